Background: an optimization exercise with open tools, aiming at small area, a short achievable clock period and few clock cycles per item. Do not read the settings as production practice.
Only simulation tests tie the RTL to the original design; equivalence was not proved.
The runs stand in the order in which they began. Some may have run side by side, so a run need not build on the results above it, and the first need not be the original design.
The series may have gaps, and a smaller design here may also do less where the tests do not look.

==> flow/design.v <==
module bit_rev_reorder #(
    parameter int LOG2N  = 7,
    parameter int DATA_W = 16
) (
    input  logic              Clk,
    input  logic              reset,
    input  logic              start,
    input  logic              in_valid,
    input  logic [DATA_W-1:0] in_re,
    input  logic [DATA_W-1:0] in_im,
    output logic              out_valid,
    output logic [DATA_W-1:0] out_re,
    output logic [DATA_W-1:0] out_im,
    output logic [LOG2N-1:0]  out_index,
    output logic              busy,
    output logic              tc
);
    localparam int N = 1 << LOG2N;
    typedef enum logic [1:0] {
        S_IDLE,
        S_LOAD,
        S_DRAIN,
        S_DONE
    } state_t;
    state_t              r_state;
    state_t              w_next;
    logic [LOG2N-1:0]    r_wr_cnt;
    logic [LOG2N-1:0]    r_rd_cnt;
    logic [LOG2N-1:0]    w_rev;
    logic [LOG2N-1:0]    w_rd_addr;
    logic                w_last_wr;
    logic                w_last_rd;
    logic [2*DATA_W-1:0] r_mem [N];
    assign w_last_wr = &r_wr_cnt;
    assign w_last_rd = &r_rd_cnt;
    always_comb begin
        w_rev = '0;
        for (int i = 0; i < LOG2N; i++) begin
            w_rev[i] = r_rd_cnt[LOG2N-1-i];
        end
    end
    assign w_rd_addr = w_rev;
    always_ff @(posedge Clk or posedge reset) begin
        if (reset) begin
            r_state <= S_IDLE;
        end else begin
            r_state <= w_next;
        end
    end
    always_comb begin
        w_next = r_state;
        case (r_state)
            S_IDLE:  if (start) w_next = S_LOAD;
            S_LOAD:  if (in_valid && w_last_wr) w_next = S_DRAIN;
            S_DRAIN: if (w_last_rd) w_next = S_DONE;
            S_DONE:  w_next = S_IDLE;
            default: w_next = S_IDLE;
        endcase
    end
    always_ff @(posedge Clk or posedge reset) begin
        if (reset) begin
            r_wr_cnt <= '0;
            r_rd_cnt <= '0;
        end else begin
            case (r_state)
                S_IDLE: begin
                    if (start) r_wr_cnt <= '0;
                end
                S_LOAD: begin
                    if (in_valid) begin
                        r_wr_cnt <= r_wr_cnt + LOG2N'(1);
                        if (w_last_wr) r_rd_cnt <= '0;
                    end
                end
                S_DRAIN: begin
                    r_rd_cnt <= r_rd_cnt + LOG2N'(1);
                end
                default: ;
            endcase
        end
    end
    always_ff @(posedge Clk) begin
        if (r_state == S_LOAD && in_valid) begin
            r_mem[r_wr_cnt] <= {in_re, in_im};
        end
    end
    always_ff @(posedge Clk or posedge reset) begin
        if (reset) begin
            out_valid <= 1'b0;
            out_re    <= '0;
            out_im    <= '0;
            out_index <= '0;
            busy      <= 1'b0;
            tc        <= 1'b0;
        end else begin
            out_valid <= (r_state == S_DRAIN);
            tc        <= (r_state == S_DRAIN) && w_last_rd;
            busy      <= (w_next != S_IDLE);
            if (r_state == S_DRAIN) begin
                out_index         <= r_rd_cnt;
                {out_re, out_im}  <= r_mem[w_rd_addr];
            end
        end
    end
endmodule
==> flow/run.sh <==
#!/bin/bash
# synth_recipe.tcl (not shown) runs the flow's synth.tcl, then flattens the netlist and writes it again
# the make line also repeats each setting of config.mk as NAME=value (left out here)
make -C /OpenROAD-flow-scripts/flow DESIGN_CONFIG=/design/flow/config.mk WORK_HOME=/design/flow/orfs CLKGATE_MAP_FILE= SYNTH_SCRIPT=/design/flow/synth_recipe.tcl finish
==> flow/config.mk <==
export PLATFORM = sky130hd
export DESIGN_NAME = bit_rev_reorder
export DESIGN_NICKNAME = bit_rev_reorder
export VERILOG_FILES = /design/flow/design.v
export SDC_FILE = /design/flow/constraint.sdc
export NUM_CORES = 4
export LEC_CHECK = 0
export CAP_MARGIN = 20
export CORE_MARGIN = 2
export CORE_UTILIZATION = 45
export SLEW_MARGIN = 20
==> flow/constraint.sdc <==
create_clock -name core_clock -period 5.0 [get_ports {Clk}]
set_input_delay 1.0000 -clock core_clock [delete_from_list [all_inputs] [get_ports {Clk}]]
set_output_delay 1.0000 -clock core_clock [all_outputs]
set_load 0.01 [all_outputs]
==> results.yml, run 1 <==
synth:
  synth_top_area_share_pct: 77.7
  synth_top_flop_cell: "edfxtp_1"
  synth_xor_area_share_pct: 0.0387
  async_flop_share_pct: 1.40
  ys_types: 46
  yosys.area_share.simple_pct: 1.10
  syn_nets: 6980
  synth_mux_area_share_pct: 16.7
  ys_warn_count: 1
  synth_area_per_cell_sq_um: 22.8
  synth_area_leaders: "edfxtp_1 78%, mux4_2 14%, mux2i_1 2.9%"
  synth_fa_ha_area_share_pct: 0.0158
  yosys.area.top_type: "edfxtp_1"
  synth_compound_area_share_pct: 2.37
  postSynthCellCount: 6942
  ys_seq_area_share_pct: 78.6
  ys_ff_latch: 4154
  synth-edff-count: 4096
  synth_comb_area_leader: "multiplexers"
  syn_area_sq_mm: 0.158
drt:
  drc: 0
  vias: 76000
  drt_iter0_drc: 10100
  ant_nets: 0
  first_pass_iters: 6
  vias_per_cell: 6.14
  wl_um: 430000
  wl_per_cell_um: 34.7
grt:
  use_met3_pct: 3.98
  grt_pass1_wl_um: 596000
  grt_usage_pct: 23.9
  grt_max_degree: 129
  grt_busiest_layer: "met2"
  grt_pass1_vias: 75100
  overflow: 0
  grt_util_met2_pct: 37.6
  antenna_found_initial: 19
  met1_usage_pct: 34.0
clock_network:
  cts_tree: "done"
  insertion_delay_ps: 980
  postCtsSetupRepairBufs: 0
  cts_max_level: 5
  clk_pin_slew_worst_paths_ps: 60
  cts_root_buffer: "clkbuf_16"
  clock-sinks: 4154
  clockBufferDepth: 4
  cts_hold_buffers: 0
  cts_resized: 0
  cts_buffers: 410
placement:
  hpwl_um: 257000
  placement.io_buffers: 77
  place_ws_ps: 424
  gp_congestion: 0.879
setup_path:
  slowest_delay_ps: 760
  arrival_ps: 4980
  path_cells: "buf_12 -> buf_12 -> buf_4 -> mux2i_1 -> a22oi_1 -> a31oi_1 -> o21ai_0 -> o211ai_1 -> buf_4 -> nand4_1"
  worstSetupEndpointType: "flop"
  crit_path_max_fanout: 28
  required_ps: 5830
  reg2regPathDepth: 10
  crit_path_start_kind: "flop"
  crit_family: "compound AO/OA/AOI/OAI gates"
  crit_type: "reg -> reg"
  slowest_stage: "o211ai_1"
  critPathBufInv: 4
  critical_path_depth: 10
sta:
  period_share_pct: 83.1
  finalSetupViolCount: 0
  worst_pin_slew_ps: 1170
  fin_crit_ps: 4160
  rsz0062_at_grt: "no"
  slew_viol_final: 0
  setup_ws_ps: 844
  fin_worst_skew_ps: 44.9
  fmax_ghz: 0.241
  slew_headroom_pct: 22.1
  hold_viol: 0
  setup-tns-final_ps: 0
floorplan:
  dieArea_sq_mm: 0.357
  dieHeight_um: 597
  io_pins: 78
  num_rows: 217
  core_area_sq_mm: 0.350
  start_util_pct: 45.3
  die-width_um: 597
finish:
  final_common_cell: "edfxtp_1"
  nNetsFinal: 7484
  final_cell_mix: "4,096 x edfxtp_1, 962 x mux4_2, 463 x mux2i_1, 416 x clkbuf_16, 365 x buf_4"
  areaGrowthSynthToFinish_pct: 14.5
  drive_above_1_share_pct: 27.7
worst_hold_path:
  hp-class: "in -> reg"
  holdPathStages: 1
outcome:
  run_status: "complete, no violations"
run:
  maxCapViolCount: 0
## cell type report
class                   instances  area [sq um]
inverters                       6          32.5
diodes                          8          20.0
clock buffers                 495         10800
flip-flops and latches       4154        124000
well taps                    4599          5750
fillers                     26900        168000
multi-input cells            2394         33100
repair buffers                480          4560
clock inverters               252          2630
## worst register-to-register path: cells and delay by family (launching register included)
kind	cells	cell delay, ps
buffers and inverters	4	1080
AND/OR/NAND/NOR	1	80
multiplexers	1	220
flip-flops	1	720
AO/OA/AOI/OAI	4	1900
## kinds of logic after synthesis
logic type               count (synthesis)
AO/OA/AOI/OAI                          550
XOR/XNOR                                 7
multiplexers                          1435
buffers and inverters                  394
AND/OR/NAND/NOR                        400
flip-flops                            4154
adder cells (fa/ha/maj)                  2
## through the flow
step                      utilization (%)  hold slack (ps)  cells  instance area [sq um]
final                                51.8              464  12400                 181000
after global routing                 51.8              466  12400                 181000
after detailed placement             48.0              471  11600                 168000
after global placement               48.0              461  11600                 168000
after floorplan                         -              514   6942                 158000
after CTS                            51.8              400  12400                 181000
## flip-flops by register name, indices dropped and copies added, names as in the netlist
signal / flops
out_index: 7
out_im: 16
r_rd_cnt: 7
out_valid: 1
r_mem: 4096
r_state: 2
r_wr_cnt: 7
busy: 1
tc: 1
out_re: 16
## path summary, 6_finish.rpt
check	start	endpoint	slack [ps]
setup / recovery	r_rd_cnt[6]	out_im[10]	840
hold / removal	in_re[0]	r_mem[22][16]	460
setup reg to reg	r_rd_cnt[6]	out_im[10]	840
hold reg to reg	out_index[1]	out_index[1]	490
max in group asynchronous	reset	r_rd_cnt[4]	3710
min in group asynchronous	reset	out_im[3]	490
## Yosys cell counts (16+ instances only)
cell type and number:
dfrtp_1 58, buf_6 20, nor3_1 16, nand3_1 52
nor2_1 165, mux4_2 962, a31oi_1 23, o211ai_1 18
edfxtp_1 4096, mux2i_1 463, a211oi_1 19, o21ai_0 92
buf_1 56, nand2_1 111, a21oi_1 83, a221oi_1 42
buf_4 45, nand4_1 18, buf_2 96, a22oi_1 215
clkbuf_1 170
## routing by layer
metal	part of all wire [%]	routed length, um
met5	0.0074	32
met4	3.9	16800
met3	8.1	35000
met2	47	204000
met1	41	174000
Testbench counts, summed over its fixed seeds: cycles 33,016, frames 128.
Power of run 1 is not shown: the default activity estimate is doubtful for this run.
==> run 2, diff against run 1 <==
==> flow/design.v (replaced) <==
module bit_rev_reorder #(
    parameter int LOG2N  = 7,
    parameter int DATA_W = 16
) (
    input  logic              Clk,
    input  logic              reset,
    input  logic              start,
    input  logic              in_valid,
    input  logic [DATA_W-1:0] in_re,
    input  logic [DATA_W-1:0] in_im,
    output logic              out_valid,
    output logic [DATA_W-1:0] out_re,
    output logic [DATA_W-1:0] out_im,
    output logic [LOG2N-1:0]  out_index,
    output logic              busy,
    output logic              tc
);
    localparam int N   = 1 << LOG2N;
    localparam int W   = 2 * DATA_W;
    localparam int GB  = 2;
    localparam int G   = 1 << GB;
    localparam int RB  = LOG2N - GB;
    localparam int R   = 1 << RB;
    localparam int WHB = LOG2N / 2;
    localparam int WLB = LOG2N - WHB;
    function automatic logic [LOG2N-1:0] rev(input logic [LOG2N-1:0] a);
        for (int i = 0; i < LOG2N; i++) rev[i] = a[LOG2N-1-i];
    endfunction
    logic             acc;           
    logic [LOG2N-1:0] acnt;          
    logic             cur_mode;      
    logic             nxt_mode;      
    logic             cur_nat;       
    logic             new_nat;
    logic [LOG2N-1:0] wr_addr;
    assign acc = start & ~busy;
    assign new_nat = 1'b0;
    assign nxt_mode = ~(cur_mode ^ cur_nat);
    assign wr_addr  = cur_mode ? rev(acnt) : acnt;
    always_ff @(posedge Clk or posedge reset) begin
        if (reset) begin
            busy     <= 1'b0;
            acnt     <= '0;
            cur_mode <= 1'b0;
            cur_nat  <= 1'b0;
        end else if (acc) begin
            busy     <= 1'b1;
            acnt     <= '0;
            cur_mode <= nxt_mode;
            cur_nat  <= new_nat;
        end else if (busy && in_valid) begin
            acnt <= acnt + LOG2N'(1);
            if (&acnt) busy <= 1'b0;
        end
    end
    logic [W-1:0]       w_data;
    logic [(1<<WHB)-1:0] w_hi;
    logic [(1<<WLB)-1:0] w_lo;
    logic               w_v;
    logic [LOG2N:0]     mcnt;        
    always_ff @(posedge Clk) begin
        w_data <= {in_re, in_im};
    end
    always_ff @(posedge Clk or posedge reset) begin
        if (reset) begin
            w_v  <= 1'b0;
            w_hi <= '0;
            w_lo <= '0;
        end else begin
            w_v  <= busy & in_valid;
            for (int i = 0; i < (1 << WHB); i++)
                w_hi[i] <= busy & in_valid & (wr_addr[LOG2N-1:WLB] == WHB'(i));
            for (int i = 0; i < (1 << WLB); i++)
                w_lo[i] <= (wr_addr[WLB-1:0] == WLB'(i));
        end
    end
    always_ff @(posedge Clk or posedge reset) begin
        if (reset) begin
            mcnt <= '0;
        end else if (acc) begin
            mcnt <= '0;
        end else if (w_v && !mcnt[LOG2N]) begin
            mcnt <= mcnt + (LOG2N+1)'(1);
        end
    end
    logic [W-1:0] r_mem [N];
    always_ff @(posedge Clk) begin
        for (int r = 0; r < N; r++) begin
            if (w_hi[r >> WLB] && w_lo[r % (1 << WLB)]) r_mem[r] <= w_data;
        end
    end
    logic             rd_act;        
    logic [LOG2N-1:0] rcnt;          
    logic             rorder;        
    logic             rnat;
    logic             rd_cur;        
    logic             pend;          
    logic             p_order;
    logic             p_nat;
    logic [LOG2N-1:0] need;          
    logic [LOG2N-1:0] raddr;
    logic             go;
    logic             take;
    assign need  = rnat ? rcnt : rev(rcnt);
    assign raddr = rorder ? rcnt : rev(rcnt);
    assign go    = rd_act & (~rd_cur | ({1'b0, need} < mcnt));
    assign take  = pend & (~rd_act | (go & (&rcnt)));
    always_ff @(posedge Clk or posedge reset) begin
        if (reset) begin
            rd_act  <= 1'b0;
            rcnt    <= '0;
            rorder  <= 1'b0;
            rnat    <= 1'b0;
            rd_cur  <= 1'b0;
            pend    <= 1'b0;
            p_order <= 1'b0;
            p_nat   <= 1'b0;
        end else begin
            if (take) begin
                rd_act <= 1'b1;
                rcnt   <= '0;
                rorder <= p_order;
                rnat   <= p_nat;
            end else if (go) begin
                rcnt <= rcnt + LOG2N'(1);
                if (&rcnt) rd_act <= 1'b0;
            end
            if (acc) begin
                pend    <= 1'b1;
                p_order <= nxt_mode ^ new_nat;
                p_nat   <= new_nat;
                rd_cur  <= 1'b0;
            end else if (take) begin
                pend   <= 1'b0;
                rd_cur <= 1'b1;
            end
        end
    end
    logic           s0_v;
    logic           s0_tc;
    logic [LOG2N-1:0] s0_idx;
    logic [R-1:0]   s0_row;
    logic [G-1:0]   s0_grp;
    always_ff @(posedge Clk or posedge reset) begin
        if (reset) begin
            s0_v   <= 1'b0;
            s0_tc  <= 1'b0;
            s0_row <= '0;
            s0_grp <= '0;
        end else begin
            s0_v  <= go;
            s0_tc <= go & (&rcnt);
            for (int i = 0; i < R; i++) s0_row[i] <= (raddr[RB-1:0] == RB'(i));
            for (int i = 0; i < G; i++) s0_grp[i] <= (raddr[LOG2N-1:RB] == GB'(i));
        end
    end
    always_ff @(posedge Clk) begin
        s0_idx <= rcnt;
    end
    logic [W-1:0]     s1_word [G];
    logic             s1_v;
    logic             s1_tc;
    logic [LOG2N-1:0] s1_idx;
    logic [G-1:0]     s1_grp;
    logic [W-1:0]     grp_word [G];
    always_comb begin
        for (int g = 0; g < G; g++) begin
            grp_word[g] = '0;
            for (int i = 0; i < R; i++) grp_word[g] = grp_word[g] | ({W{s0_row[i]}} & r_mem[g * R + i]);
        end
    end
    always_ff @(posedge Clk) begin
        for (int g = 0; g < G; g++) s1_word[g] <= grp_word[g];
        s1_idx <= s0_idx;
    end
    always_ff @(posedge Clk or posedge reset) begin
        if (reset) begin
            s1_v   <= 1'b0;
            s1_tc  <= 1'b0;
            s1_grp <= '0;
        end else begin
            s1_v   <= s0_v;
            s1_tc  <= s0_tc;
            s1_grp <= s0_grp;
        end
    end
    logic [W-1:0] out_word;
    always_comb begin
        out_word = '0;
        for (int g = 0; g < G; g++) out_word = out_word | ({W{s1_grp[g]}} & s1_word[g]);
    end
    always_ff @(posedge Clk or posedge reset) begin
        if (reset) begin
            out_valid <= 1'b0;
            tc        <= 1'b0;
        end else begin
            out_valid <= s1_v;
            tc        <= s1_tc;
        end
    end
    always_ff @(posedge Clk) begin
        out_index        <= s1_idx;
        {out_re, out_im} <= out_word;
    end
endmodule
==> results.yml, run 2 <==
clock_network:
  postCtsSetupRepairBufs: 0
  cts_hold_buffers: 0
  clk_pin_slew_worst_paths_ps: 70
  cts_max_level: 5
  cts_root_buffer: "clkbuf_16"
  insertion_delay_ps: 1000
  clock-sinks: 4408
  cts_buffers: 431
  clockBufferDepth: 4
  cts_resized: 0
  cts_tree: "done"
sta:
  setup-tns-final_ps: 0
  period_share_pct: 67.1
  fin_worst_skew_ps: 53.7
  worst_pin_slew_ps: 1330
  finalSetupViolCount: 0
  slew_viol_final: 0
  rsz0062_at_grt: "no"
  fin_crit_ps: 3350
  slew_headroom_pct: 11.6
  fmax_ghz: 0.298
  hold_viol: 0
synth:
  ys_types: 50
  async_flop_share_pct: 2.25
  synth_area_per_cell_sq_um: 19.2
  synth_area_leaders: "edfxtp_1 80%, a22oi_1 7.8%, dfxtp_1 2.8%"
  ys_ff_latch: 4408
  synth-edff-count: 4096
  yosys-top-cells-count: "4,096 x edfxtp_1, 1,600 x a22oi_1, 396 x clkbuf_1"
  synth_top_area_share_pct: 79.8
  syn_area_sq_mm: 0.154
  ys_seq_area_share_pct: 84.1
  synth_top_flop_cell: "edfxtp_1"
  yosysMostFrequentCell: "edfxtp_1"
  postSynthCellCount: 8041
  ys_warn_count: 4
  yosys.area.top_type: "edfxtp_1"
  syn_nets: 8086
grt:
  grt_max_degree: 104
  grt_pass1_vias: 86200
  grt_pass1_wl_um: 732000
  antenna_found_initial: 27
  overflow: 0
  grt_usage_pct: 30.9
drt:
  drc: 0
  vias_per_cell: 6.87
  vias: 91200
  wl_um: 550000
  drt_iter0_drc: 17300
  wl_per_cell_um: 41.4
  first_pass_iters: 8
  ant_nets: 0
worst_hold_path:
  holdPathStages: 0
  min_to: "out_index[0]"
  hp-class: "reg -> reg"
  hp-start: "s1_idx[0]"
run:
  maxCapViolCount: 0
floorplan:
  start_util_pct: 45.3
  num_rows: 214
  dieArea_sq_mm: 0.347
  die-width_um: 589
  dieHeight_um: 589
  core_area_sq_mm: 0.341
  io_pins: 78
setup_path:
  required_ps: 4000
  reg2reg_slack_ps: 2100
  worstSetupEndpointType: "output pin"
  crit_family: "flip-flops"
  crit_path_start_kind: "flop"
  slowest_delay_ps: 730
  crit_path_max_fanout: 5
  slowest_stage: "dfrtp_1"
  path_cells: "clkdlybuf4s50_1"
  crit_type: "reg -> out"
  r2r_start: "s0_row[14]"
  reg2regPathDepth: 6
  arrival_ps: 2350
  critPathBufInv: 1
  r2r-end: "s1_word[1][30]"
placement:
  hpwl_um: 274000
  dp_cells: 12400
  gp_congestion: 0.886
  placement.io_buffers: 77
finish:
  top_regs: "r_mem x4096, s1_word x128"
  final_cell_count_no_fill: 13300
  final_util_pct: 51.7
  areaGrowthSynthToFinish_pct: 14.1
  final_common_cell: "edfxtp_1"
  fillerInstances: 26700
  top_register: "r_mem"
  largest_reg_flops: 4096
  final_cell_mix: "4,096 x edfxtp_1, 1,600 x a22oi_1, 438 x clkbuf_16, 262 x nand3_1, 261 x nand4_1"
  nNetsFinal: 8385
  drive_above_1_share_pct: 13.0
outcome:
  run_status: "complete, no violations"
run 2: cell types whose count changed after synthesis, sizes merged, moves of 87 or more:
cell    delta
a221oi   +214
a22o     +246
a22oi   +1385
and2     +124
buf      -129
clkbuf   +226
dfxtp    +213
mux2i    -458
mux4     -962
nand3    +211
nand4    +243
o21ai     -87
or4      +131
run 2: worst max path at each step:
| stage | from | end | slack [ps] | cells after the start |
|---|---|---|---|---|
| after detailed placement | in_valid | acnt[6] | 2080 | 6 |
| after global placement | in_valid | acnt[6] | 1890 | 6 |
| after floorplan | reset | acnt[0] | 1410 | 1 |
| after CTS | busy | busy | 1690 | 1 |
| final | busy | busy | 1650 | 1 |
| after global routing | busy | busy | 1620 | 1 |
run 2: cell families after synthesis:
family                     after synthesis  synth area share, %
and+or+nand+nor                        951                 3.56
AOI/OAI and AO/OA                     2156                 10.9
xor gates and xnor gates                 9               0.0511
DFF                                   4408                 84.1
muxes                                    8               0.0568
adders and majority gates                9               0.0730
buffers and inverters                  500                 1.23
run 2: layout make-up:
class                           count  area, sq um  area share [%]
Multi-Input combinational cell   3133        22800            12.9
Sequential cell                  4408       130000            73.9
Clock buffer                      596        12000            6.79
Clock inverter                    218         2160            1.23
Inverter                           15         58.8          0.0334
Timing Repair Buffer              351         3380            1.92
Tap cell                         4536         5680            3.22
Antenna cell                       15         37.5          0.0213
run 2: layer usage:
layer	vias up	GRT usage, %	share of wire (%)
met5	-	0	0.0029
met4	2	13.4	5.0
met3	1258	7.19	14
met2	7675	48.0	46
met1	47600	41.8	36
li1	34600	-	-
run 2: through the flow:
| step | hold slack (ps) | instance area, sq um | setup WS [ps] |
|---|---|---|---|
| finish | 327 | 176000 | 1650 |
| global route | 341 | 176000 | 1620 |
| CTS | 333 | 176000 | 1690 |
| detailed placement | 314 | 162000 | 2080 |
| global placement | 313 | 162000 | 1890 |
| floorplan | 310 | 154000 | 1410 |
Testbench counts for the RTL of run 2, summed over its fixed seeds: cycles 17,384, frames 128.
Power of run 2 is not shown: the default activity estimate is doubtful for this run.
==> run 3, diff against run 2 <==
--- a/flow/config.mk
+++ b/flow/config.mk
@@ -9,3 +9,4 @@
 export CORE_MARGIN = 2
 export CORE_UTILIZATION = 45
+export SETUP_SLACK_MARGIN = 2.5
 export SLEW_MARGIN = 20
==> results.yml, run 3 <==
outcome:
  run_status: "complete, no violations"
sta:
  setup-tns-final_ps: 0
  period_share_pct: 53.1
  fin_crit_ps: 2650
  fin_worst_skew_ps: 53.5
  worst_pin_slew_ps: 1350
  hold_viol: 0
  finalSetupViolCount: 0
  fmax_ghz: 0.377
  rsz0062_at_grt: "yes"
  setup_ws_ps: 2350
  slew_viol_final: 0
  slew_headroom_pct: 9.74
synth:
  synth_area_leaders: "edfxtp_1 80%, a22oi_1 7.8%, dfxtp_1 2.8%"
  async_flop_share_pct: 2.25
  synth_top_area_share_pct: 79.8
  synth_top_flop_cell: "edfxtp_1"
  yosysMostFrequentCell: "edfxtp_1"
  syn_nets: 8086
  postSynthCellCount: 8041
  synth-edff-count: 4096
  ys_ff_latch: 4408
  ys_warn_count: 4
  yosys-top-cells-count: "4,096 x edfxtp_1, 1,600 x a22oi_1, 396 x clkbuf_1"
  yosys.area.top_type: "edfxtp_1"
  ys_types: 50
  syn_area_sq_mm: 0.154
  ys_seq_area_share_pct: 84.1
  synth_area_per_cell_sq_um: 19.2
floorplan:
  die-width_um: 589
  io_pins: 78
  dieArea_sq_mm: 0.347
  num_rows: 214
  core_area_sq_mm: 0.341
  start_util_pct: 45.3
  dieHeight_um: 589
placement:
  placement.io_buffers: 77
  hpwl_um: 271000
  gp_congestion: 0.883
  place_ws_ps: 2040
  dp_cells: 12400
clock_network:
  clockBufferDepth: 4
  cts_hold_buffers: 0
  insertion_delay_ps: 1000
  clock-sinks: 4408
  cts_max_level: 5
  cts_tree: "done"
  clk_pin_slew_worst_paths_ps: 60
  cts_root_buffer: "clkbuf_16"
  cts_buffers: 429
setup_path:
  worstSetupEndpointType: "output pin"
  required_ps: 4000
  slowest_stage: "dfrtp_2"
  crit_path_max_fanout: 2
  crit_path_start_kind: "flop"
  crit_type: "reg -> out"
  critPathBufInv: 1
  crit_family: "flip-flops"
  slowest_delay_ps: 510
  arrival_ps: 1650
  path_cells: "buf_6"
drt:
  ant_nets: 0
  drt_iter0_drc: 18300
  vias_per_cell: 6.92
  wl_um: 566000
  drc: 0
  wl_per_cell_um: 42.4
  vias: 92400
  first_pass_iters: 8
finish:
  final_util_pct: 51.9
  areaGrowthSynthToFinish_pct: 14.7
  nNetsFinal: 8471
  drive_above_1_share_pct: 14.2
  final_cell_mix: "4,096 x edfxtp_1, 1,600 x a22oi_1, 434 x clkbuf_16, 263 x buf_4, 262 x nand3_1"
  largest_reg_flops: 4096
  top_regs: "r_mem x4096, s1_word x128"
  top_register: "r_mem"
  final_cell_count_no_fill: 13400
  final_common_cell: "edfxtp_1"
grt:
  antenna_found_initial: 35
  grt_max_degree: 97
  grt_pass1_wl_um: 746000
  grt_usage_pct: 31.6
  use_met3_pct: 7.60
  grt_util_met2_pct: 49.4
  grt_busiest_layer: "met2"
  overflow: 0
  met1_usage_pct: 42.3
  grt_pass1_vias: 85900
worst_hold_path:
  hp-class: "reg -> reg"
run:
  maxCapViolCount: 0
## run 3: cell types whose count changed in the layout (fill, tap and decap cells not counted), sizes merged
cell and change:
bufinv -4, buf +128, diode -2, bufbuf +2, inv -5, clkinvlp -1, clkdlybuf4s50 -42, clkinv -11
clkbuf +13
## run 3: layer usage
metal / share of wire [%] / up-vias
li1: - / 34800
met1: 35 / 48300
met2: 46 / 7976
met3: 14 / 1345
met4: 5.1 / 12
met5: 0.023 / -
## run 3: kinds of logic after synthesis
family,Yosys count,synth area share [%]
flops,4408,84.1
buf+inv,500,1.23
simple gates,951,3.56
xor+xnor,9,0.0511
compound gates,2156,10.9
fa+ha+maj,9,0.0730
mux,8,0.0568
## run 3: layout make-up
class | count | area [sq um]
fillers | 26600 | 164000
flip-flops and latches | 4408 | 130000
multi-input cells | 3133 | 22800
clock buffers | 609 | 12000
well taps | 4536 | 5680
repair buffers | 439 | 4420
clock inverters | 197 | 1930
inverters | 15 | 60.1
diodes | 13 | 32.5
## run 3: worst paths after layout
check | startpoint | to | slack (ps) | depth (start not counted)
max | busy | busy | 2350 | 1
min | s0_idx[6] | s1_idx[6] | 330 | 0
max reg2reg | s1_grp[0] | out_im[14] | 2400 | 2
min reg2reg | s0_idx[6] | s1_idx[6] | 330 | 0
max in group asynchronous | reset | busy | 3730 | 3
min in group asynchronous | reset | rd_act | 400 | 2
## run 3: repair_timing
item / 4_1_cts / 5_1_grt
gates cloned: 2 / 1
pin swaps: 1 / 0
gates resized for setup: 201 / 19
setup buffers: 50 / 30
setup endpoints to repair: 150 / 42
## run 3: through the flow
stage               instance area, sq um  hold WS [ps]
detailed placement                162000           312
CTS                               176000           330
global route                      177000           340
global placement                  162000           316
floorplan                         154000           310
finish                            177000           328
Power of run 3 is not shown: the default activity estimate is doubtful for this run.
==> run 4, diff against run 3 <==
--- a/flow/design.v
+++ b/flow/design.v
@@ -137,23 +137,19 @@
         end
     end
-    logic           s0_v;
-    logic           s0_tc;
+    logic             s0_v;
+    logic             s0_tc;
     logic [LOG2N-1:0] s0_idx;
-    logic [R-1:0]   s0_row;
-    logic [G-1:0]   s0_grp;
+    logic [N-1:0]     s0_sel;
     always_ff @(posedge Clk or posedge reset) begin
         if (reset) begin
-            s0_v   <= 1'b0;
-            s0_tc  <= 1'b0;
-            s0_row <= '0;
-            s0_grp <= '0;
+            s0_v  <= 1'b0;
+            s0_tc <= 1'b0;
         end else begin
             s0_v  <= go;
             s0_tc <= go & (&rcnt);
-            for (int i = 0; i < R; i++) s0_row[i] <= (raddr[RB-1:0] == RB'(i));
-            for (int i = 0; i < G; i++) s0_grp[i] <= (raddr[LOG2N-1:RB] == GB'(i));
         end
     end
     always_ff @(posedge Clk) begin
+        for (int i = 0; i < N; i++) s0_sel[i] <= (raddr == LOG2N'(i));
         s0_idx <= rcnt;
     end
@@ -162,10 +158,9 @@
     logic             s1_tc;
     logic [LOG2N-1:0] s1_idx;
-    logic [G-1:0]     s1_grp;
     logic [W-1:0]     grp_word [G];
     always_comb begin
         for (int g = 0; g < G; g++) begin
             grp_word[g] = '0;
-            for (int i = 0; i < R; i++) grp_word[g] = grp_word[g] | ({W{s0_row[i]}} & r_mem[g * R + i]);
+            for (int i = 0; i < R; i++) grp_word[g] = grp_word[g] | ({W{s0_sel[g * R + i]}} & r_mem[g * R + i]);
         end
     end
@@ -176,11 +171,9 @@
     always_ff @(posedge Clk or posedge reset) begin
         if (reset) begin
-            s1_v   <= 1'b0;
-            s1_tc  <= 1'b0;
-            s1_grp <= '0;
+            s1_v  <= 1'b0;
+            s1_tc <= 1'b0;
         end else begin
-            s1_v   <= s0_v;
-            s1_tc  <= s0_tc;
-            s1_grp <= s0_grp;
+            s1_v  <= s0_v;
+            s1_tc <= s0_tc;
         end
     end
@@ -188,5 +181,5 @@
     always_comb begin
         out_word = '0;
-        for (int g = 0; g < G; g++) out_word = out_word | ({W{s1_grp[g]}} & s1_word[g]);
+        for (int g = 0; g < G; g++) out_word = out_word | s1_word[g];
     end
     always_ff @(posedge Clk or posedge reset) begin
--- a/flow/config.mk
+++ b/flow/config.mk
@@ -8,5 +8,7 @@
 export CAP_MARGIN = 20
 export CORE_MARGIN = 2
-export CORE_UTILIZATION = 45
+export CORE_UTILIZATION = 55
+export CTS_CLUSTER_DIAMETER = 80
+export CTS_CLUSTER_SIZE = 25
 export SETUP_SLACK_MARGIN = 2.5
 export SLEW_MARGIN = 20
==> results.yml, run 4 <==
floorplan:
  die-width_um: 536
  num_rows: 195
  core_area_sq_mm: 0.282
  io_pins: 78
  dieHeight_um: 536
  dieArea_sq_mm: 0.287
  start_util_pct: 55.2
setup_path:
  crit_family: "flip-flops"
  critPathBufInv: 1
  r2r-end: "r_mem[60][20]"
  arrival_ps: 1650
  slowest_stage: "dfrtp_2"
  crit_path_start_kind: "flop"
  r2r_start: "w_hi[3]"
  reg2regPathDepth: 2
  worstSetupEndpointType: "output pin"
  required_ps: 4000
  crit_path_max_fanout: 2
  reg2reg_slack_ps: 2440
  critical_path_depth: 1
  crit_type: "reg -> out"
  slowest_delay_ps: 520
  path_cells: "buf_6"
synth:
  yosys-top-cells-count: "4,096 x edfxtp_1, 1,536 x a22oi_1, 367 x clkbuf_1"
  ys_types: 46
  yosysMostFrequentCell: "edfxtp_1"
  yosys.area.top_type: "edfxtp_1"
  synth_top_area_share_pct: 79.1
  ys_seq_area_share_pct: 84.4
  syn_area_sq_mm: 0.156
  postSynthCellCount: 8121
  synth_area_per_cell_sq_um: 19.2
  async_flop_share_pct: 1.31
  ys_warn_count: 4
  synth_area_leaders: "edfxtp_1 79%, a22oi_1 7.4%, dfxtp_1 4.4%"
  synth_top_flop_cell: "edfxtp_1"
  synth-edff-count: 4096
  syn_nets: 8166
  ys_ff_latch: 4496
grt:
  grt_busiest_layer: "met2"
  grt_max_degree: 85
  antenna_found_initial: 50
  grt_usage_pct: 37.7
  met1_usage_pct: 53.8
  grt_pass1_wl_um: 727000
  use_met3_pct: 8.84
  grt_util_met2_pct: 57.1
  overflow: 0
  grt_pass1_vias: 83800
clock_network:
  cts_root_buffer: "clkbuf_16"
  clock-sinks: 4496
  clockBufferDepth: 4
  clk_pin_slew_worst_paths_ps: 100
  cts_buffers: 205
  insertion_delay_ps: 960
  cts_max_level: 4
  cts_hold_buffers: 0
  cts_tree: "done"
drt:
  ant_nets: 0
  wl_per_cell_um: 44.8
  vias_per_cell: 7.42
  drc: 0
  drt_iter0_drc: 18300
  first_pass_iters: 8
  wl_um: 549000
  vias: 91000
sta:
  slew_viol_final: 0
  worst_pin_slew_ps: 1220
  setup-tns-final_ps: 0
  fin_worst_skew_ps: 57.7
  fmax_ghz: 0.377
  slew_headroom_pct: 18.7
  finalSetupViolCount: 0
  hold_viol: 0
  fin_crit_ps: 2650
  period_share_pct: 53.1
  rsz0062_at_grt: "yes"
finish:
  final_util_pct: 59.7
  top_register: "r_mem"
  nNetsFinal: 8328
  final_cell_mix: "4,096 x edfxtp_1, 1,536 x a22oi_1, 293 x buf_4, 264 x nand3_1, 260 x nand4_1"
  areaGrowthSynthToFinish_pct: 8.11
  multi_input_area_sq_mm: 0.0228
  fillerInstances: 20500
  drive_above_1_share_pct: 10.4
  largest_reg_flops: 4096
  final-seq-area_sq_mm: 0.132
  final_common_cell: "edfxtp_1"
  top_regs: "r_mem x4096, s0_sel x128, s1_word x128"
placement:
  placement.io_buffers: 77
  hpwl_um: 284000
  gp_congestion: 0.868
run:
  maxCapViolCount: 0
outcome:
  run_status: "complete, no violations"
worst_hold_path:
  hp-class: "in -> async"
==> run 4: metrics by stage <==
stage	std cells	cell area [sq um]	hold slack [ps]	setup WS, ps
global placement	11800	162000	317	1460
global route	12200	168000	276	2350
finish	12300	168000	309	2350
detailed placement	11800	162000	312	1600
floorplan	8121	156000	310	2540
CTS	12200	168000	253	2310
==> run 4: layer usage <==
layer  part of all wire (%)  vias up
li1                       -    34300
met1                     36    47600
met2                     45     7809
met3                     14     1226
met4                    4.5        6
met5                 0.0076        -
==> run 4: logic make-up (layout without fill, tap and decap cells) <==
family / Yosys count / in the layout / share of synthesized area (%)
xor gates and xnor gates: 10 / 10 / 0.0563
buffers and inverters: 428 / 754 / 1.03
and+or+nand+nor: 1079 / 1079 / 3.90
muxes: 7 / 7 / 0.0466
DFF: 4496 / 4496 / 84.4
other: 0 / 69 / 0
adders and majority gates: 9 / 9 / 0.0724
AOI/OAI and AO/OA: 2092 / 2092 / 10.5
==> run 4: cell type report <==
cell class                      instances  share of cell area, %
Timing Repair Buffer                  370                   1.67
Sequential cell                      4496                   78.3
Clock inverter                         16                 0.0937
Tap cell                             3743                   2.78
Antenna cell                           69                  0.103
Multi-Input combinational cell       3197                   13.6
Inverter                               13                 0.0290
Clock buffer                          355                   3.50
==> run 4: how the worst max path moves through the flow <==
stage               startpoint      end  slack (ps)
finish                    busy     busy        2350
global route              busy     busy        2350
CTS                       busy     busy        2310
detailed placement       start  acnt[2]        1600
global placement         start  acnt[2]        1460
floorplan                reset  acnt[0]        2540
==> run 4: repair_timing <==
item / 4_1_cts / 5_1_grt
resized for setup: 193 / 9
hold endpoints to repair: 0 / 0
setup buffers: 2 / 0
pin swaps: 1 / 0
gates cloned: 0 / 0
setup endpoints to repair: 43 / 42
Testbench counts for the RTL of run 4, summed over its fixed seeds: cycles 17,384, frames 128.
Power of run 4 is not shown: the default activity estimate is doubtful for this run.
==> run 5, diff against run 4 <==
--- a/flow/design.v
+++ b/flow/design.v
@@ -18,8 +18,4 @@
     localparam int N   = 1 << LOG2N;
     localparam int W   = 2 * DATA_W;
-    localparam int GB  = 2;
-    localparam int G   = 1 << GB;
-    localparam int RB  = LOG2N - GB;
-    localparam int R   = 1 << RB;
     localparam int WHB = LOG2N / 2;
     localparam int WLB = LOG2N - WHB;
@@ -154,32 +150,8 @@
         s0_idx <= rcnt;
     end
-    logic [W-1:0]     s1_word [G];
-    logic             s1_v;
-    logic             s1_tc;
-    logic [LOG2N-1:0] s1_idx;
-    logic [W-1:0]     grp_word [G];
-    always_comb begin
-        for (int g = 0; g < G; g++) begin
-            grp_word[g] = '0;
-            for (int i = 0; i < R; i++) grp_word[g] = grp_word[g] | ({W{s0_sel[g * R + i]}} & r_mem[g * R + i]);
-        end
-    end
-    always_ff @(posedge Clk) begin
-        for (int g = 0; g < G; g++) s1_word[g] <= grp_word[g];
-        s1_idx <= s0_idx;
-    end
-    always_ff @(posedge Clk or posedge reset) begin
-        if (reset) begin
-            s1_v  <= 1'b0;
-            s1_tc <= 1'b0;
-        end else begin
-            s1_v  <= s0_v;
-            s1_tc <= s0_tc;
-        end
-    end
     logic [W-1:0] out_word;
     always_comb begin
         out_word = '0;
-        for (int g = 0; g < G; g++) out_word = out_word | s1_word[g];
+        for (int i = 0; i < N; i++) out_word = out_word | ({W{s0_sel[i]}} & r_mem[i]);
     end
     always_ff @(posedge Clk or posedge reset) begin
@@ -188,10 +160,10 @@
             tc        <= 1'b0;
         end else begin
-            out_valid <= s1_v;
-            tc        <= s1_tc;
+            out_valid <= s0_v;
+            tc        <= s0_tc;
         end
     end
     always_ff @(posedge Clk) begin
-        out_index        <= s1_idx;
+        out_index        <= s0_idx;
         {out_re, out_im} <= out_word;
     end
==> results.yml, run 5 <==
synth:
  ys_types: 46
  postSynthCellCount: 7781
  yosys.area.top_type: "edfxtp_1"
  synth_area_leaders: "edfxtp_1 81%, a22o_1 4.2%, a221oi_1 4.2%"
  ys_seq_area_share_pct: 84.2
  synth_top_flop_cell: "edfxtp_1"
  synth-edff-count: 4096
  syn_nets: 7826
  yosysMostFrequentCell: "edfxtp_1"
  syn_area_sq_mm: 0.153
  ys_ff_latch: 4359
  ys_warn_count: 2
  synth_area_per_cell_sq_um: 19.6
  synth_top_area_share_pct: 80.5
  yosys-top-cells-count: "4,096 x edfxtp_1, 726 x a22o_1, 725 x a221oi_1"
  async_flop_share_pct: 1.31
placement:
  gp_congestion: 1.02
  hpwl_um: 465000
  placement.io_buffers: 77
outcome:
  tool.error: "[ERROR GRT-0232] Routing congestion too high. Check the congestion heatmap in the GUI."
  run_status: "aborted with a tool error"
  lastStage: "global routing (5_1_grt)"
floorplan:
  dieHeight_um: 531
  start_util_pct: 55.3
  io_pins: 78
  die-width_um: 531
  num_rows: 193
clock_network:
  cts_max_level: 4
  cts_buffers: 206
  cts_root_buffer: "clkbuf_16"
  cts_hold_buffers: 0
  clockBufferDepth: 4
  clock-sinks: 4359
grt:
  overflow: 1
  grt_usage_pct: 61.7
  grt_max_degree: 120
run 5: cell count changes after synthesis, sizes merged, moves of 43 or more:
cell	before	now
a221oi	256	725
a22o	257	726
a22oi	1536	598
dfxtp	341	206
nand3	264	81
nand4	260	304
nor3	7	50
nor4	1	54
or4	161	1
run 5: what timing repair did:
item,in CTS
setup buffers,192
pin swaps,47
gates cloned,12
resized for setup,505
endpoints found under the setup margin,1075
run 5: metal layers:
metal  global-route usage, %  GRT overflow
met1                    66.5             0
met5                    27.9             0
met4                    53.1             0
met3                    49.2             1
met2                    73.5             0
run 5: worst min-delay path by stage:
stage	startpoint	to	slack, ps	depth (start not counted)
2_1_floorplan	s0_idx[0]	out_index[0]	310	0
3_3_place_gp	s0_idx[5]	out_index[5]	320	0
3_5_place_dp	s0_idx[0]	out_index[0]	310	0
4_1_cts	s0_idx[6]	out_index[6]	330	0
run 5: cell families after synthesis:
family | Yosys count | share of synthesized area [%]
compound gates | 2092 | 11.5
xor+xnor | 10 | 0.0574
fa+ha+maj | 9 | 0.0737
buf+inv | 428 | 1.05
flops | 4359 | 84.2
mux | 7 | 0.0475
simple gates | 876 | 3.13
run 5: metrics by stage:
stage               cells  setup slack (ps)  cell area [sq um]  hold WS [ps]
detailed placement  11600              1560             161000           312
floorplan            7781              2600             153000           310
global placement    11600               675             161000           316
CTS                 12100              2330             171000           333
Testbench counts for the RTL of run 5, summed over its fixed seeds: cycles 17,376, frames 128.
==> run 6, diff against run 5 <==
--- a/flow/design.v
+++ b/flow/design.v
@@ -18,4 +18,8 @@
     localparam int N   = 1 << LOG2N;
     localparam int W   = 2 * DATA_W;
+    localparam int GB  = 2;
+    localparam int G   = 1 << GB;
+    localparam int RB  = LOG2N - GB;
+    localparam int R   = 1 << RB;
     localparam int WHB = LOG2N / 2;
     localparam int WLB = LOG2N - WHB;
@@ -150,8 +154,32 @@
         s0_idx <= rcnt;
     end
+    logic [W-1:0]     s1_word [G];
+    logic             s1_v;
+    logic             s1_tc;
+    logic [LOG2N-1:0] s1_idx;
+    logic [W-1:0]     grp_word [G];
+    always_comb begin
+        for (int g = 0; g < G; g++) begin
+            grp_word[g] = '0;
+            for (int i = 0; i < R; i++) grp_word[g] = grp_word[g] | ({W{s0_sel[g * R + i]}} & r_mem[g * R + i]);
+        end
+    end
+    always_ff @(posedge Clk) begin
+        for (int g = 0; g < G; g++) s1_word[g] <= grp_word[g];
+        s1_idx <= s0_idx;
+    end
+    always_ff @(posedge Clk or posedge reset) begin
+        if (reset) begin
+            s1_v  <= 1'b0;
+            s1_tc <= 1'b0;
+        end else begin
+            s1_v  <= s0_v;
+            s1_tc <= s0_tc;
+        end
+    end
     logic [W-1:0] out_word;
     always_comb begin
         out_word = '0;
-        for (int i = 0; i < N; i++) out_word = out_word | ({W{s0_sel[i]}} & r_mem[i]);
+        for (int g = 0; g < G; g++) out_word = out_word | s1_word[g];
     end
     always_ff @(posedge Clk or posedge reset) begin
@@ -160,10 +188,10 @@
             tc        <= 1'b0;
         end else begin
-            out_valid <= s0_v;
-            tc        <= s0_tc;
+            out_valid <= s1_v;
+            tc        <= s1_tc;
         end
     end
     always_ff @(posedge Clk) begin
-        out_index        <= s0_idx;
+        out_index        <= s1_idx;
         {out_re, out_im} <= out_word;
     end
--- a/flow/config.mk
+++ b/flow/config.mk
@@ -8,5 +8,5 @@
 export CAP_MARGIN = 20
 export CORE_MARGIN = 2
-export CORE_UTILIZATION = 55
+export CORE_UTILIZATION = 62
 export CTS_CLUSTER_DIAMETER = 80
 export CTS_CLUSTER_SIZE = 25
==> results.yml, run 6 <==
floorplan:
  die-width_um: 505
  dieHeight_um: 505
  dieArea_sq_mm: 0.255
  io_pins: 78
  num_rows: 183
  core_area_sq_mm: 0.249
  start_util_pct: 62.5
finish:
  drive_above_1_share_pct: 9.88
  fillerInstances: 16500
  top_register: "r_mem"
  final_common_cell: "edfxtp_1"
  multi_input_area_sq_mm: 0.0228
  largest_reg_flops: 4096
  top_regs: "r_mem x4096, s0_sel x128, s1_word x128"
  areaGrowthSynthToFinish_pct: 7.77
  nNetsFinal: 8316
  final_cell_mix: "4,096 x edfxtp_1, 1,536 x a22oi_1, 286 x buf_4, 264 x nand3_1, 260 x nand4_1"
  final-seq-area_sq_mm: 0.132
  final_util_pct: 67.3
setup_path:
  required_ps: 4000
  slowest_delay_ps: 530
  crit_path_max_fanout: 5
  slowest_stage: "dfrtp_2"
  r2r_start: "w_lo[3]"
  crit_type: "reg -> out"
  reg2regPathDepth: 2
  critPathBufInv: 1
  worstSetupEndpointType: "output pin"
  crit_path_start_kind: "flop"
  reg2reg_slack_ps: 2430
  arrival_ps: 1590
  r2r-end: "r_mem[99][16]"
  crit_family: "flip-flops"
  path_cells: "buf_6"
run:
  maxCapViolCount: 0
drt:
  first_pass_iters: 9
  drt_iter0_drc: 18300
  vias_per_cell: 7.67
  drc: 0
  ant_nets: 0
  wl_per_cell_um: 45.3
  wl_um: 536000
  vias: 90700
synth:
  yosysMostFrequentCell: "edfxtp_1"
  synth_area_leaders: "edfxtp_1 79%, a22oi_1 7.4%, dfxtp_1 4.4%"
  synth_top_area_share_pct: 79.1
  syn_nets: 8166
  yosys.area.top_type: "edfxtp_1"
  yosys-top-cells-count: "4,096 x edfxtp_1, 1,536 x a22oi_1, 367 x clkbuf_1"
  ys_warn_count: 4
  async_flop_share_pct: 1.31
  ys_ff_latch: 4496
  synth-edff-count: 4096
  ys_seq_area_share_pct: 84.4
  synth_area_per_cell_sq_um: 19.2
  synth_top_flop_cell: "edfxtp_1"
  syn_area_sq_mm: 0.156
  ys_types: 46
  postSynthCellCount: 8121
sta:
  period_share_pct: 51.7
  fmax_ghz: 0.387
  fin_crit_ps: 2590
  finalSetupViolCount: 0
  slew_viol_final: 0
  slew_headroom_pct: 19.7
  hold_viol: 0
  fin_worst_skew_ps: 41.1
  setup-tns-final_ps: 0
  worst_pin_slew_ps: 1200
  rsz0062_at_grt: "yes"
  whs_ps: 335
grt:
  grt_pass1_vias: 83500
  grt_pass1_wl_um: 714000
  grt_usage_pct: 41.5
  overflow: 0
  antenna_found_initial: 54
  grt_max_degree: 97
clock_network:
  clock-sinks: 4496
  cts_max_level: 4
  cts_buffers: 199
  insertion_delay_ps: 910
  cts_root_buffer: "clkbuf_16"
  clockBufferDepth: 3
  clk_pin_slew_worst_paths_ps: 110
  cts_tree: "done"
outcome:
  run_status: "complete, no violations"
worst_hold_path:
  min_to: "out_index[0]"
  hp-start: "s1_idx[0]"
  hp-class: "reg -> reg"
  holdPathStages: 0
placement:
  gp_congestion: 0.938
  placement.io_buffers: 77
  hpwl_um: 277000
run 6: how the worst max path moves through the flow:
stage	start	endpoint	cells after the start
after floorplan	reset	acnt[0]	1
after global placement	start	acnt[3]	5
after detailed placement	start	acnt[3]	5
after CTS	out_index[0]	out_index[0]	1
after global routing	out_valid	out_valid	1
final	busy	busy	1
run 6: timing repair:
action,CTS,global route
endpoints found under the setup margin,53,54
hold buffers,0,0
gates cloned,0,0
gates resized for setup,114,18
setup buffers,0,1
pin swaps,0,1
run 6: stage by stage:
stage | instance area [sq um] | setup slack, ps | std cells
after detailed placement | 162000 | 1830 | 11400
after floorplan | 156000 | 2540 | 8121
after CTS | 167000 | 2330 | 11800
after global routing | 168000 | 2400 | 11800
final | 168000 | 2410 | 11800
after global placement | 162000 | 1420 | 11400
run 6: cell type report:
cell class / instances / area share (%)
diodes: 56 / 0.0836
repair buffers: 364 / 1.73
clock buffers: 353 / 3.43
flip-flops and latches: 4496 / 78.5
well taps: 3330 / 2.48
inverters: 13 / 0.0291
clock inverters: 15 / 0.113
multi-input cells: 3197 / 13.6
run 6: cell families after synthesis:
logic type               Yosys count  synth area share [%]
buffers and inverters            428                  1.03
multiplexers                       7                0.0466
AND/OR/NAND/NOR                 1079                  3.90
adder cells (fa/ha/maj)            9                0.0724
XOR/XNOR                          10                0.0563
flip-flops                      4496                  84.4
AO/OA/AOI/OAI                   2092                  10.5
run 6: metal layers:
layer	track usage, %	up-vias	share of wire (%)	wire length, um
li1	-	34300	-	-
met5	0	-	0.045	243
met2	62.0	8053	45	242000
met3	11.3	1188	15	80900
met4	16.9	28	4.7	25400
met1	58.8	47100	35	188000
Testbench counts for the RTL of run 6, summed over its fixed seeds: cycles 17,384, frames 128.
Power of run 6 is not shown: the default activity estimate is doubtful for this run.
==> run 7, diff against run 6 <==
--- a/flow/design.v
+++ b/flow/design.v
@@ -22,6 +22,4 @@
     localparam int RB  = LOG2N - GB;
     localparam int R   = 1 << RB;
-    localparam int WHB = LOG2N / 2;
-    localparam int WLB = LOG2N - WHB;
     function automatic logic [LOG2N-1:0] rev(input logic [LOG2N-1:0] a);
         for (int i = 0; i < LOG2N; i++) rev[i] = a[LOG2N-1-i];
@@ -34,5 +32,10 @@
     logic             new_nat;
     logic [LOG2N-1:0] wr_addr;
-    assign acc = start & ~busy;
+    logic             idle;
+    logic             take_in;       
+    logic             ld_end;        
+    assign acc     = start & idle;
+    assign take_in = ~idle & in_valid;
+    assign ld_end  = take_in & (&acnt);
     assign new_nat = 1'b0;
     assign nxt_mode = ~(cur_mode ^ cur_nat);
@@ -41,4 +44,5 @@
         if (reset) begin
             busy     <= 1'b0;
+            idle     <= 1'b1;
             acnt     <= '0;
             cur_mode <= 1'b0;
@@ -46,15 +50,18 @@
         end else if (acc) begin
             busy     <= 1'b1;
+            idle     <= 1'b0;
             acnt     <= '0;
             cur_mode <= nxt_mode;
             cur_nat  <= new_nat;
-        end else if (busy && in_valid) begin
+        end else if (take_in) begin
             acnt <= acnt + LOG2N'(1);
-            if (&acnt) busy <= 1'b0;
+            if (ld_end) begin
+                busy <= 1'b0;
+                idle <= 1'b1;
+            end
         end
     end
     logic [W-1:0]       w_data;
-    logic [(1<<WHB)-1:0] w_hi;
-    logic [(1<<WLB)-1:0] w_lo;
+    logic [N-1:0]       w_en;
     logic               w_v;
     logic [LOG2N:0]     mcnt;        
@@ -64,14 +71,11 @@
     always_ff @(posedge Clk or posedge reset) begin
         if (reset) begin
-            w_v  <= 1'b0;
-            w_hi <= '0;
-            w_lo <= '0;
-        end else begin
-            w_v  <= busy & in_valid;
-            for (int i = 0; i < (1 << WHB); i++)
-                w_hi[i] <= busy & in_valid & (wr_addr[LOG2N-1:WLB] == WHB'(i));
-            for (int i = 0; i < (1 << WLB); i++)
-                w_lo[i] <= (wr_addr[WLB-1:0] == WLB'(i));
-        end
+            w_v <= 1'b0;
+        end else begin
+            w_v <= take_in;
+        end
+    end
+    always_ff @(posedge Clk) begin
+        for (int i = 0; i < N; i++) w_en[i] <= take_in & (wr_addr == LOG2N'(i));
     end
     always_ff @(posedge Clk or posedge reset) begin
@@ -87,5 +91,5 @@
     always_ff @(posedge Clk) begin
         for (int r = 0; r < N; r++) begin
-            if (w_hi[r >> WLB] && w_lo[r % (1 << WLB)]) r_mem[r] <= w_data;
+            if (w_en[r]) r_mem[r] <= w_data;
         end
     end
==> results.yml, run 7 <==
clock_network:
  cts_buffers: 204
  cts_tree: "done"
  cts_max_level: 4
  clk_pin_slew_worst_paths_ps: 90
  clockBufferDepth: 3
  insertion_delay_ps: 910
  cts_root_buffer: "clkbuf_16"
  clock-sinks: 4601
drt:
  wl_um: 544000
  vias: 92000
  vias_per_cell: 7.65
  drc: 0
  first_pass_iters: 6
  drt_iter0_drc: 18800
  wl_per_cell_um: 45.2
  ant_nets: 0
grt:
  grt_pass1_vias: 84200
  grt_usage_pct: 41.8
  overflow: 0
  antenna_found_initial: 56
  grt_pass1_wl_um: 721000
  grt_max_degree: 97
sta:
  fin_crit_ps: 2530
  worst_pin_slew_ps: 1180
  period_share_pct: 50.6
  fin_worst_skew_ps: 37.0
  slew_viol_final: 0
  rsz0062_at_grt: "yes"
  setup-tns-final_ps: 0
  finalSetupViolCount: 0
  slew_headroom_pct: 21.1
  hold_viol: 0
  fmax_ghz: 0.396
setup_path:
  arrival_ps: 1530
  r2r_start: "rcnt[5]"
  required_ps: 4000
  crit_path_max_fanout: 2
  crit_type: "reg -> out"
  critPathBufInv: 1
  crit_family: "flip-flops"
  slowest_delay_ps: 490
  slowest_stage: "dfrtp_2"
  reg2reg_slack_ps: 2610
  crit_path_start_kind: "flop"
  worstSetupEndpointType: "output pin"
  reg2regPathDepth: 4
  path_cells: "buf_6"
  r2r-end: "s0_sel[67]"
synth:
  synth_area_leaders: "edfxtp_1 78%, a22oi_1 9.8%, dfxtp_1 6.0%"
  synth_area_per_cell_sq_um: 19.1
  ys_ff_latch: 4601
  postSynthCellCount: 8257
  ys_seq_area_share_pct: 84.7
  ys_warn_count: 4
  ys_types: 64
  yosysMostFrequentCell: "edfxtp_1"
  yosys-top-cells-count: "4,096 x edfxtp_1, 2,049 x a22oi_1, 515 x nand4_1"
  synth-edff-count: 4096
  yosys.area.top_type: "edfxtp_1"
  syn_area_sq_mm: 0.157
  syn_nets: 8302
  synth_top_flop_cell: "edfxtp_1"
  synth_top_area_share_pct: 78.2
  async_flop_share_pct: 0.782
floorplan:
  dieHeight_um: 508
  num_rows: 184
  die-width_um: 508
  core_area_sq_mm: 0.252
  start_util_pct: 62.5
  io_pins: 78
  dieArea_sq_mm: 0.258
finish:
  largest_reg_flops: 4096
  drive_above_1_share_pct: 10.2
  nNetsFinal: 8451
  final_cell_mix: "4,096 x edfxtp_1, 2,049 x a22oi_1, 515 x nand4_1, 280 x buf_4, 276 x nor2_1"
  final_cell_count_no_fill: 12000
  top_register: "r_mem"
  final_common_cell: "edfxtp_1"
  areaGrowthSynthToFinish_pct: 7.76
worst_hold_path:
  holdPathStages: 0
  hp-start: "s1_idx[5]"
  hp-class: "reg -> reg"
  min_to: "out_index[5]"
placement:
  hpwl_um: 260000
  placement.io_buffers: 77
  dp_cells: 11500
  gp_congestion: 0.875
run:
  maxCapViolCount: 0
outcome:
  run_status: "complete, no violations"
[run 7: cell types whose count changed after synthesis, sizes merged, moves of 96 or more]
| cell | delta |
|---|---|
| nand3 | -254 |
| nor2 | +96 |
| and2 | -128 |
| nand4 | +255 |
| a221oi | -256 |
| dfxtp | +128 |
| a22oi | +513 |
| a22o | -256 |
[run 7: stage by stage]
step | worst slack (ps) | area, sq um | utilization (%) | hold WS (ps)
floorplan | 2650 | 157000 | - | 310
global placement | 1860 | 163000 | 64.8 | 317
detailed placement | 1880 | 163000 | 64.8 | 314
CTS | 2450 | 169000 | 67.2 | 335
global route | 2460 | 169000 | 67.3 | 334
finish | 2470 | 170000 | 67.3 | 334
[run 7: worst max-delay path by stage]
stage                          from  cells past startpoint  slack (ps)           to
after global routing           busy                      1        2460         busy
after detailed placement   in_valid                      7        1880     w_en[47]
final                          busy                      1        2470         busy
after global placement     in_valid                      7        1860     w_en[62]
after floorplan           w_data[0]                      0        2650  r_mem[0][0]
after CTS                      busy                      1        2450         busy
[run 7: logic make-up (layout without fill, tap and decap cells)]
group,count (synthesis),in the layout,synth area share (%)
AO/OA/AOI/OAI,2122,2122,10.1
XOR/XNOR,10,10,0.0557
adder cells (fa/ha/maj),9,9,0.0716
buffers and inverters,432,750,1.07
flip-flops,4601,4601,84.7
multiplexers,5,5,0.0493
other,0,104,0
AND/OR/NAND/NOR,1078,1078,3.92
[run 7: timing repair]
action                                  in CTS  in global routing
gates resized for setup                    119                 13
endpoints found under the setup margin      42                 33
hold endpoints to repair                     0                  0
setup buffers                                0                  0
hold buffers                                 0                  0
[run 7: routing by layer]
metal | wire, um | GRT usage [%] | vias to the layer above
li1 | - | - | 34800
met1 | 190000 | 59.9 | 47700
met2 | 244000 | 62.2 | 8285
met3 | 83700 | 10.8 | 1280
met4 | 25300 | 17.2 | 16
met5 | 106 | 0.0741 | -
[run 7: cell type report]
type	instances	area, sq um
flip-flops and latches	4601	134000
fillers	16600	82300
multi-input cells	3224	22300
clock buffers	356	5820
well taps	3348	4190
repair buffers	357	2830
diodes	104	260
clock inverters	19	249
inverters	18	67.6
Testbench counts for the RTL of run 7, summed over its fixed seeds: cycles 17,384, frames 128.
Power of run 7 is not shown: the default activity estimate is doubtful for this run.
==> run 8, diff against run 7 <==
--- a/flow/design.v
+++ b/flow/design.v
@@ -62,20 +62,8 @@
         end
     end
-    logic [W-1:0]       w_data;
     logic [N-1:0]       w_en;
-    logic               w_v;
     logic [LOG2N:0]     mcnt;        
-    always_ff @(posedge Clk) begin
-        w_data <= {in_re, in_im};
-    end
-    always_ff @(posedge Clk or posedge reset) begin
-        if (reset) begin
-            w_v <= 1'b0;
-        end else begin
-            w_v <= take_in;
-        end
-    end
-    always_ff @(posedge Clk) begin
-        for (int i = 0; i < N; i++) w_en[i] <= take_in & (wr_addr == LOG2N'(i));
+    always_comb begin
+        for (int i = 0; i < N; i++) w_en[i] = take_in & (wr_addr == LOG2N'(i));
     end
     always_ff @(posedge Clk or posedge reset) begin
@@ -84,5 +72,5 @@
         end else if (acc) begin
             mcnt <= '0;
-        end else if (w_v && !mcnt[LOG2N]) begin
+        end else if (take_in) begin
             mcnt <= mcnt + (LOG2N+1)'(1);
         end
@@ -91,5 +79,5 @@
     always_ff @(posedge Clk) begin
         for (int r = 0; r < N; r++) begin
-            if (w_en[r]) r_mem[r] <= w_data;
+            if (w_en[r]) r_mem[r] <= {in_re, in_im};
         end
     end
==> results.yml, run 8 <==
drt:
  ant_nets: 0
  vias: 92700
  drt_iter0_drc: 19500
  vias_per_cell: 7.68
  first_pass_iters: 6
  wl_per_cell_um: 45.5
  drc: 0
  wl_um: 549000
finish:
  multi_input_area_sq_mm: 0.0239
  final_cell_mix: "4,096 x edfxtp_1, 1,531 x a22oi_1, 389 x buf_4, 269 x nand3_1, 262 x nand4_1"
  drive_above_1_share_pct: 13.5
  top_regs: "r_mem x4096, s0_sel x128, s1_word x128"
  final-seq-area_sq_mm: 0.130
  fillerInstances: 15900
  areaGrowthSynthToFinish_pct: 11.2
  top_register: "r_mem"
  largest_reg_flops: 4096
  final_common_cell: "edfxtp_1"
  nNetsFinal: 8529
sta:
  fmax_ghz: 0.371
  slew_headroom_pct: 17.6
  slew_viol_final: 0
  fin_worst_skew_ps: 42.4
  worst_pin_slew_ps: 1240
  whs_ps: 330
  rsz0062_at_grt: "yes"
  finalSetupViolCount: 0
  setup-tns-final_ps: 0
  period_share_pct: 53.9
  fin_crit_ps: 2700
  hold_viol: 0
synth:
  synth-edff-count: 4096
  synth_top_area_share_pct: 79.8
  synth_top_flop_cell: "edfxtp_1"
  ys_types: 44
  yosys.area.top_type: "edfxtp_1"
  ys_seq_area_share_pct: 84.4
  yosys-top-cells-count: "4,096 x edfxtp_1, 1,532 x a22oi_1, 355 x clkbuf_1"
  async_flop_share_pct: 0.788
  synth_area_leaders: "edfxtp_1 80%, a22oi_1 7.5%, dfxtp_1 4.0%"
  syn_nets: 8122
  synth_area_per_cell_sq_um: 19.1
  yosysMostFrequentCell: "edfxtp_1"
  postSynthCellCount: 8077
  syn_area_sq_mm: 0.154
  ys_ff_latch: 4440
  ys_warn_count: 4
floorplan:
  dieHeight_um: 503
  dieArea_sq_mm: 0.253
  io_pins: 78
  core_area_sq_mm: 0.248
  die-width_um: 503
  num_rows: 183
  start_util_pct: 62.1
clock_network:
  cts_tree: "done"
  cts_buffers: 198
  clock-sinks: 4440
  cts_hold_buffers: 0
  cts_root_buffer: "clkbuf_16"
  cts_max_level: 4
  clk_pin_slew_worst_paths_ps: 100
  clockBufferDepth: 3
  insertion_delay_ps: 900
grt:
  grt_pass1_wl_um: 728000
  grt_pass1_vias: 85300
  grt_max_degree: 129
  grt_usage_pct: 42.9
  overflow: 0
  antenna_found_initial: 69
setup_path:
  arrival_ps: 3430
  crit_path_max_fanout: 32
  path_cells: "buf_4 -> a22o_1 -> a221oi_1 -> nand3_1 -> or4_1"
  worstSetupEndpointType: "flop"
  slowest_stage: "or4_1"
  crit_type: "reg -> reg"
  crit_path_start_kind: "flop"
  required_ps: 5730
  slowest_delay_ps: 660
placement:
  placement.io_buffers: 77
  hpwl_um: 304000
  gp_congestion: 0.905
run:
  maxCapViolCount: 0
outcome:
  run_status: "complete, no violations"
worst_hold_path:
  hp-class: "reg -> reg"
run 8: changes by cell type in the layout (fill, tap and decap cells not counted), sizes merged, moves of 253 or more:
| cell | previous run | this run |
|---|---|---|
| a221oi | 0 | 258 |
| a22o | 1 | 260 |
| a22oi | 2049 | 1532 |
| buf | 289 | 581 |
| nand3 | 10 | 270 |
| nand4 | 515 | 262 |
run 8: through the flow:
stage	setup WS [ps]	util, %	std cells	cell area, sq um
floorplan	2420	-	8077	155000
global placement	1010	65.3	11400	162000
detailed placement	971	65.3	11400	162000
CTS	2410	68.8	12000	171000
global route	2420	69.0	12000	171000
finish	2300	69.1	12100	171000
run 8: layout make-up:
cell class	count	area share, %
clock inverters	22	0.161
repair buffers	624	3.99
multi-input cells	3209	13.9
diodes	79	0.115
clock buffers	352	3.33
well taps	3330	2.43
flip-flops and latches	4440	76.0
inverters	11	0.0241
run 8: path summary, 6_finish.rpt:
check / from / endpoint / slack (ps) / cells after the start
min reg2reg: s1_idx[6] / out_index[6] / 330 / 0
max in group asynchronous: reset / cur_mode / 4060 / 3
min in group asynchronous: reset / s0_v / 540 / 3
max: s0_sel[83] / s1_word[2][20] / 2300 / 5
max reg2reg: s0_sel[83] / s1_word[2][20] / 2300 / 5
min: s1_idx[6] / out_index[6] / 330 / 0
run 8: cells by family (layout without fill, tap and decap cells):
kind of cell	after synthesis	in the layout	synth area share (%)
AOI/OAI and AO/OA	2101	2101	10.6
buffers and inverters	430	1009	1.05
xor gates and xnor gates	4	4	0.0227
muxes	9	9	0.0609
adders and majority gates	9	9	0.0731
other	0	79	0
DFF	4440	4440	84.4
and+or+nand+nor	1084	1086	3.75
run 8: repair_timing:
item                       in CTS  in global routing
resized for setup             298                 59
pin swaps                      71                 10
setup buffers                 174                 16
hold endpoints to repair        0                  0
setup endpoints to repair    4150               1544
gates cloned                    3                  5
run 8: layer usage:
layer | track usage [%] | vias up | routed length (um)
li1 | - | 34800 | -
met1 | 60.1 | 47500 | 188000
met4 | 18.9 | 42 | 28000
met5 | 0 | - | 288
met2 | 64.0 | 9127 | 247000
met3 | 11.9 | 1339 | 85400
run 8: worst max-delay path, delay by kind of cell (launching register included):
kind | cells | cell delay (ps)
AO/OA/AOI/OAI | 2 | 910
buffers and inverters | 1 | 330
flip-flops | 1 | 330
AND/OR/NAND/NOR | 2 | 900
Testbench counts for the RTL of run 8, summed over its fixed seeds: cycles 17,376, frames 128.
Power of run 8 is not shown: the default activity estimate is doubtful for this run.
==> run 9, diff against run 8 <==
--- a/flow/design.v
+++ b/flow/design.v
@@ -43,5 +43,4 @@
     always_ff @(posedge Clk or posedge reset) begin
         if (reset) begin
-            busy     <= 1'b0;
             idle     <= 1'b1;
             acnt     <= '0;
@@ -49,5 +48,4 @@
             cur_nat  <= 1'b0;
         end else if (acc) begin
-            busy     <= 1'b1;
             idle     <= 1'b0;
             acnt     <= '0;
@@ -56,14 +54,26 @@
         end else if (take_in) begin
             acnt <= acnt + LOG2N'(1);
-            if (ld_end) begin
-                busy <= 1'b0;
-                idle <= 1'b1;
-            end
-        end
-    end
+            if (ld_end) idle <= 1'b1;
+        end
+    end
+    always_ff @(posedge Clk) begin
+        busy <= ~reset & (acc | (~idle & ~ld_end));
+    end
+    logic [W-1:0]       w_data;
     logic [N-1:0]       w_en;
+    logic               w_v;
     logic [LOG2N:0]     mcnt;        
-    always_comb begin
-        for (int i = 0; i < N; i++) w_en[i] = take_in & (wr_addr == LOG2N'(i));
+    always_ff @(posedge Clk) begin
+        w_data <= {in_re, in_im};
+    end
+    always_ff @(posedge Clk or posedge reset) begin
+        if (reset) begin
+            w_v <= 1'b0;
+        end else begin
+            w_v <= take_in;
+        end
+    end
+    always_ff @(posedge Clk) begin
+        for (int i = 0; i < N; i++) w_en[i] <= take_in & (wr_addr == LOG2N'(i));
     end
     always_ff @(posedge Clk or posedge reset) begin
@@ -72,5 +82,5 @@
         end else if (acc) begin
             mcnt <= '0;
-        end else if (take_in) begin
+        end else if (w_v && !mcnt[LOG2N]) begin
             mcnt <= mcnt + (LOG2N+1)'(1);
         end
@@ -79,5 +89,5 @@
     always_ff @(posedge Clk) begin
         for (int r = 0; r < N; r++) begin
-            if (w_en[r]) r_mem[r] <= {in_re, in_im};
+            if (w_en[r]) r_mem[r] <= w_data;
         end
     end
==> results.yml, run 9 <==
outcome:
  run_status: "complete, no violations"
grt:
  grt_pass1_wl_um: 727000
  antenna_found_initial: 52
  grt_pass1_vias: 84600
  grt_usage_pct: 42.2
  grt_max_degree: 97
  overflow: 0
drt:
  drc: 0
  wl_met1_um: 190000
  wl_per_cell_um: 45.8
  top_layer_used: "met5"
  wl_um: 549000
  vias: 92000
  first_pass_iters: 6
  ant_nets: 0
  wl_met3_um: 81500
  drt_iter0_drc: 18300
  vias_per_cell: 7.67
  met2_length_um: 249000
finish:
  drive_above_1_share_pct: 10.2
  multi_input_area_sq_mm: 0.0224
  areaGrowthSynthToFinish_pct: 7.79
  final_cell_mix: "4,096 x edfxtp_1, 1,536 x a22oi_1, 296 x buf_4, 284 x nor2_1, 268 x nand3_1"
  final_common_cell: "edfxtp_1"
  top_register: "r_mem"
  fillerInstances: 16600
  final-seq-area_sq_mm: 0.134
  largest_reg_flops: 4096
  nNetsFinal: 8439
placement:
  gp_congestion: 0.862
  hpwl_um: 267000
  placement.io_buffers: 77
worst_hold_path:
  holdPathStages: 0
  hp-class: "reg -> reg"
clock_network:
  cts_buffers: 204
  cts_root_buffer: "clkbuf_16"
  clockBufferDepth: 3
  insertion_delay_ps: 920
  cts_tree: "done"
  cts_max_level: 4
  cts_hold_buffers: 0
  clk_pin_slew_worst_paths_ps: 90
  clock-sinks: 4601
synth:
  syn_area_sq_mm: 0.157
  yosys.area.top_type: "edfxtp_1"
  ys_types: 51
  ys_seq_area_share_pct: 84.7
  yosysMostFrequentCell: "edfxtp_1"
  synth_top_area_share_pct: 78.2
  ys_ff_latch: 4601
  async_flop_share_pct: 0.761
  syn_nets: 8279
  ys_warn_count: 4
  yosys-top-cells-count: "4,096 x edfxtp_1, 1,536 x a22oi_1, 470 x dfxtp_1"
  postSynthCellCount: 8234
  synth-edff-count: 4096
  synth_top_flop_cell: "edfxtp_1"
  synth_area_leaders: "edfxtp_1 78%, a22oi_1 7.3%, dfxtp_1 6.0%"
  synth_area_per_cell_sq_um: 19.1
setup_path:
  reg2regPathDepth: 5
  slowest_delay_ps: 460
  critical_path_depth: 1
  crit_path_start_kind: "flop"
  slowest_stage: "dfrtp_2"
  crit_type: "reg -> out"
  crit_path_max_fanout: 1
  crit_family: "flip-flops"
  arrival_ps: 1510
  worstSetupEndpointType: "output pin"
  critPathBufInv: 1
  required_ps: 4000
  path_cells: "buf_6"
sta:
  worst_pin_slew_ps: 1180
  setup-tns-final_ps: 0
  hold_viol: 0
  finalSetupViolCount: 0
  fmax_ghz: 0.398
  rsz0062_at_grt: "yes"
  period_share_pct: 50.2
  slew_viol_final: 0
  slew_headroom_pct: 21.6
  fin_crit_ps: 2510
  fin_worst_skew_ps: 38.0
floorplan:
  num_rows: 184
  die-width_um: 508
  core_area_sq_mm: 0.252
  io_pins: 78
  dieHeight_um: 508
  dieArea_sq_mm: 0.258
  start_util_pct: 62.5
run:
  maxCapViolCount: 0
[run 9: layer usage]
metal | up-vias | GRT usage [%]
met1 | 47900 | 58.5
met2 | 8082 | 64.5
met3 | 1265 | 11.1
li1 | 34700 | -
met5 | - | 0
met4 | 32 | 17.7
[run 9: what timing repair did]
action | 4_1_cts | 5_1_grt
setup buffers | 0 | 0
gates resized for setup | 130 | 26
endpoints found under the setup margin | 75 | 50
cloned | 0 | 0
[run 9: worst paths after layout]
path	slack, ps	start	endpoint
max	2490	out_valid	out_valid
min	350	s1_idx[2]	out_index[2]
max reg2reg	2560	s0_sel[42]	s1_word[1][22]
min reg2reg	350	s1_idx[2]	out_index[2]
max in group asynchronous	3840	reset	rorder
min in group asynchronous	800	reset	acnt[2]
[run 9: through the flow]
stage	hold WS (ps)	cells	worst slack, ps	instance area, sq um	utilization [%]
after CTS	344	11900	2260	169000	67.3
after global routing	350	12000	2460	169000	67.3
after global placement	318	11500	2030	163000	64.9
after detailed placement	312	11500	2050	163000	64.9
final	347	12000	2490	170000	67.3
after floorplan	310	8234	2650	157000	-
[run 9: area by class of cell]
type                       count  share of cell area, %
sequential                  4601                   78.9
multi-input combinational   3202                   13.2
clock buffer                 364                   3.39
tap                         3348                   2.47
timing repair buffer         373                   1.70
clock inverter                25                  0.196
antenna                       74                  0.109
inverter                      12                 0.0266
[run 9: cells by family after synthesis]
group                      share of synthesized area [%]
AOI/OAI and AO/OA                                   10.4
xor gates and xnor gates                          0.0613
adders and majority gates                         0.0716
buffers and inverters                               1.04
DFF                                                 84.7
muxes                                             0.0605
and+or+nand+nor                                     3.65
Testbench counts for the RTL of run 9, summed over its fixed seeds: cycles 17,384, frames 128.
Power of run 9 is not shown: the default activity estimate is doubtful for this run.
==> run 10, diff against run 9 <==
--- a/flow/config.mk
+++ b/flow/config.mk
@@ -8,7 +8,7 @@
 export CAP_MARGIN = 20
 export CORE_MARGIN = 2
-export CORE_UTILIZATION = 62
+export CORE_UTILIZATION = 68
 export CTS_CLUSTER_DIAMETER = 80
 export CTS_CLUSTER_SIZE = 25
-export SETUP_SLACK_MARGIN = 2.5
+export SETUP_SLACK_MARGIN = 2.6
 export SLEW_MARGIN = 20
==> results.yml, run 10 <==
outcome:
  run_status: "complete, no violations"
synth:
  synth-edff-count: 4096
  ys_ff_latch: 4601
  syn_nets: 8279
  synth_area_leaders: "edfxtp_1 78%, a22oi_1 7.3%, dfxtp_1 6.0%"
  ys_seq_area_share_pct: 84.7
  ys_warn_count: 4
  postSynthCellCount: 8234
  yosys-top-cells-count: "4,096 x edfxtp_1, 1,536 x a22oi_1, 470 x dfxtp_1"
  synth_top_flop_cell: "edfxtp_1"
  synth_area_per_cell_sq_um: 19.1
  async_flop_share_pct: 0.761
  yosys.area.top_type: "edfxtp_1"
  syn_area_sq_mm: 0.157
  ys_types: 51
  synth_top_area_share_pct: 78.2
  yosysMostFrequentCell: "edfxtp_1"
grt:
  met1_usage_pct: 60.7
  overflow: 0
  antenna_found_initial: 49
  grt_pass1_vias: 85200
  grt_util_met2_pct: 67.1
  use_met3_pct: 12.4
  grt_busiest_layer: "met2"
  grt_pass1_wl_um: 702000
  grt_usage_pct: 44.4
  grt_max_degree: 107
floorplan:
  num_rows: 176
  die-width_um: 485
  dieArea_sq_mm: 0.235
  core_area_sq_mm: 0.230
  dieHeight_um: 485
  io_pins: 78
  start_util_pct: 68.4
placement:
  placement.io_buffers: 77
  hpwl_um: 259000
  gp_congestion: 0.861
finish:
  areaGrowthSynthToFinish_pct: 7.42
  nNetsFinal: 8410
  drive_above_1_share_pct: 10.3
  final_common_cell: "edfxtp_1"
  top_register: "r_mem"
  final_cell_mix: "4,096 x edfxtp_1, 1,536 x a22oi_1, 282 x nor2_1, 268 x nand3_1, 268 x buf_4"
  largest_reg_flops: 4096
clock_network:
  insertion_delay_ps: 930
  cts_tree: "done"
  cts_max_level: 4
  cts_hold_buffers: 0
  clock-sinks: 4601
  cts_root_buffer: "clkbuf_16"
  cts_buffers: 202
  clockBufferDepth: 3
  clk_pin_slew_worst_paths_ps: 100
sta:
  fin_worst_skew_ps: 33.4
  slew_headroom_pct: 20.2
  worst_pin_slew_ps: 1200
  setup-tns-final_ps: 0
  rsz0062_at_grt: "yes"
  hold_viol: 0
  slew_viol_final: 0
  fmax_ghz: 0.400
  finalSetupViolCount: 0
  period_share_pct: 50.1
  fin_crit_ps: 2500
setup_path:
  path_cells: "buf_6"
  slowest_stage: "dfrtp_1"
  worstSetupEndpointType: "output pin"
  critPathBufInv: 1
  crit_family: "flip-flops"
  crit_path_start_kind: "flop"
  arrival_ps: 1500
  required_ps: 4000
  crit_type: "reg -> out"
  crit_path_max_fanout: 1
  slowest_delay_ps: 440
drt:
  first_pass_iters: 9
  drc: 0
  ant_nets: 0
  drt_iter0_drc: 19200
  vias_per_cell: 7.88
  wl_per_cell_um: 45.0
  vias: 91900
  wl_um: 525000
run:
  maxCapViolCount: 0
worst_hold_path:
  hp-class: "reg -> reg"
## run 10: through the flow
| step | cell area, sq um | setup slack (ps) | instances | util, % | hold WS, ps |
|---|---|---|---|---|---|
| after floorplan | 157000 | 2650 | 8234 | - | 310 |
| after global placement | 163000 | 1910 | 11200 | 70.8 | 319 |
| after detailed placement | 163000 | 1790 | 11200 | 70.8 | 318 |
| after CTS | 169000 | 2450 | 11600 | 73.4 | 336 |
| after global routing | 169000 | 2480 | 11600 | 73.5 | 336 |
| final | 169000 | 2500 | 11700 | 73.5 | 334 |
## run 10: path summary, 6_finish.rpt
path / slack, ps / cells after the start / start / endpoint
worst min register to register: 330 / 0 / s1_idx[6] / out_index[6]
min in group asynchronous: 670 / 3 / reset / acnt[2]
max in group asynchronous: 3950 / 3 / reset / rcnt[0]
worst max register to register: 2520 / 3 / rorder / s0_sel[33]
worst min-delay path: 330 / 0 / s1_idx[6] / out_index[6]
worst max-delay path: 2500 / 1 / out_valid / out_valid
## run 10: what timing repair did
item                                    CTS  global route
pin swaps                                 0             0
gates resized for setup                 233            24
endpoints found under the setup margin   79            94
setup buffers                             0             2
## run 10: logic make-up (layout without fill, tap and decap cells)
logic type / count (synthesis) / in the layout / share of synthesized area, %
compound gates: 2096 / 2096 / 10.4
xor+xnor: 11 / 11 / 0.0613
fa+ha+maj: 9 / 9 / 0.0716
buf+inv: 431 / 737 / 1.04
flops: 4601 / 4601 / 84.7
mux: 9 / 9 / 0.0605
other cells: 0 / 88 / 0
simple gates: 1077 / 1077 / 3.65
## run 10: final cells by class
class                   instances  area [sq um]
clock buffers                 365          5780
well taps                    3026          3790
clock inverters                14           135
diodes                         88           220
inverters                      12          45.0
flip-flops and latches       4601        134000
fillers                     13600         60900
multi-input cells            3202         22400
repair buffers                346          2720
## run 10: per-layer routing
layer  vias to the layer above  share of wire [%]
li1                      34600                  -
met1                     46500                 33
met2                      9118                 45
met3                      1653                 16
met4                        22                5.9
met5                         -              0.042
Power of run 10 is not shown: the default activity estimate is doubtful for this run.

## re-timing with driven ports
No port has a modelled driver above. Below, the same layouts with a new extraction and two added sets of constraints. Step 1, drivers: a clkbuf_16 drives Clk and a buf_2 each remaining input, both assumed. Step 2, shift: input delay + t, output delay - t, t = (earliest + latest rising clock arrival at the registers) / 2. This alone moves slack from input paths to output paths. Three values: ideal, step 1, step 2; two values: the first two.
run | t, ns | setup WS [ns] | hold slack, ns | slew at the worst register clock pin (ns)
run 1 | 1.058 | 0.844 / 0.844 / 0.462 | 0.464 / 0.387 / 0.485 | 0.07 / 0.07
run 2 | 1.079 | 1.647 / 1.544 / 2.029 | 0.327 / 0.327 / 0.327 | 0.07 / 0.07
run 3 | 1.077 | 2.347 / 2.244 / 2.160 | 0.328 / 0.320 / 0.328 | 0.07 / 0.07
run 4 | 1.040 | 2.346 / 2.243 / 1.595 | 0.309 / 0.234 / 0.337 | 0.11 / 0.11
run 6 | 0.983 | 2.414 / 2.316 / 1.743 | 0.335 / 0.335 / 0.335 | 0.11 / 0.11
run 7 | 0.990 | 2.472 / 2.374 / 1.753 | 0.334 / 0.334 / 0.334 | 0.11 / 0.11
run 8 | 0.979 | 2.303 / 2.303 / 1.664 | 0.330 / 0.305 / 0.330 | 0.11 / 0.11
run 9 | 0.998 | 2.491 / 2.391 / 1.823 | 0.347 / 0.347 / 0.347 | 0.11 / 0.11
run 10 | 1.026 | 2.497 / 2.384 / 1.702 | 0.334 / 0.334 / 0.334 | 0.11 / 0.11
After both steps setup and hold are still met in every run listed. For run 10, which loses most, drivers alone change the setup slack by -0.113 ns; drivers and shift together by -0.795 ns.
